Source: an optimization exercise on an open RTL-to-GDS flow (aim: small area). Production flows keep margins and buffers that such runs may drop.
In this exercise RTL edits were held to simulation tests only and were not proved equivalent to the original.
Order is by start time. A run may have started before the one above it ended, and the first run may already hold edits.
The series may have gaps, and a smaller design here may also do less where the tests do not look.
No activity file was given, so power comes from the tool's default toggle rates.

==> design.v <==
package reg_file_pkg;
  localparam int RF_DATA_W = 32;
  localparam int RF_ADDR_W = 5;
  localparam int RF_NREGS  = 32;
  localparam logic [RF_ADDR_W-1:0] REG_ZERO = 5'd0;
endpackage
module reg_en_word
#(
  parameter int DATA_W = reg_file_pkg::RF_DATA_W
) (
  input  logic              clk_i,
  input  logic              rst_i,
  input  logic              en_i,
  input  logic [DATA_W-1:0] d_i,
  output logic [DATA_W-1:0] q_o
);
  logic [DATA_W-1:0] word_q;
  logic [DATA_W-1:0] word_d;
  always_comb begin
    word_d = word_q;
    if (en_i) begin
      word_d = d_i;
    end
  end
  always_ff @(posedge clk_i or posedge rst_i) begin
    if (rst_i) begin
      word_q <= '0;
    end else begin
      word_q <= word_d;
    end
  end
  assign q_o = word_q;
endmodule
module reg_file
#(
  parameter int DATA_W = reg_file_pkg::RF_DATA_W,
  parameter int ADDR_W = reg_file_pkg::RF_ADDR_W,
  parameter int NREGS  = reg_file_pkg::RF_NREGS
) (
  input  logic              clk,
  input  logic              reset,
  input  logic              wr_en,
  input  logic [ADDR_W-1:0] wr_addr,
  input  logic [DATA_W-1:0] wr_data,
  input  logic [ADDR_W-1:0] rs_addr,
  input  logic [ADDR_W-1:0] rt_addr,
  output logic [DATA_W-1:0] rs_data,
  output logic [DATA_W-1:0] rt_data
);
  logic [DATA_W-1:0] words [NREGS];
  logic [NREGS-1:1]  wr_sel;
  always_comb begin
    wr_sel = '0;
    for (int i = 1; i < NREGS; i++) begin
      wr_sel[i] = wr_en && (wr_addr == ADDR_W'(i));
    end
  end
  assign words[0] = '0;
  for (genvar g = 1; g < NREGS; g++) begin : g_row
    reg_en_word #(
      .DATA_W (DATA_W)
    ) u_row (
      .clk_i (clk),
      .rst_i (reset),
      .en_i  (wr_sel[g]),
      .d_i   (wr_data),
      .q_o   (words[g])
    );
  end
  assign rs_data = words[rs_addr];
  assign rt_data = words[rt_addr];
endmodule
==> run.sh <==
#!/bin/bash
# synth_recipe.tcl (not shown) runs the flow's synth.tcl, then flattens the netlist and writes it again
# the make line also repeats each setting of config.mk as NAME=value (left out here)
make -C /OpenROAD-flow-scripts/flow DESIGN_CONFIG=/design/flow/config.mk WORK_HOME=/design/flow/orfs CLKGATE_MAP_FILE= SYNTH_SCRIPT=/design/flow/synth_recipe.tcl finish
==> config.mk <==
export PLATFORM = sky130hd
export DESIGN_NAME = reg_file
export DESIGN_NICKNAME = reg_file
export VERILOG_FILES = /design/flow/design.v
export SDC_FILE = /design/flow/constraint.sdc
export NUM_CORES = 4
export LEC_CHECK = 0
export CAP_MARGIN = 20
export CORE_MARGIN = 2
export CORE_UTILIZATION = 40
export SLEW_MARGIN = 20
==> constraint.sdc <==
create_clock -name core_clock -period 7.0 [get_ports {clk}]
set_input_delay 1.4000 -clock core_clock [delete_from_list [all_inputs] [get_ports {clk}]]
set_output_delay 1.4000 -clock core_clock [all_outputs]
set_load 0.01 [all_outputs]
==> results.py, run 1 <==
metrics = {
    "yosys": {
        "synth.lib_cells_used.distinct": 58,
        "synth_instances": 4219,
        "yosys_warnings": 4,
        "synthDominantAreaCellType": "sky130_fd_sc_hd__dfrtp_1",
        "synth.net_count": 4269,
        "ys_seq_elements": 992,
        "count_of_flip_flops_with_a_built_in_enable_after_synthesis": 0,
        "yosysTopAreaCellShare_pct": 49.22,
        "synthFlopType": "sky130_fd_sc_hd__dfrtp_1",
        "ys_seq_area_share_pct": 49.22,
        "mappedNetlistArea_sq_um": 50430,
        "avgSynthCellArea_sq_um": 11.95,
        "synth_area_leaders": "sky130_fd_sc_hd__dfrtp_1 (49%), sky130_fd_sc_hd__mux2_2 (22%), sky130_fd_sc_hd__a22oi_1 (8.9%)",
        "ys_async_sr_fraction_pct": 100.0,
    },
    "clock_tree": {
        "cts.sinks": 992,
        "htree_num_levels": 3,
        "post_cts.resized_instances": 0,
        "cts.clk_slew.worst_paths_ns": 0.06,
        "post_cts_setup_driven_buffer_insertion_count": 0,
        "post_cts_hold_buffer_count": 0,
        "ctsRootBufferMaster": "sky130_fd_sc_hd__clkbuf_16",
        "clk_latency_ns": 0.77,
        "cts_made_buffers": 107,
        "clock_tree_from_tritoncts": "done",
        "ctsLongestPathBuffers": 3,
    },
    "worst_hold_path": {
        "hold-path-cell-count": 1,
        "hold_crit_class": "reg2reg",
    },
    "route": {
        "ant_nets": 0,
        "per_cell_routed_wire_length_microns": 39.57,
        "drt-pass1-iter-count": 6,
        "detailroute.via_count": 43150,
        "remaining_drc_errors": 0,
        "post_drt_via_cell_ratio": 7.248,
        "drt-total-wl_microns": 235600,
        "drt_iter0_markers": 7721,
    },
    "global_routing": {
        "globalRoute.totalOverflow": 0,
        "grt_use_met3_pct": 12.74,
        "via_count_of_the_first_global_routing_pass": 41660,
        "track_usage_pct": 35.65,
        "grt_first_pass_wirelength_microns": 328200,
        "top_usage_layer": "met2",
        "grt_start_max_net_pins": 158,
        "globalRouteMet2Util_pct": 49.69,
        "antenna_found_initial": 25,
        "use_met1_pct": 46.46,
    },
    "sta": {
        "report.final.slew_viol_count": 0,
        "finalSetupViolCount": 0,
        "timing_hold_violations_final": 0,
        "fin_worst_skew_ns": 0,
        "rsz0062_at_grt": "no",
        "fmax_ghz": 0.1470,
        "relative_slew_slack_pct": 19.29,
        "final_cycle_utilization_of_the_critical_path_pct": 97.15,
        "tns_ns": 0,
        "tightest_slew_ns": 1.208,
        "time_the_worst_path_needs_with_i_o_delays_and_setup_ns": 6.801,
    },
    "worst_setup_path": {
        "worst_ep_required_time_ns": 5.60,
        "worst-r2r-setup-slack_ns": 6.10,
        "worst_setup_path_endpoint": "rt_data[30]",
        "worst-endpoint-arrival_ns": 5.40,
        "r2r_start": "g_row[8].u_row.word_q[13]",
        "r2r_end": "g_row[8].u_row.word_q[13]",
        "crit_fanout": 18,
        "crit_path_start_kind": "input port",
        "crit_path_start": "rt_addr[3]",
        "crit_type": "in2out",
        "worst_setup_path_end_kind": "output port",
        "worstRegToRegCells": 1,
    },
    "power": {
        "ir_drop_mv": 0.2094,
        "standby_leakage_power_uw": 0.02659,
        "pwr_density_cell_nw_per_um2": 283.1,
    },
    "die": {
        "core.rowCount": 130,
        "dieArea_sq_um": 128900,
        "number_of_ports_placed_on_the_die_boundary": 114,
        "core_area_sq_um": 125400,
        "horizontal_die_dimension_microns": 359.1,
        "die_h_microns": 359.1,
        "initial_core_util_pct": 40.21,
    },
    "final_layout": {
        "fillerInstances": 11310,
        "final_common_cell": "sky130_fd_sc_hd__dfrtp_1",
        "fin_area_sq_um": 58100,
        "finalCoreUtilization_pct": 46.33,
        "largest_register_ffs": 992,
        "area.growth.synth_to_final_pct": 15.21,
        "final_nets": 4249,
        "register_name_with_the_most_flops": "g_row.u_row.word_q",
        "fraction_of_final_layout_cells_with_drive_strength_greater_than_1_pct": 35.00,
        "top_regs": "g_row.u_row.word_q: 992 flops",
        "mostFrequentLayoutCells": "sky130_fd_sc_hd__dfrtp_1 (992), sky130_fd_sc_hd__mux2_2 (965), sky130_fd_sc_hd__a22oi_1 (598)",
    },
    "place": {
        "io_buffer_count": 113,
        "detailed_place_hpwl_microns": 142900,
        "detailed_place.area_sq_um": 54240,
        "gp_congestion": 0.9827,
    },
    "job": {
        "cap_violations": 0,
    },
    "outcome": {
        "status": "complete, no violations",
    },
}
-- kinds of logic (layout without fill, tap and decap cells) --
kind of cell,Yosys count,count (layout),share of synthesized area (%)
flops,992,992,49.22
other cells,0,18,0
mux,1009,1009,22.56
buf+inv,462,529,3.756
compound gates,827,827,13.52
simple gates,929,929,10.94
-- synthesized netlist by cell type (45+ instances only) --
| cell | n |
|---|---|
| sky130_fd_sc_hd__nand3_1 | 174 |
| sky130_fd_sc_hd__nand4_1 | 82 |
| sky130_fd_sc_hd__clkbuf_1 | 349 |
| sky130_fd_sc_hd__nor2_1 | 50 |
| sky130_fd_sc_hd__a22oi_1 | 598 |
| sky130_fd_sc_hd__or4_1 | 62 |
| sky130_fd_sc_hd__mux2_2 | 965 |
| sky130_fd_sc_hd__a2111oi_0 | 100 |
| sky130_fd_sc_hd__and3_1 | 418 |
| sky130_fd_sc_hd__nand2_1 | 45 |
| sky130_fd_sc_hd__buf_1 | 60 |
| sky130_fd_sc_hd__dfrtp_1 | 992 |
-- worst min-delay path by stage --
stage	endpoint	slack, ns	start
finish	g_row[22].u_row.word_q[10]	0.52	g_row[22].u_row.word_q[10]
global route	g_row[14].u_row.word_q[22]	0.53	g_row[14].u_row.word_q[22]
CTS	g_row[3].u_row.word_q[20]	0.52	g_row[3].u_row.word_q[20]
detailed placement	g_row[28].u_row.word_q[20]	0.51	g_row[28].u_row.word_q[20]
global placement	g_row[3].u_row.word_q[24]	0.50	g_row[3].u_row.word_q[24]
floorplan	g_row[18].u_row.word_q[24]	0.48	g_row[18].u_row.word_q[24]
-- cell type report --
type | instances | area, sq um | share of cell area [%]
clock buffers | 146 | 3004 | 5.171
multi-input cells | 2765 | 24200 | 41.65
clock inverters | 50 | 764.5 | 1.316
repair buffers | 330 | 3181 | 5.474
diodes | 18 | 45.04 | 0.07753
well taps | 1650 | 2064 | 3.553
flip-flops and latches | 992 | 24820 | 42.73
inverters | 3 | 15.01 | 0.02584
-- per-layer routing --
metal,vias up,share of wire [%]
li1,16350,-
met1,21870,37
met2,3866,41
met3,1053,14
met4,16,7.7
met5,-,0.049
-- report_power, final --
| part | leakage, uW | switching (uW) | internal (uW) | total (uW) |
|---|---|---|---|---|
| registers | 0.0127 | 1060 | 6860 | 7920 |
| clock network | 0.00183 | 2610 | 3550 | 6150 |
| logic | 0.0121 | 1140 | 1240 | 2370 |
-- worst max-delay path, cell delays in order --
cell and delay, ns:
sky130_fd_sc_hd__clkdlybuf4s50_1 0.72, sky130_fd_sc_hd__or2_2 0.53, sky130_fd_sc_hd__nor2_4 0.88, sky130_fd_sc_hd__buf_4 0.64, sky130_fd_sc_hd__a22oi_1 0.19, sky130_fd_sc_hd__nand4_1 0.16
sky130_fd_sc_hd__or3b_1 0.24, sky130_fd_sc_hd__clkdlybuf4s50_1 0.58
-- per-stage QoR --
step / hold WS [ns] / std cells / total power, uW / worst slack [ns]
CTS: 0.5199 / 5933 / 16370 / 0.4521
floorplan: 0.4793 / 4219 / 9121 / -8.066
detailed placement: 0.5059 / 5737 / 10280 / 0.4645
global placement: 0.4967 / 5735 / 10200 / 0.4824
global route: 0.5335 / 5939 / 16940 / 0.2976
finish: 0.5198 / 5954 / 16450 / 0.1992
==> run 2, diff against run 1 <==
==> design.v (replaced) <==
package reg_file_pkg;
  localparam int RF_DATA_W = 32;
  localparam int RF_ADDR_W = 5;
  localparam int RF_NREGS  = 32;
  localparam logic [RF_ADDR_W-1:0] REG_ZERO = 5'd0;
endpackage
module rf_aoi222 (
  input  logic s0_i,
  input  logic d0_i,
  input  logic s1_i,
  input  logic d1_i,
  input  logic s2_i,
  input  logic d2_i,
  output logic y_no
);
  assign y_no = ~((s0_i & d0_i) | (s1_i & d1_i) | (s2_i & d2_i));
endmodule
module reg_file
#(
  parameter int DATA_W = reg_file_pkg::RF_DATA_W,
  parameter int ADDR_W = reg_file_pkg::RF_ADDR_W,
  parameter int NREGS  = reg_file_pkg::RF_NREGS
) (
  input  logic              clk,
  input  logic              reset,
  input  logic              wr_en,
  input  logic [ADDR_W-1:0] wr_addr,
  input  logic [DATA_W-1:0] wr_data,
  input  logic [ADDR_W-1:0] rs_addr,
  input  logic [ADDR_W-1:0] rt_addr,
  output logic [DATA_W-1:0] rs_data,
  output logic [DATA_W-1:0] rt_data
);
  localparam int NGRP = (NREGS - 1) / 3;
  logic [DATA_W-1:0] words [NREGS];
  logic [NREGS-1:1]  wr_sel;
  logic [NREGS-1:1]  valid_q;
  logic [NREGS-1:1]  rs_sel;
  logic [NREGS-1:1]  rt_sel;
  always_comb begin
    wr_sel = '0;
    for (int i = 1; i < NREGS; i++) begin
      wr_sel[i] = wr_en && (wr_addr == ADDR_W'(i));
    end
  end
  always_ff @(posedge clk or posedge reset) begin
    if (reset) begin
      valid_q <= '0;
    end else begin
      valid_q <= valid_q | wr_sel;
    end
  end
  assign words[0] = '0;
  for (genvar g = 1; g < NREGS; g++) begin : g_row
    logic [DATA_W-1:0] word_q;
    always_ff @(posedge clk) begin
      if (wr_sel[g]) begin
        word_q <= wr_data;
      end
    end
    assign words[g] = word_q;
  end
  always_comb begin
    for (int i = 1; i < NREGS; i++) begin
      rs_sel[i] = valid_q[i] && (rs_addr == ADDR_W'(i));
      rt_sel[i] = valid_q[i] && (rt_addr == ADDR_W'(i));
    end
  end
  for (genvar b = 0; b < DATA_W; b++) begin : g_bit
    logic [NGRP-1:0] rs_grp_n;
    logic [NGRP-1:0] rt_grp_n;
    logic            rs_rest;
    logic            rt_rest;
    for (genvar k = 0; k < NGRP; k++) begin : g_grp
      rf_aoi222 u_rs (
        .s0_i (rs_sel[3*k+1]), .d0_i (words[3*k+1][b]),
        .s1_i (rs_sel[3*k+2]), .d1_i (words[3*k+2][b]),
        .s2_i (rs_sel[3*k+3]), .d2_i (words[3*k+3][b]),
        .y_no (rs_grp_n[k])
      );
      rf_aoi222 u_rt (
        .s0_i (rt_sel[3*k+1]), .d0_i (words[3*k+1][b]),
        .s1_i (rt_sel[3*k+2]), .d1_i (words[3*k+2][b]),
        .s2_i (rt_sel[3*k+3]), .d2_i (words[3*k+3][b]),
        .y_no (rt_grp_n[k])
      );
    end
    always_comb begin
      rs_rest = 1'b0;
      rt_rest = 1'b0;
      for (int i = 3 * NGRP + 1; i < NREGS; i++) begin
        rs_rest = rs_rest | (rs_sel[i] & words[i][b]);
        rt_rest = rt_rest | (rt_sel[i] & words[i][b]);
      end
    end
    assign rs_data[b] = rs_rest | ~&rs_grp_n;
    assign rt_data[b] = rt_rest | ~&rt_grp_n;
  end
endmodule
--- a/config.mk
+++ b/config.mk
@@ -9,3 +9,4 @@
 export CORE_MARGIN = 2
 export CORE_UTILIZATION = 40
 export SLEW_MARGIN = 20
+export SYNTH_HIERARCHICAL = 1
==> run 2 against run 1 <==
Effect of this change: clock skew stayed put; non-clock buffer count is 124 lower; critical path depth stayed put; combinational power is 64% lower; sequential share of layout area is 22 points higher; design area is 19% lower; clock power is 8.8% lower; die area is 21% lower; critical path type unchanged; critical endpoint is now rs_data[15]; largest cell class unchanged.
==> results.py, run 2 <==
metrics = {
    "outcome": {
        "status": "complete, no violations",
    },
    "final_layout": {
        "top_regs": "g_row.word_q: 992 flops, valid_q: 31 flops",
        "final_nets": 2448,
        "final_cell_count_no_fill": 3771,
        "final_common_cell": "sky130_fd_sc_hd__edfxtp_1",
        "finalCoreUtilization_pct": 47.68,
        "register_name_with_the_most_flops": "g_row.word_q",
        "fraction_of_final_layout_cells_with_drive_strength_greater_than_1_pct": 15.27,
        "mostFrequentLayoutCells": "sky130_fd_sc_hd__edfxtp_1 (992), sky130_fd_sc_hd__a222oi_1 (640), sky130_fd_sc_hd__nand4_1 (129)",
        "fillerInstances": 8117,
        "largest_register_ffs": 992,
        "area.growth.synth_to_final_pct": 17.92,
    },
    "route": {
        "remaining_drc_errors": 0,
        "ant_nets": 0,
        "detailroute.via_count": 28690,
        "drt-total-wl_microns": 148700,
        "drt-pass1-iter-count": 12,
        "drt_iter0_markers": 7417,
        "per_cell_routed_wire_length_microns": 39.43,
        "post_drt_via_cell_ratio": 7.607,
    },
    "place": {
        "placed_insts": 3583,
        "io_buffer_count": 113,
        "detailed_place_hpwl_microns": 88530,
        "gp_congestion": 0.9393,
    },
    "global_routing": {
        "antenna_found_initial": 7,
        "globalRoute.totalOverflow": 0,
        "track_usage_pct": 28.27,
        "grt_start_max_net_pins": 34,
        "grt_first_pass_wirelength_microns": 207600,
        "via_count_of_the_first_global_routing_pass": 28340,
    },
    "yosys": {
        "count_of_flip_flops_with_a_built_in_enable_after_synthesis": 992,
        "yosysTopAreaCellShare_pct": 74.64,
        "avgSynthCellArea_sq_um": 18.97,
        "synth_instances": 2104,
        "synthFlopType": "sky130_fd_sc_hd__edfxtp_1",
        "synth_area_leaders": "sky130_fd_sc_hd__edfxtp_1 (75%), sky130_fd_sc_hd__a222oi_1 (16%), sky130_fd_sc_hd__nand4_1 (2.0%)",
        "synth.net_count": 2154,
        "post_synth_mux_area_share_pct": 0,
        "yosys.cell_count.top_type": "sky130_fd_sc_hd__edfxtp_1",
        "area_share_of_xor_xnor_cells_in_the_synthesized_design_pct": 0,
        "yosys_warnings": 9,
        "mappedNetlistArea_sq_um": 39910,
        "synth_compound_gate_area_share_pct": 18.14,
        "synthDominantAreaCellType": "sky130_fd_sc_hd__edfxtp_1",
        "yosys.area_share.simple_pct": 4.922,
        "ys_seq_area_share_pct": 76.59,
        "ys_async_sr_fraction_pct": 3.030,
        "ys_top_cells_by_count": "sky130_fd_sc_hd__edfxtp_1 (992), sky130_fd_sc_hd__a222oi_1 (640), sky130_fd_sc_hd__nand4_1 (129)",
        "ys_seq_elements": 1023,
        "synth.lib_cells_used.distinct": 27,
        "yosys.area_share.adder_pct": 0,
        "main_combinational_cell_family_by_area_after_synthesis": "compound AO/OA/AOI/OAI gates",
    },
    "job": {
        "cap_violations": 0,
    },
    "sta": {
        "tightest_slew_ns": 1.237,
        "fmax_ghz": 0.1555,
        "relative_slew_slack_pct": 17.54,
        "holdWs_ns": 0.4844,
        "final_cycle_utilization_of_the_critical_path_pct": 91.89,
        "finalSetupViolCount": 0,
        "time_the_worst_path_needs_with_i_o_delays_and_setup_ns": 6.432,
        "fin_worst_skew_ns": 0,
        "tns_ns": 0,
        "rsz0062_at_grt": "no",
        "report.final.slew_viol_count": 0,
        "timing_hold_violations_final": 0,
    },
    "worst_setup_path": {
        "crit_path_start_kind": "input port",
        "cp_cell_sequence": "clkdlybuf4s50_1, nor2b_1, nor2b_1, and3_2, a222oi_1, nand4_1, a2111o_1, clkdlybuf4s50_1",
        "worst_path_max_delay_cell": "sky130_fd_sc_hd__and3_2",
        "crit_fanout": 32,
        "worst_ep_required_time_ns": 5.60,
        "worst-endpoint-arrival_ns": 5.03,
        "max_stage_delay_ns": 1.00,
        "worst_setup_path_end_kind": "output port",
        "crit_type": "in2out",
    },
    "power": {
        "pwr_density_cell_nw_per_um2": 283.8,
        "finalPower_uw": 13360,
        "standby_leakage_power_uw": 0.01503,
        "ir_drop_mv": 0.1893,
    },
    "clock_tree": {
        "cts.sinks": 1023,
        "clock_tree_from_tritoncts": "done",
        "clk_latency_ns": 0.66,
        "post_cts_setup_driven_buffer_insertion_count": 0,
        "post_cts_hold_buffer_count": 0,
        "cts.clk_slew.worst_paths_ns": 0.06,
        "ctsRootBufferMaster": "sky130_fd_sc_hd__clkbuf_16",
        "htree_num_levels": 3,
        "cts_made_buffers": 100,
        "post_cts.resized_instances": 0,
        "ctsLongestPathBuffers": 3,
    },
    "worst_hold_path": {
        "hold_crit_class": "reg2reg",
    },
    "die": {
        "horizontal_die_dimension_microns": 319.9,
        "dieArea_sq_um": 102300,
        "core.rowCount": 115,
        "number_of_ports_placed_on_the_die_boundary": 114,
        "die_h_microns": 319.9,
        "initial_core_util_pct": 40.43,
        "core_area_sq_um": 98710,
    },
}
[run 2: cell type report]
| type | instances | area (sq um) | share of cell area (%) |
|---|---|---|---|
| Tap cell | 1287 | 1610 | 3.422 |
| Timing Repair Buffer | 206 | 1934 | 4.111 |
| Clock inverter | 70 | 813.3 | 1.728 |
| Multi-Input combinational cell | 1066 | 9513 | 20.21 |
| Sequential cell | 1023 | 30560 | 64.95 |
| Inverter | 1 | 3.754 | 0.007976 |
| Antenna cell | 2 | 5.005 | 0.01064 |
| Clock buffer | 116 | 2615 | 5.557 |
[run 2: path summary, 6_finish.rpt]
path	start	to	slack, ns	depth (start not counted)
min in group asynchronous	reset	valid_q[31]	1.13	3
worst min register to register	valid_q[7]	valid_q[7]	0.48	1
worst max register to register	valid_q[31]	valid_q[31]	6.15	1
max in group asynchronous	reset	valid_q[12]	5.53	3
worst min-delay path	valid_q[7]	valid_q[7]	0.48	1
worst max-delay path	rs_addr[3]	rs_data[15]	0.57	8
[run 2: critical path: cells and delay by family]
| family | cells | cell delay (ns) |
|---|---|---|
| compound gates | 2 | 0.51 |
| simple gates | 4 | 1.99 |
| buf+inv | 2 | 1.11 |
[run 2: routing by layer]
layer | track usage [%] | share of wire (%)
met1 | 35.29 | 35
met2 | 45.29 | 46
met3 | 8.606 | 14
met4 | 12.94 | 4.9
met5 | 0 | 0.044
[run 2: logic make-up (layout without fill, tap and decap cells)]
kind of cell	Yosys count	after routing
buf+inv	15	393
compound gates	719	719
flops	1023	1023
simple gates	347	347
other cells	0	2
[run 2: report_power, final]
part           internal, uW  switching (uW)
Combinational           311             540
Sequential             6830            67.3
Clock                  3280            2330
Total                 10400            2940
[run 2: modules after synthesis, one instance, submodules excluded]
module	times used	cell area, sq um	cells
reg_file	1	33500	1464
rf_aoi222	640	10.01	1
[run 2: stage by stage]
step | worst slack, ns | cell area [sq um]
2_1_floorplan | 2.514 | 39910
3_3_place_gp | 0.5582 | 43720
3_5_place_dp | 0.7173 | 43740
4_1_cts | 0.7104 | 47170
5_1_grt | 0.5639 | 47050
6_report | 0.5680 | 47060
==> run 3, diff against run 2 <==
--- a/design.v
+++ b/design.v
@@ -4,6 +4,15 @@
   localparam int RF_NREGS  = 32;
   localparam logic [RF_ADDR_W-1:0] REG_ZERO = 5'd0;
 endpackage
+module rf_hold (
+  input  logic en_i,
+  input  logic en_ni,
+  input  logic x_i,
+  input  logic q_i,
+  output logic d_o
+);
+  assign d_o = ~((en_ni | x_i) & (en_i | q_i));
+endmodule
 module rf_aoi222 (
   input  logic s0_i,
   input  logic d0_i,
@@ -35,8 +44,15 @@
   logic [DATA_W-1:0] words [NREGS];
   logic [NREGS-1:1]  wr_sel;
   logic [NREGS-1:1]  valid_q;
+  logic [NREGS-1:0]  valid_ext;
   logic [NREGS-1:1]  rs_sel;
   logic [NREGS-1:1]  rt_sel;
+  logic              phase_q;
+  logic [DATA_W-1:0] wr_enc;
+  logic [DATA_W-1:0] rs_raw;
+  logic [DATA_W-1:0] rt_raw;
+  logic              rs_flip;
+  logic              rt_flip;
   always_comb begin
     wr_sel = '0;
     for (int i = 1; i < NREGS; i++) begin
@@ -50,13 +66,31 @@
       valid_q <= valid_q | wr_sel;
     end
   end
+  always_ff @(posedge clk or posedge reset) begin
+    if (reset) begin
+      phase_q <= 1'b0;
+    end else begin
+      phase_q <= ~phase_q;
+    end
+  end
+  assign wr_enc = ~(wr_data ^ {DATA_W{phase_q}});
   assign words[0] = '0;
   for (genvar g = 1; g < NREGS; g++) begin : g_row
     logic [DATA_W-1:0] word_q;
+    logic [DATA_W-1:0] word_d;
+    logic              wr_sel_n;
+    assign wr_sel_n = ~wr_sel[g];
+    for (genvar b = 0; b < DATA_W; b++) begin : g_bit
+      rf_hold u_hold (
+        .en_i  (wr_sel[g]),
+        .en_ni (wr_sel_n),
+        .x_i   (wr_enc[b]),
+        .q_i   (word_q[b]),
+        .d_o   (word_d[b])
+      );
+    end
     always_ff @(posedge clk) begin
-      if (wr_sel[g]) begin
-        word_q <= wr_data;
-      end
+      word_q <= word_d;
     end
     assign words[g] = word_q;
   end
@@ -93,7 +127,12 @@
         rt_rest = rt_rest | (rt_sel[i] & words[i][b]);
       end
     end
-    assign rs_data[b] = rs_rest | ~&rs_grp_n;
-    assign rt_data[b] = rt_rest | ~&rt_grp_n;
+    assign rs_raw[b] = rs_rest | ~&rs_grp_n;
+    assign rt_raw[b] = rt_rest | ~&rt_grp_n;
   end
+  assign valid_ext = {valid_q, 1'b0};
+  assign rs_flip   = valid_ext[rs_addr] & ~phase_q;
+  assign rt_flip   = valid_ext[rt_addr] & ~phase_q;
+  assign rs_data = rs_raw ^ {DATA_W{rs_flip}};
+  assign rt_data = rt_raw ^ {DATA_W{rt_flip}};
 endmodule
--- a/config.mk
+++ b/config.mk
@@ -7,6 +7,9 @@
 export LEC_CHECK = 0
 export CAP_MARGIN = 20
 export CORE_MARGIN = 2
-export CORE_UTILIZATION = 40
+export CORE_UTILIZATION = 65
+export CTS_BUF_LIST = sky130_fd_sc_hd__clkbuf_16
+export CTS_CLUSTER_DIAMETER = 80
+export CTS_CLUSTER_SIZE = 24
 export SLEW_MARGIN = 20
 export SYNTH_HIERARCHICAL = 1
==> run 3 against run 2 <==
Effect of this change: now fails the layout checks on setup timing; utilization is 27 points higher; clock skew grew 0.034 ns; register-to-register slack got worse by 1.5 ns; design area is 8.6% lower; die area decreased by 42%; routed wire length up 17%; worst hold slack lost 0.0061 ns; synthesized cell count up 57%; cell count rose by 17%; area after synthesis decreased by 5.8%; non-clock buffer count is 120 higher; global-route usage rose by 27 points; largest cell class unchanged.
==> results.py, run 3 <==
metrics = {
    "final_layout": {
        "fraction_of_final_layout_cells_with_drive_strength_greater_than_1_pct": 9.071,
        "fillerInstances": 3936,
        "fin_area_sq_um": 43030,
        "final_nets": 3702,
        "top_regs": "g_row.word_q: 992 flops, valid_q: 31 flops, phase_q: 1 flops",
        "register_name_with_the_most_flops": "g_row.word_q",
        "ff_latch_area_sq_um": 20660,
        "area.growth.synth_to_final_pct": 14.44,
        "multi_input_area_sq_um": 16920,
        "largest_register_ffs": 992,
        "mostFrequentLayoutCells": "sky130_fd_sc_hd__o22ai_1 (992), sky130_fd_sc_hd__dfxtp_1 (992), sky130_fd_sc_hd__a222oi_1 (640)",
    },
    "power": {
        "finalPower_uw": 13760,
        "pwr_density_cell_nw_per_um2": 319.8,
        "standby_leakage_power_uw": 0.01583,
        "ir_drop_mv": 0.3020,
    },
    "die": {
        "dieArea_sq_um": 59790,
        "number_of_ports_placed_on_the_die_boundary": 114,
        "die_h_microns": 244.5,
        "horizontal_die_dimension_microns": 244.5,
        "initial_core_util_pct": 65.42,
        "core_area_sq_um": 57480,
        "core.rowCount": 88,
    },
    "worst_setup_path": {
        "r2r_start": "phase_q",
        "worst-r2r-setup-slack_ns": 4.66,
        "worst-endpoint-arrival_ns": 5.63,
        "worst_ep_required_time_ns": 5.60,
        "crit_path_start_kind": "input port",
        "crit_fanout": 32,
        "crit_type": "in2out",
        "worst_setup_path_end_kind": "output port",
        "worstRegToRegCells": 4,
        "r2r_end": "g_row[12].word_q[13]",
    },
    "yosys": {
        "ys_seq_elements": 1024,
        "ys_top_cells_by_count": "sky130_fd_sc_hd__dfxtp_1 (992), sky130_fd_sc_hd__o22ai_1 (992), sky130_fd_sc_hd__a222oi_1 (640)",
        "ys_async_sr_fraction_pct": 3.125,
        "synth.lib_cells_used.distinct": 49,
        "ys_seq_area_share_pct": 54.94,
        "count_of_flip_flops_with_a_built_in_enable_after_synthesis": 0,
        "mappedNetlistArea_sq_um": 37600,
        "yosysTopAreaCellShare_pct": 52.81,
        "synthFlopType": "sky130_fd_sc_hd__dfxtp_1",
        "avgSynthCellArea_sq_um": 11.36,
        "synthDominantAreaCellType": "sky130_fd_sc_hd__dfxtp_1",
        "yosys_warnings": 9,
        "synth.net_count": 3359,
        "synth_area_leaders": "sky130_fd_sc_hd__dfxtp_1 (53%), sky130_fd_sc_hd__a222oi_1 (17%), sky130_fd_sc_hd__o22ai_1 (17%)",
        "synth_instances": 3309,
    },
    "route": {
        "drt-total-wl_microns": 173600,
        "ant_nets": 0,
        "per_cell_routed_wire_length_microns": 39.20,
        "post_drt_via_cell_ratio": 9.315,
        "drt-pass1-iter-count": 17,
        "drt_iter0_markers": 12470,
        "detailroute.via_count": 41250,
        "remaining_drc_errors": 0,
    },
    "job": {
        "cap_violations": 0,
    },
    "worst_hold_path": {
        "hold-path-cell-count": 1,
        "hold_path_startpoint": "g_row[23].word_q[20]",
        "hold_crit_class": "reg2reg",
        "worst_hold_path_ep": "g_row[23].word_q[20]",
    },
    "clock_tree": {
        "cts.sinks": 1024,
        "ctsRootBufferMaster": "sky130_fd_sc_hd__clkbuf_16",
        "clock_tree_from_tritoncts": "done",
        "clk_latency_ns": 0.67,
        "htree_num_levels": 2,
        "post_cts_setup_driven_buffer_insertion_count": 0,
        "cts_made_buffers": 49,
        "ctsLongestPathBuffers": 3,
        "cts.clk_slew.worst_paths_ns": 0.09,
    },
    "sta": {
        "relative_slew_slack_pct": 17.09,
        "finalSetupViolCount": 3,
        "setup_ws_ns": -0.02687,
        "tns_ns": -0.05280,
        "fmax_ghz": 0.1423,
        "report.final.slew_viol_count": 0,
        "timing_hold_violations_final": 0,
        "time_the_worst_path_needs_with_i_o_delays_and_setup_ns": 7.027,
        "final_cycle_utilization_of_the_critical_path_pct": 100.4,
        "tightest_slew_ns": 1.244,
        "rsz0062_at_grt": "no",
        "fin_worst_skew_ns": 0.03360,
    },
    "place": {
        "gp_congestion": 1.047,
        "io_buffer_count": 113,
        "detailed_place_hpwl_microns": 98470,
        "detailed_place.area_sq_um": 41620,
    },
    "global_routing": {
        "via_count_of_the_first_global_routing_pass": 40020,
        "grt_start_max_net_pins": 35,
        "grt_first_pass_wirelength_microns": 252500,
        "globalRoute.totalOverflow": 0,
        "track_usage_pct": 55.61,
        "antenna_found_initial": 3,
    },
    "outcome": {
        "status": "finished with violations",
        "violations": "setup timing",
    },
}
==> run 3: per-layer routing <==
layer	global-route usage [%]	wire, microns
met5	0.4902	42
met4	42.97	18530
met3	26.92	34830
met2	75.34	66140
met1	67.26	54020
==> run 3: worst max-delay path by stage <==
stage | from | to | slack, ns
global route | rt_addr[2] | rt_data[13] | 0.02
global placement | rs_addr[3] | rs_data[6] | 0.04
floorplan | rt_addr[0] | rt_data[30] | 0.44
CTS | rs_addr[3] | rs_data[6] | 0.04
finish | rs_addr[0] | rs_data[8] | -0.03
detailed placement | rs_addr[3] | rs_data[6] | 0.05
==> run 3: cells by family after synthesis <==
kind of cell	count (synthesis)	synth area share, %
and+or+nand+nor	390	5.730
buffers and inverters	68	0.8518
AOI/OAI and AO/OA	1708	35.35
DFF	1024	54.94
xor gates and xnor gates	96	2.236
muxes	23	0.8918
==> run 3: area by class of cell <==
cell class	count	share of cell area, %
inverters	34	0.2966
diodes	3	0.01744
multi-input cells	2217	39.31
clock inverters	8	0.1396
flip-flops and latches	1024	48.02
well taps	765	2.224
repair buffers	326	7.030
clock buffers	51	2.966
==> run 3: worst max-delay path, stage by stage <==
cell                              delay [ns]
sky130_fd_sc_hd__clkdlybuf4s50_1        0.56
sky130_fd_sc_hd__nor2b_1                0.29
sky130_fd_sc_hd__nor2b_1                0.21
sky130_fd_sc_hd__and3_1                 0.22
sky130_fd_sc_hd__buf_4                  0.33
sky130_fd_sc_hd__a222oi_1               0.46
sky130_fd_sc_hd__nand4_1                0.74
sky130_fd_sc_hd__a2111oi_2              0.55
sky130_fd_sc_hd__xor2_1                 0.25
sky130_fd_sc_hd__clkdlybuf4s50_1        0.60
==> run 3: report_power, final <==
group	total, uW	internal, uW	switching, uW
logic	2110	1020	1080
registers	8440	7250	1200
clock network	3210	1320	1900
total	13800	9590	4180
==> run 3: through the flow <==
step                      setup WS [ns]  utilization, %  hold WS (ns)  cells
after floorplan                  0.4376               -        0.4381   3309
after global placement          0.03915           72.42        0.4476   4365
after global routing            0.02088           74.86        0.4907   4425
after detailed placement        0.05106           72.42        0.4586   4365
final                          -0.02687           74.87        0.4782   4428
after CTS                       0.04093           74.75        0.4772   4424
==> run 3: modules after synthesis (local to each module, per instance) <==
module     cells inside  cell area, sq um
rf_hold               1             6.256
reg_file           1677             24990
rf_aoi222             1             10.01
==> run 3: what timing repair did <==
action | 4_1_cts | 5_1_grt
gates resized for setup | 0 | 14
endpoints found under the setup margin | 0 | 9
hold buffers | 0 | 0
==> run 4, diff against run 3 <==
==> flow/run.sh (new file) <==
#!/bin/bash
# The standard ORFS layout, with one change: the buffers that the flow puts
# on every input and output port are the smallest buffer cell (buf_1) instead
# of the cell buffer_ports picks by default (clkdlybuf4s50_1). Every port still
# gets its own buffer. The make output goes to standard_flow.log here; ORFS
# keeps each step's log under orfs/logs/.
set -euo pipefail
bash standard.sh "BUFFER_PORTS_ARGS=-buffer_cell sky130_fd_sc_hd__buf_1" finish > standard_flow.log 2>&1
==> standard.sh (new file) <==
#!/bin/bash
# synth_recipe.tcl (not shown) runs the flow's synth.tcl, then flattens the netlist and writes it again
# the make line also repeats each setting of config.mk as NAME=value (left out here)
make -C /OpenROAD-flow-scripts/flow DESIGN_CONFIG=/design/flow/config.mk WORK_HOME=/design/flow/orfs CLKGATE_MAP_FILE= SYNTH_SCRIPT=/design/flow/synth_recipe.tcl "${@:-finish}"
--- a/config.mk
+++ b/config.mk
@@ -7,7 +7,7 @@
 export LEC_CHECK = 0
 export CAP_MARGIN = 20
 export CORE_MARGIN = 2
-export CORE_UTILIZATION = 65
+export CORE_UTILIZATION = 45
 export CTS_BUF_LIST = sky130_fd_sc_hd__clkbuf_16
 export CTS_CLUSTER_DIAMETER = 80
 export CTS_CLUSTER_SIZE = 24
removed: run.sh
==> run 4 against run 3 <==
Effect of this change: non-clock buffer count is 24 higher; die area is 44% higher; cell count is 7.9% higher; sequential power is 0.5% lower; critical endpoint is now rt_data[29]; sequential share of layout area hardly changed; clock power is about 10% higher; the run now finishes clean.
==> results.py, run 4 <==
metrics = {
    "sta": {
        "relative_slew_slack_pct": 15.40,
        "fin_worst_skew_ns": 0.01665,
        "report.final.slew_viol_count": 0,
        "final_cycle_utilization_of_the_critical_path_pct": 98.08,
        "tns_ns": 0,
        "setup_ws_ns": 0.1344,
        "rsz0062_at_grt": "no",
        "finalSetupViolCount": 0,
        "tightest_slew_ns": 1.269,
        "timing_hold_violations_final": 0,
        "time_the_worst_path_needs_with_i_o_delays_and_setup_ns": 6.866,
        "fmax_ghz": 0.1457,
    },
    "clock_tree": {
        "cts_made_buffers": 52,
        "ctsRootBufferMaster": "sky130_fd_sc_hd__clkbuf_16",
        "post_cts.resized_instances": 0,
        "htree_num_levels": 2,
        "clock_tree_from_tritoncts": "done",
        "clk_latency_ns": 0.67,
        "post_cts_hold_buffer_count": 0,
        "ctsLongestPathBuffers": 3,
        "post_cts_setup_driven_buffer_insertion_count": 0,
        "cts.clk_slew.worst_paths_ns": 0.10,
        "cts.sinks": 1024,
    },
    "die": {
        "initial_core_util_pct": 45.22,
        "horizontal_die_dimension_microns": 293.1,
        "core.rowCount": 106,
        "die_h_microns": 293.1,
        "number_of_ports_placed_on_the_die_boundary": 114,
        "dieArea_sq_um": 85890,
        "core_area_sq_um": 83160,
    },
    "worst_setup_path": {
        "path_common_cell": "sky130_fd_sc_hd__buf_1",
        "max_stage_delay_ns": 1.14,
        "crit_type": "in2out",
        "worst_ep_required_time_ns": 5.60,
        "r2r_start": "phase_q",
        "largest_delay_contributor_family_on_the_critical_path": "simple AND/OR/NAND/NOR gates",
        "critical_path_buf_inv_count": 3,
        "worst-endpoint-arrival_ns": 5.47,
        "worst_setup_path_end_kind": "output port",
        "crit_path_start_kind": "input port",
        "worst_path_max_delay_cell": "sky130_fd_sc_hd__and3_1",
        "crit_path_start": "rt_addr[4]",
        "cp_cell_sequence": "buf_1, nor3b_1, and3_1, buf_4, a222oi_1, nand4_1, a2111oi_0, xor2_1, buf_1",
        "crit_fanout": 14,
    },
    "yosys": {
        "count_of_flip_flops_with_a_built_in_enable_after_synthesis": 0,
        "mappedNetlistArea_sq_um": 37600,
        "ys_seq_area_share_pct": 54.94,
        "synthFlopType": "sky130_fd_sc_hd__dfxtp_1",
        "yosys_warnings": 9,
        "synthDominantAreaCellType": "sky130_fd_sc_hd__dfxtp_1",
        "synth.lib_cells_used.distinct": 49,
        "ys_async_sr_fraction_pct": 3.125,
        "synth.net_count": 3359,
        "synth_instances": 3309,
        "ys_seq_elements": 1024,
        "ys_top_cells_by_count": "sky130_fd_sc_hd__dfxtp_1 (992), sky130_fd_sc_hd__o22ai_1 (992), sky130_fd_sc_hd__a222oi_1 (640)",
        "synth_area_leaders": "sky130_fd_sc_hd__dfxtp_1 (53%), sky130_fd_sc_hd__a222oi_1 (17%), sky130_fd_sc_hd__o22ai_1 (17%)",
        "yosysTopAreaCellShare_pct": 52.81,
        "avgSynthCellArea_sq_um": 11.36,
    },
    "power": {
        "ir_drop_mv": 0.2315,
        "internal_cell_power_uw": 9671,
        "p_clk_share_pct": 25.5,
        "switching_share_pct": 30.38,
        "part_of_the_total_power_dissipated_in_sequential_elements_pct": 60.5,
        "standby_leakage_power_uw": 0.01578,
        "pwr_density_cell_nw_per_um2": 322.8,
        "share_comb_of_total_power_pct": 14.1,
        "power_switching_uw": 4220,
    },
    "final_layout": {
        "fillerInstances": 7282,
        "top_regs": "g_row.word_q: 992 flops, valid_q: 31 flops, phase_q: 1 flops",
        "fraction_of_final_layout_cells_with_drive_strength_greater_than_1_pct": 10.19,
        "area.growth.synth_to_final_pct": 14.44,
        "register_name_with_the_most_flops": "g_row.word_q",
        "final_nets": 3729,
        "antenna_cells": 0,
        "mostFrequentLayoutCells": "sky130_fd_sc_hd__o22ai_1 (992), sky130_fd_sc_hd__dfxtp_1 (992), sky130_fd_sc_hd__a222oi_1 (640)",
        "largest_register_ffs": 992,
    },
    "global_routing": {
        "globalRoute.totalOverflow": 0,
        "antenna_found_initial": 2,
        "grt_first_pass_wirelength_microns": 260100,
        "grt_start_max_net_pins": 35,
        "track_usage_pct": 40.29,
        "via_count_of_the_first_global_routing_pass": 38240,
    },
    "route": {
        "per_cell_routed_wire_length_microns": 37.87,
        "remaining_drc_errors": 0,
        "detailroute.via_count": 39940,
        "ant_nets": 0,
        "drt_iter0_markers": 9583,
        "post_drt_via_cell_ratio": 8.360,
        "drt-total-wl_microns": 181000,
        "drt-pass1-iter-count": 15,
    },
    "worst_hold_path": {
        "hold_crit_class": "reg2reg",
        "hold_path_startpoint": "g_row[31].word_q[5]",
    },
    "place": {
        "io_buffer_count": 113,
        "placement.setup.worst_slack_ns": 0.3520,
        "detailed_place_hpwl_microns": 111600,
        "gp_congestion": 1.056,
    },
    "job": {
        "cap_violations": 0,
    },
    "outcome": {
        "status": "complete, no violations",
    },
}
run 4: cell counts after synthesis:
No cell type changed its count.
run 4: power by group through the flow:
| stage | sequential [uW] | clock, uW | combinational [uW] |
|---|---|---|---|
| floorplan | 8140 | 0 | 1230 |
| global placement | 8370 | 0 | 1790 |
| detailed placement | 8450 | 0 | 1880 |
| CTS | 8330 | 3550 | 1880 |
| global route | 8540 | 3750 | 2070 |
| finish | 8400 | 3540 | 1950 |
run 4: layout make-up:
| cell class | instances | area (sq um) | area share [%] |
|---|---|---|---|
| well taps | 1080 | 1351 | 3.140 |
| multi-input cells | 2217 | 16920 | 39.32 |
| inverters | 34 | 127.6 | 0.2966 |
| clock inverters | 20 | 235.2 | 0.5466 |
| flip-flops and latches | 1024 | 20660 | 48.02 |
| repair buffers | 350 | 2406 | 5.591 |
| clock buffers | 53 | 1326 | 3.082 |
run 4: per-layer routing:
layer | vias up | wire length [microns] | global-route usage, %
met4 | 2 | 13170 | 25.37
met2 | 3923 | 72590 | 56.31
li1 | 15960 | - | -
met5 | - | 7 | 0.1702
met1 | 19310 | 65560 | 53.41
met3 | 750 | 29640 | 13.17
run 4: cell families (layout without fill, tap and decap cells):
logic type | after synthesis | after routing | share of synthesized area, %
and+or+nand+nor | 390 | 390 | 5.730
buffers and inverters | 68 | 457 | 0.8518
DFF | 1024 | 1024 | 54.94
AOI/OAI and AO/OA | 1708 | 1708 | 35.35
muxes | 23 | 23 | 0.8918
xor gates and xnor gates | 96 | 96 | 2.236
run 4: metrics by stage:
step	power [uW]	std cells	util (%)	hold slack [ns]	instance area (sq um)
after floorplan	9364	3309	-	0.4381	37600
after global placement	10160	4703	49.80	0.4485	41410
after detailed placement	10330	4703	49.81	0.4568	41420
after CTS	13770	4776	51.69	0.4767	42980
after global routing	14370	4778	51.75	0.4875	43030
final	13890	4778	51.75	0.4726	43030
run 4: path summary, 6_finish.rpt:
path / to / slack (ns) / depth (start not counted)
max in group asynchronous: valid_q[2] / 5.83 / 3
max reg2reg: g_row[25].word_q[30] / 4.55 / 4
min in group asynchronous: valid_q[23] / 0.80 / 3
min: g_row[31].word_q[5] / 0.47 / 1
min reg2reg: g_row[31].word_q[5] / 0.47 / 1
max: rt_data[29] / 0.13 / 9
run 4: modules after synthesis, one instance, submodules excluded:
| module | times used | flip-flops and latches |
|---|---|---|
| reg_file | 1 | 1024 |
| rf_aoi222 | 640 | 0 |
| rf_hold | 992 | 0 |
==> run 5, diff against run 4 <==
--- a/config.mk
+++ b/config.mk
@@ -9,7 +9,7 @@
 export CORE_MARGIN = 2
 export CORE_UTILIZATION = 45
 export CTS_BUF_LIST = sky130_fd_sc_hd__clkbuf_16
-export CTS_CLUSTER_DIAMETER = 80
-export CTS_CLUSTER_SIZE = 24
+export CTS_CLUSTER_DIAMETER = 90
+export CTS_CLUSTER_SIZE = 28
 export SLEW_MARGIN = 20
 export SYNTH_HIERARCHICAL = 1
==> run 5 against run 4 <==
Effect of this change: worst hold slack improved by 0.0049 ns; non-clock buffer count unchanged; critical path depth unchanged; largest power group unchanged; largest cell class unchanged.
==> results.py, run 5 <==
metrics = {
    "outcome": {
        "status": "complete, no violations",
    },
    "power": {
        "finalPower_uw": 13500,
        "ir_drop_mv": 0.2005,
        "standby_leakage_power_uw": 0.01563,
        "switching_share_pct": 30.70,
        "p_clk_share_pct": 23.3,
        "share_comb_of_total_power_pct": 14.5,
        "pwr_density_cell_nw_per_um2": 316.0,
        "power_switching_uw": 4145,
        "internal_cell_power_uw": 9358,
        "part_of_the_total_power_dissipated_in_sequential_elements_pct": 62.2,
    },
    "place": {
        "gp_congestion": 1.056,
        "detailed_place.area_sq_um": 41420,
        "detailed_place_hpwl_microns": 111600,
        "io_buffer_count": 113,
    },
    "worst_setup_path": {
        "path_common_cell": "sky130_fd_sc_hd__buf_1",
        "critical_path_buf_inv_count": 3,
        "worst_ep_required_time_ns": 5.60,
        "crit_fanout": 15,
        "max_stage_delay_ns": 0.96,
        "largest_delay_contributor_family_on_the_critical_path": "compound AO/OA/AOI/OAI gates",
        "crit_type": "in2out",
        "worst_path_max_delay_cell": "sky130_fd_sc_hd__a2111oi_0",
        "worst-endpoint-arrival_ns": 5.39,
        "worst-r2r-setup-slack_ns": 4.51,
        "crit_path_start_kind": "input port",
        "worst_setup_path_end_kind": "output port",
        "cp_cell_sequence": "buf_1, nor2b_1, and3_1, buf_4, a222oi_1, nand4_1, a2111oi_0, xor2_1, buf_1",
    },
    "final_layout": {
        "top_regs": "g_row.word_q: 992 flops, valid_q: 31 flops, phase_q: 1 flops",
        "fraction_of_final_layout_cells_with_drive_strength_greater_than_1_pct": 9.821,
        "final_nets": 3721,
        "area.growth.synth_to_final_pct": 13.64,
        "largest_register_ffs": 992,
        "fin_area_sq_um": 42730,
        "mostFrequentLayoutCells": "sky130_fd_sc_hd__o22ai_1 (992), sky130_fd_sc_hd__dfxtp_1 (992), sky130_fd_sc_hd__a222oi_1 (640)",
        "register_name_with_the_most_flops": "g_row.word_q",
    },
    "yosys": {
        "ys_top_cells_by_count": "sky130_fd_sc_hd__dfxtp_1 (992), sky130_fd_sc_hd__o22ai_1 (992), sky130_fd_sc_hd__a222oi_1 (640)",
        "synth_area_leaders": "sky130_fd_sc_hd__dfxtp_1 (53%), sky130_fd_sc_hd__a222oi_1 (17%), sky130_fd_sc_hd__o22ai_1 (17%)",
        "synthFlopType": "sky130_fd_sc_hd__dfxtp_1",
        "synthDominantAreaCellType": "sky130_fd_sc_hd__dfxtp_1",
        "synth_instances": 3309,
        "mappedNetlistArea_sq_um": 37600,
        "ys_seq_area_share_pct": 54.94,
        "count_of_flip_flops_with_a_built_in_enable_after_synthesis": 0,
        "ys_async_sr_fraction_pct": 3.125,
        "avgSynthCellArea_sq_um": 11.36,
        "ys_seq_elements": 1024,
        "synth.net_count": 3359,
        "yosysTopAreaCellShare_pct": 52.81,
        "yosys_warnings": 9,
        "synth.lib_cells_used.distinct": 49,
    },
    "die": {
        "number_of_ports_placed_on_the_die_boundary": 114,
        "dieArea_sq_um": 85890,
        "core.rowCount": 106,
        "initial_core_util_pct": 45.22,
        "die_h_microns": 293.1,
        "core_area_sq_um": 83160,
        "horizontal_die_dimension_microns": 293.1,
    },
    "route": {
        "post_drt_via_cell_ratio": 8.353,
        "ant_nets": 0,
        "drt-pass1-iter-count": 12,
        "detailroute.via_count": 39830,
        "drt_iter0_markers": 9467,
        "remaining_drc_errors": 0,
        "per_cell_routed_wire_length_microns": 38.00,
        "drt-total-wl_microns": 181200,
    },
    "sta": {
        "report.final.slew_viol_count": 0,
        "timing_hold_violations_final": 0,
        "final_cycle_utilization_of_the_critical_path_pct": 97.00,
        "tightest_slew_ns": 1.199,
        "fin_worst_skew_ns": 0.01580,
        "rsz0062_at_grt": "no",
        "fmax_ghz": 0.1473,
        "relative_slew_slack_pct": 18.00,
        "time_the_worst_path_needs_with_i_o_delays_and_setup_ns": 6.790,
        "tns_ns": 0,
        "finalSetupViolCount": 0,
    },
    "worst_hold_path": {
        "hold_crit_class": "reg2reg",
    },
    "global_routing": {
        "grt_first_pass_wirelength_microns": 259800,
        "grt_start_max_net_pins": 35,
        "antenna_found_initial": 0,
        "via_count_of_the_first_global_routing_pass": 38120,
        "globalRoute.totalOverflow": 0,
        "track_usage_pct": 40.21,
    },
    "clock_tree": {
        "ctsLongestPathBuffers": 3,
        "cts_made_buffers": 44,
        "ctsRootBufferMaster": "sky130_fd_sc_hd__clkbuf_16",
        "clk_latency_ns": 0.64,
        "clock_tree_from_tritoncts": "done",
        "cts.clk_slew.worst_paths_ns": 0.11,
        "post_cts_setup_driven_buffer_insertion_count": 0,
        "post_cts.resized_instances": 0,
        "htree_num_levels": 2,
        "cts.sinks": 1024,
        "post_cts_hold_buffer_count": 0,
    },
    "job": {
        "cap_violations": 0,
    },
}
## run 5: kinds of logic after synthesis
| family | share of synthesized area (%) |
|---|---|
| buffers and inverters | 0.8518 |
| xor gates and xnor gates | 2.236 |
| DFF | 54.94 |
| AOI/OAI and AO/OA | 35.35 |
| muxes | 0.8918 |
| and+or+nand+nor | 5.730 |
## run 5: metrics by stage
| stage | setup WS, ns | hold slack, ns | utilization (%) | instances |
|---|---|---|---|---|
| after detailed placement | 0.3520 | 0.4568 | 49.81 | 4703 |
| after floorplan | 0.4376 | 0.4381 | - | 3309 |
| after global routing | 0.2042 | 0.4937 | 51.38 | 4766 |
| after CTS | 0.3323 | 0.4778 | 51.32 | 4764 |
| final | 0.2101 | 0.4775 | 51.39 | 4768 |
| after global placement | 0.02035 | 0.4485 | 49.80 | 4703 |
## run 5: cell type report
type | count | area [sq um]
fill | 7320 | 40430
sequential | 1024 | 20660
multi-input combinational | 2217 | 16920
timing repair buffer | 350 | 2406
tap | 1080 | 1351
clock buffer | 45 | 1126
clock inverter | 16 | 130.1
inverter | 34 | 127.6
antenna | 2 | 5.005
## run 5: power groups by stage
stage	combinational, uW	clock (uW)	sequential, uW
after floorplan	1230	0	8140
after global placement	1790	0	8370
final	1960	3140	8400
after global routing	2070	3340	8540
after detailed placement	1880	0	8450
after CTS	1880	3150	8330
## run 5: path summary, 6_finish.rpt
| kind | start | end | cells past startpoint |
|---|---|---|---|
| hold / removal | g_row[31].word_q[5] | g_row[31].word_q[5] | 1 |
| min in group asynchronous | reset | valid_q[24] | 3 |
| max in group asynchronous | reset | valid_q[1] | 3 |
| setup / recovery | rs_addr[2] | rs_data[25] | 9 |
| hold reg to reg | g_row[31].word_q[5] | g_row[31].word_q[5] | 1 |
| setup reg to reg | phase_q | g_row[25].word_q[30] | 4 |
## run 5: Yosys stat by module, one instance, submodules excluded
module | cell area [sq um] | flip-flops and latches
rf_aoi222 | 10.01 | 0
reg_file | 24990 | 1024
rf_hold | 6.256 | 0
## run 5: worst register-to-register path, stage by stage (launching register included)
cell and delay [ns]:
sky130_fd_sc_hd__dfrtp_4 0.71, sky130_fd_sc_hd__buf_4 0.76, sky130_fd_sc_hd__xnor2_2 0.21, sky130_fd_sc_hd__buf_4 0.44, sky130_fd_sc_hd__o22ai_1 0.22
## run 5: routing by layer
layer,vias up,routed length (microns),track usage (%)
met2,3946,72950,56.51
met3,734,28800,12.16
met1,19230,66090,53.71
met4,0,13330,25.23
li1,15920,-,-
met5,-,0,0.05672
==> run 6, diff against run 5 <==
--- a/design.v
+++ b/design.v
@@ -44,7 +44,6 @@
   logic [DATA_W-1:0] words [NREGS];
   logic [NREGS-1:1]  wr_sel;
   logic [NREGS-1:1]  valid_q;
-  logic [NREGS-1:0]  valid_ext;
   logic [NREGS-1:1]  rs_sel;
   logic [NREGS-1:1]  rt_sel;
   logic              phase_q;
@@ -130,9 +129,8 @@
     assign rs_raw[b] = rs_rest | ~&rs_grp_n;
     assign rt_raw[b] = rt_rest | ~&rt_grp_n;
   end
-  assign valid_ext = {valid_q, 1'b0};
-  assign rs_flip   = valid_ext[rs_addr] & ~phase_q;
-  assign rt_flip   = valid_ext[rt_addr] & ~phase_q;
+  assign rs_flip = (|rs_sel) & ~phase_q;
+  assign rt_flip = (|rt_sel) & ~phase_q;
   assign rs_data = rs_raw ^ {DATA_W{rs_flip}};
   assign rt_data = rt_raw ^ {DATA_W{rt_flip}};
 endmodule
==> run 6 against run 5 <==
Effect of this change: still clean on timing, DRC and antenna; die area fell by 0.80%; synthesized cell count fell by 0.97%; routed wire length is 0.25% lower; design area is 1.8% lower; total power down 0.33%; clock power about the same; area after synthesis is 0.81% lower; cell count shrank 1.4%; utilization is 0.26 points lower; worst hold slack better by 0.0052 ns; worst setup slack improved by 0.22 ns; via count fell by 0.83%; critical endpoint is now rt_data[15].
==> results.py, run 6 <==
metrics = {
    "outcome": {
        "status": "complete, no violations",
    },
    "die": {
        "die_h_microns": 291.9,
        "core_area_sq_um": 82110,
        "core.rowCount": 105,
        "horizontal_die_dimension_microns": 291.9,
        "dieArea_sq_um": 85200,
        "number_of_ports_placed_on_the_die_boundary": 114,
        "initial_core_util_pct": 45.42,
    },
    "global_routing": {
        "use_met1_pct": 52.00,
        "via_count_of_the_first_global_routing_pass": 37880,
        "globalRouteMet2Util_pct": 57.75,
        "track_usage_pct": 40.17,
        "antenna_found_initial": 11,
        "grt_first_pass_wirelength_microns": 257400,
        "grt_use_met3_pct": 12.11,
        "grt_start_max_net_pins": 35,
        "top_usage_layer": "met2",
        "globalRoute.totalOverflow": 0,
    },
    "final_layout": {
        "area.growth.synth_to_final_pct": 12.55,
        "final_nets": 3652,
        "ff_latch_area_sq_um": 20660,
        "register_name_with_the_most_flops": "g_row.word_q",
        "mostFrequentLayoutCells": "sky130_fd_sc_hd__o22ai_1 (992), sky130_fd_sc_hd__dfxtp_1 (992), sky130_fd_sc_hd__a222oi_1 (640)",
        "fillerInstances": 7357,
        "fraction_of_final_layout_cells_with_drive_strength_greater_than_1_pct": 9.480,
        "largest_register_ffs": 992,
        "multi_input_area_sq_um": 16670,
        "top_regs": "g_row.word_q: 992 flops, valid_q: 31 flops, phase_q: 1 flops",
    },
    "yosys": {
        "ys_async_sr_fraction_pct": 3.125,
        "yosys_warnings": 9,
        "synth.lib_cells_used.distinct": 44,
        "count_of_flip_flops_with_a_built_in_enable_after_synthesis": 0,
        "synthDominantAreaCellType": "sky130_fd_sc_hd__dfxtp_1",
        "mappedNetlistArea_sq_um": 37300,
        "ys_top_cells_by_count": "sky130_fd_sc_hd__dfxtp_1 (992), sky130_fd_sc_hd__o22ai_1 (992), sky130_fd_sc_hd__a222oi_1 (640)",
        "yosysTopAreaCellShare_pct": 53.24,
        "synth.net_count": 3327,
        "synth_area_leaders": "sky130_fd_sc_hd__dfxtp_1 (53%), sky130_fd_sc_hd__a222oi_1 (17%), sky130_fd_sc_hd__o22ai_1 (17%)",
        "ys_seq_area_share_pct": 55.39,
        "synth_instances": 3277,
        "ys_seq_elements": 1024,
        "synthFlopType": "sky130_fd_sc_hd__dfxtp_1",
        "avgSynthCellArea_sq_um": 11.38,
    },
    "sta": {
        "finalSetupViolCount": 0,
        "timing_hold_violations_final": 0,
        "final_cycle_utilization_of_the_critical_path_pct": 93.92,
        "fmax_ghz": 0.1521,
        "tightest_slew_ns": 1.236,
        "rsz0062_at_grt": "no",
        "time_the_worst_path_needs_with_i_o_delays_and_setup_ns": 6.575,
        "tns_ns": 0,
        "fin_worst_skew_ns": 0.01564,
        "relative_slew_slack_pct": 17.57,
        "report.final.slew_viol_count": 0,
    },
    "route": {
        "post_drt_via_cell_ratio": 8.406,
        "drt-total-wl_microns": 180700,
        "drt_iter0_markers": 9742,
        "remaining_drc_errors": 0,
        "detailroute.via_count": 39500,
        "per_cell_routed_wire_length_microns": 38.46,
        "drt-pass1-iter-count": 14,
        "ant_nets": 0,
    },
    "worst_setup_path": {
        "worst-endpoint-arrival_ns": 5.17,
        "crit_fanout": 21,
        "crit_type": "in2out",
        "worstRegToRegCells": 4,
        "crit_path_start_kind": "input port",
        "worst-r2r-setup-slack_ns": 4.69,
        "r2r_start": "phase_q",
        "worst_setup_path_end_kind": "output port",
        "r2r_end": "g_row[13].word_q[15]",
        "worst_ep_required_time_ns": 5.60,
    },
    "clock_tree": {
        "post_cts_setup_driven_buffer_insertion_count": 0,
        "ctsLongestPathBuffers": 3,
        "clock_tree_from_tritoncts": "done",
        "clk_latency_ns": 0.65,
        "post_cts_hold_buffer_count": 0,
        "cts.sinks": 1024,
        "ctsRootBufferMaster": "sky130_fd_sc_hd__clkbuf_16",
        "htree_num_levels": 2,
        "cts.clk_slew.worst_paths_ns": 0.11,
        "post_cts.resized_instances": 0,
        "cts_made_buffers": 44,
    },
    "worst_hold_path": {
        "hold-path-cell-count": 1,
        "hold_crit_class": "reg2reg",
        "worst_hold_path_ep": "g_row[24].word_q[17]",
        "hold_path_startpoint": "g_row[24].word_q[17]",
    },
    "place": {
        "gp_congestion": 0.9524,
        "io_buffer_count": 113,
        "detailed_place_hpwl_microns": 108900,
    },
    "power": {
        "pwr_density_cell_nw_per_um2": 320.6,
        "finalPower_uw": 13460,
        "ir_drop_mv": 0.1743,
        "standby_leakage_power_uw": 0.01530,
    },
    "job": {
        "cap_violations": 0,
    },
}
-- run 6: changes by cell type after synthesis, sizes merged, moves of 4 or more --
cell    change
and3        +5
mux2i      -11
a22oi       +4
and3b       +5
nor2b       -5
clkbuf      -7
nor3b       +5
and4        -4
mux4        -7
nand2       -5
-- run 6: modules after synthesis, one instance, submodules excluded --
module,cells,copies in the design
reg_file,1645,1
rf_hold,1,992
rf_aoi222,1,640
-- run 6: stage by stage --
stage               setup slack [ns]  cells  utilization, %  hold WS, ns  instance area, sq um
floorplan                      1.086   3277               -       0.4381                 37300
global placement              0.3622   4626           49.54       0.4477                 40680
detailed placement            0.5898   4626           49.55       0.4577                 40680
CTS                           0.5848   4688           51.08       0.4784                 41940
global route                  0.4488   4696           51.12       0.4915                 41970
finish                        0.4255   4699           51.13       0.4827                 41980
-- run 6: worst max-delay path by stage --
stage / from / endpoint / slack [ns] / cells after the start
floorplan: rs_addr[4] / rs_data[10] / 1.09 / 9
global placement: rt_addr[2] / rt_data[15] / 0.36 / 10
detailed placement: rt_addr[2] / rt_data[15] / 0.59 / 10
CTS: rt_addr[2] / rt_data[15] / 0.58 / 10
global route: rt_addr[2] / rt_data[15] / 0.45 / 10
finish: rt_addr[2] / rt_data[15] / 0.43 / 10
-- run 6: logic make-up (layout without fill, tap and decap cells) --
group / count (synthesis) / in the layout / share of synthesized area [%]
AO/OA/AOI/OAI: 1709 / 1709 / 35.62
XOR/XNOR: 96 / 96 / 2.254
buffers and inverters: 62 / 403 / 0.8051
flip-flops: 1024 / 1024 / 55.39
multiplexers: 5 / 5 / 0.1811
other: 0 / 11 / 0
AND/OR/NAND/NOR: 381 / 381 / 5.746
-- run 6: metal layers --
metal  up-vias  routed length [microns]
met5         -                       12
met3       800                    28110
met2      3875                    74260
met4         2                    13930
met1     19060                    64400
li1      15770                        -
-- run 6: cell type report --
class,instances,area share (%)
tap,1070,3.189
clock inverter,17,0.3189
inverter,33,0.2951
timing repair buffer,308,4.527
antenna,11,0.06557
multi-input combinational,2191,39.70
clock buffer,45,2.682
sequential,1024,49.22
-- run 6: critical path, cell delays in order --
cell	delay, ns
sky130_fd_sc_hd__buf_1	0.31
sky130_fd_sc_hd__and3b_1	0.26
sky130_fd_sc_hd__and3_1	0.49
sky130_fd_sc_hd__buf_4	0.39
sky130_fd_sc_hd__a222oi_1	0.41
sky130_fd_sc_hd__nand4_1	0.36
sky130_fd_sc_hd__a2111oi_1	0.97
sky130_fd_sc_hd__buf_4	0.24
sky130_fd_sc_hd__xor2_1	0.15
sky130_fd_sc_hd__buf_1	0.18
-- run 6: report_power, final --
part | total, uW | internal, uW | switching, uW
registers | 8400 | 7240 | 1150
logic | 1900 | 863 | 1040
clock network | 3160 | 1230 | 1930
==> run 7, diff against run 6 <==
==> flow/run.sh (replaced) <==
#!/bin/bash
# The standard ORFS layout, with two changes:
#  - the buffers that the flow puts on every input and output port are the
#    smallest buffer cell (buf_1) instead of the cell buffer_ports picks by
#    default (clkdlybuf4s50_1); every port still gets its own buffer;
#  - before global placement, flow/upsize.tcl gives the drivers of high-fanout
#    nets a stronger drive strength, so that placement inserts fewer buffers.
# The make output goes to standard_flow.log here; ORFS keeps each step's log
# under orfs/logs/.
set -euo pipefail
here=$(pwd)
bash standard.sh "BUFFER_PORTS_ARGS=-buffer_cell sky130_fd_sc_hd__buf_1" \
  "PRE_GLOBAL_PLACE_TCL=$here/flow/upsize.tcl" finish > standard_flow.log 2>&1
==> flow/upsize.tcl (new file) <==
# Sourced before global placement (PRE_GLOBAL_PLACE_TCL). Gives the driver of
# every signal net with 12 or more loads a stronger drive strength of the same
# cell (drive 2, else drive 4), so that the placement-time repair needs fewer
# buffers on those nets. Only the drive strength changes; flip-flops and clock
# nets are left alone.
set block [ord::get_db_block]
set n_up 0
foreach net [$block getNets] {
  set st [$net getSigType]
  if {$st eq "POWER" || $st eq "GROUND" || $st eq "CLOCK"} continue
  set drv ""
  set nload 0
  foreach it [$net getITerms] {
    if {[$it isOutputSignal]} { set drv $it } elseif {[$it isInputSignal]} { incr nload }
  }
  if {$drv eq "" || $nload < 12} continue
  set inst [$drv getInst]
  set m [[$inst getMaster] getName]
  if {[string match "*df*" $m]} continue
  if {![regexp {^(sky130_fd_sc_hd__[a-z0-9]+)_(\d+)$} $m -> base sz]} continue
  foreach t {2 4} {
    if {$t <= $sz} continue
    set nm [[ord::get_db] findMaster ${base}_$t]
    if {$nm ne "NULL"} { $inst swapMaster $nm; incr n_up; break }
  }
}
puts "upsize.tcl: upsized $n_up high-fanout drivers"
==> run 7 against run 6 <==
Effect of this change: still clean on timing, DRC and antenna; sequential share of layout area is 0.38 points higher; design area is 0.77% lower; cell count is 1.7% lower; first-iteration DRC count is 8.7% higher; count of clock-buffer cells in the layout is 1 higher; critical path type unchanged; largest cell class unchanged; highest routed layer unchanged.
==> results.py, run 7 <==
metrics = {
    "worst_setup_path": {
        "worst_path_max_delay_cell": "sky130_fd_sc_hd__a2111oi_0",
        "worst_setup_path_end_kind": "output port",
        "worst-endpoint-arrival_ns": 5.05,
        "worstRegToRegCells": 3,
        "r2r_start": "phase_q",
        "path_common_cell": "sky130_fd_sc_hd__buf_1",
        "crit_path_start_kind": "input port",
        "crit_fanout": 33,
        "worst-r2r-setup-slack_ns": 4.32,
        "r2r_end": "g_row[16].word_q[15]",
        "max_stage_delay_ns": 1.00,
        "worst_ep_required_time_ns": 5.60,
        "cp_cell_sequence": "buf_1, and3b_1, and3_2, a222oi_1, nand4_1, a2111oi_0, buf_4, xor2_1, buf_1",
        "crit_type": "in2out",
    },
    "clock_tree": {
        "htree_num_levels": 2,
        "ctsLongestPathBuffers": 3,
        "post_cts_hold_buffer_count": 0,
        "ctsRootBufferMaster": "sky130_fd_sc_hd__clkbuf_16",
        "post_cts.resized_instances": 0,
        "clock_tree_from_tritoncts": "done",
        "clk_latency_ns": 0.66,
        "post_cts_setup_driven_buffer_insertion_count": 0,
        "cts.sinks": 1024,
        "cts.clk_slew.worst_paths_ns": 0.10,
        "cts_made_buffers": 44,
    },
    "final_layout": {
        "final_nets": 3572,
        "area.growth.synth_to_final_pct": 11.69,
        "top_regs": "g_row.word_q: 992 flops, valid_q: 31 flops, phase_q: 1 flops",
        "finalCoreUtilization_pct": 50.73,
        "fraction_of_final_layout_cells_with_drive_strength_greater_than_1_pct": 9.695,
        "register_name_with_the_most_flops": "g_row.word_q",
        "largest_register_ffs": 992,
        "final_cell_count_no_fill": 4618,
        "mostFrequentLayoutCells": "sky130_fd_sc_hd__o22ai_1 (992), sky130_fd_sc_hd__dfxtp_1 (992), sky130_fd_sc_hd__a222oi_1 (640)",
    },
    "place": {
        "placement.setup.worst_slack_ns": 0.7755,
        "detailed_place_hpwl_microns": 105100,
        "io_buffer_count": 113,
        "placed_insts": 4544,
        "gp_congestion": 1.004,
    },
    "die": {
        "core_area_sq_um": 82110,
        "initial_core_util_pct": 45.42,
        "die_h_microns": 291.9,
        "dieArea_sq_um": 85200,
        "number_of_ports_placed_on_the_die_boundary": 114,
        "core.rowCount": 105,
        "horizontal_die_dimension_microns": 291.9,
    },
    "sta": {
        "timing_hold_violations_final": 0,
        "relative_slew_slack_pct": 15.37,
        "finalSetupViolCount": 0,
        "final_cycle_utilization_of_the_critical_path_pct": 92.13,
        "fin_worst_skew_ns": 0.02448,
        "tns_ns": 0,
        "tightest_slew_ns": 1.269,
        "setup_ws_ns": 0.5507,
        "fmax_ghz": 0.1551,
        "time_the_worst_path_needs_with_i_o_delays_and_setup_ns": 6.449,
        "report.final.slew_viol_count": 0,
        "rsz0062_at_grt": "no",
    },
    "yosys": {
        "synth_area_leaders": "sky130_fd_sc_hd__dfxtp_1 (53%), sky130_fd_sc_hd__a222oi_1 (17%), sky130_fd_sc_hd__o22ai_1 (17%)",
        "ys_async_sr_fraction_pct": 3.125,
        "synth.lib_cells_used.distinct": 44,
        "ys_top_cells_by_count": "sky130_fd_sc_hd__dfxtp_1 (992), sky130_fd_sc_hd__o22ai_1 (992), sky130_fd_sc_hd__a222oi_1 (640)",
        "synthDominantAreaCellType": "sky130_fd_sc_hd__dfxtp_1",
        "synthFlopType": "sky130_fd_sc_hd__dfxtp_1",
        "synth.net_count": 3327,
        "yosysTopAreaCellShare_pct": 53.24,
        "synth_instances": 3277,
        "ys_seq_elements": 1024,
        "ys_seq_area_share_pct": 55.39,
        "count_of_flip_flops_with_a_built_in_enable_after_synthesis": 0,
        "mappedNetlistArea_sq_um": 37300,
        "avgSynthCellArea_sq_um": 11.38,
        "yosys_warnings": 9,
    },
    "power": {
        "power_switching_uw": 4164,
        "pwr_density_cell_nw_per_um2": 324.6,
        "switching_share_pct": 30.79,
        "internal_cell_power_uw": 9359,
        "standby_leakage_power_uw": 0.01482,
        "finalPower_uw": 13520,
        "share_comb_of_total_power_pct": 14.0,
        "p_clk_share_pct": 23.8,
        "part_of_the_total_power_dissipated_in_sequential_elements_pct": 62.3,
        "ir_drop_mv": 0.2027,
    },
    "route": {
        "met2WireLength_microns": 75270,
        "per_cell_routed_wire_length_microns": 40.03,
        "m1WireLength_microns": 64470,
        "post_drt_via_cell_ratio": 8.635,
        "remaining_drc_errors": 0,
        "routed.top_layer": "met5",
        "drt_iter0_markers": 10590,
        "drt-pass1-iter-count": 22,
        "ant_nets": 0,
        "drt-total-wl_microns": 184800,
        "detailroute.via_count": 39880,
        "met3_routed_wirelength_microns": 30530,
    },
    "global_routing": {
        "grt_start_max_net_pins": 35,
        "grt_first_pass_wirelength_microns": 260700,
        "globalRoute.totalOverflow": 0,
        "track_usage_pct": 40.90,
        "antenna_found_initial": 11,
        "via_count_of_the_first_global_routing_pass": 38150,
    },
    "worst_hold_path": {
        "worst_hold_path_ep": "g_row[31].word_q[29]",
        "hold_crit_class": "reg2reg",
        "hold-path-cell-count": 1,
        "hold_path_startpoint": "g_row[31].word_q[29]",
    },
    "job": {
        "cap_violations": 0,
    },
    "outcome": {
        "status": "complete, no violations",
    },
}
run 7: cell count changes in the layout (fill, tap and decap cells not counted), moves of 7 or more:
cell                      previous run  this run
sky130_fd_sc_hd__nand2_1            90        71
sky130_fd_sc_hd__and3_2             27        52
sky130_fd_sc_hd__nand2_2            12        31
sky130_fd_sc_hd__buf_4             194       110
sky130_fd_sc_hd__inv_2               0        32
sky130_fd_sc_hd__xnor2_2            32        25
sky130_fd_sc_hd__and3_1             33         5
sky130_fd_sc_hd__inv_1              41         7
sky130_fd_sc_hd__xnor2_4             0         7
run 7: per-module statistics from Yosys, one instance, submodules excluded:
module     flip-flops and latches  area [sq um]  cells inside  times used
rf_hold                         0         6.256             1         992
rf_aoi222                       0         10.01             1         640
reg_file                     1024         24690          1645           1
run 7: how the worst max path moves through the flow:
stage	from	to	cells past startpoint
CTS	rt_addr[0]	rt_data[16]	9
finish	rt_addr[2]	rt_data[27]	9
global route	rt_addr[0]	rt_data[16]	9
floorplan	rs_addr[4]	rs_data[10]	9
detailed placement	rt_addr[0]	rt_data[16]	9
global placement	rt_addr[2]	rt_data[27]	9
run 7: metal layers:
metal | GRT usage [%] | vias to the layer above
li1 | - | 15600
met1 | 52.14 | 19080
met2 | 58.74 | 4251
met3 | 13.50 | 947
met4 | 27.52 | 2
met5 | 0 | -
run 7: power by group through the flow:
| stage | logic, uW | registers, uW | clock network, uW |
|---|---|---|---|
| after detailed placement | 1810 | 8440 | 0 |
| after CTS | 1810 | 8330 | 3200 |
| final | 1890 | 8420 | 3210 |
| after floorplan | 1190 | 8130 | 0 |
| after global routing | 1980 | 8540 | 3410 |
| after global placement | 1720 | 8360 | 0 |
run 7: per-stage QoR:
step / hold slack [ns] / area (sq um)
6_report: 0.4819 / 41660
3_3_place_gp: 0.4472 / 40280
4_1_cts: 0.4801 / 41580
3_5_place_dp: 0.4588 / 40280
2_1_floorplan: 0.4381 / 37300
5_1_grt: 0.4931 / 41650
run 7: worst max-delay path, delay by kind of cell:
kind                      cells  cell delay [ns]
AOI/OAI and AO/OA             2             1.56
xor gates and xnor gates      1             0.16
buffers and inverters         3             0.70
and+or+nand+nor               3             1.22
run 7: layout make-up:
class                   count  area (sq um)
fillers                  7236         40450
inverters                  33         123.9
diodes                     10         25.02
repair buffers            228          1365
multi-input cells        2191         16840
flip-flops and latches   1024         20660
clock inverters            16         147.6
clock buffers              46          1151
well taps                1070          1339
run 7: logic make-up (layout without fill, tap and decap cells):
| logic type | Yosys count | in the layout | synth area share (%) |
|---|---|---|---|
| AOI/OAI and AO/OA | 1709 | 1709 | 35.62 |
| xor gates and xnor gates | 96 | 96 | 2.254 |
| buffers and inverters | 62 | 323 | 0.8051 |
| DFF | 1024 | 1024 | 55.39 |
| muxes | 5 | 5 | 0.1811 |
| other | 0 | 10 | 0 |
| and+or+nand+nor | 381 | 381 | 5.746 |
==> run 8, diff against run 7 <==
--- a/config.mk
+++ b/config.mk
@@ -7,7 +7,7 @@
 export LEC_CHECK = 0
 export CAP_MARGIN = 20
 export CORE_MARGIN = 2
-export CORE_UTILIZATION = 45
+export CORE_UTILIZATION = 52
 export CTS_BUF_LIST = sky130_fd_sc_hd__clkbuf_16
 export CTS_CLUSTER_DIAMETER = 90
 export CTS_CLUSTER_SIZE = 28
==> run 8 against run 7 <==
Effect of this change: still clean; via count decreased by 1.5%; cell count fell by 2.8%; die area shrank 13%.
==> results.py, run 8 <==
metrics = {
    "worst_hold_path": {
        "hold_path_startpoint": "g_row[31].word_q[0]",
        "hold_crit_class": "reg2reg",
        "hold-path-cell-count": 1,
        "worst_hold_path_ep": "g_row[31].word_q[0]",
    },
    "final_layout": {
        "final_nets": 3573,
        "top_regs": "g_row.word_q: 992 flops, valid_q: 31 flops, phase_q: 1 flops",
        "fraction_of_final_layout_cells_with_drive_strength_greater_than_1_pct": 9.819,
        "register_name_with_the_most_flops": "g_row.word_q",
        "fin_area_sq_um": 41310,
        "area.growth.synth_to_final_pct": 10.76,
        "finalCoreUtilization_pct": 57.99,
        "largest_register_ffs": 992,
        "mostFrequentLayoutCells": "sky130_fd_sc_hd__o22ai_1 (992), sky130_fd_sc_hd__dfxtp_1 (992), sky130_fd_sc_hd__a222oi_1 (640)",
    },
    "clock_tree": {
        "ctsRootBufferMaster": "sky130_fd_sc_hd__clkbuf_16",
        "htree_num_levels": 2,
        "post_cts_setup_driven_buffer_insertion_count": 0,
        "cts.sinks": 1024,
        "cts_made_buffers": 43,
        "post_cts_hold_buffer_count": 0,
        "clock_tree_from_tritoncts": "done",
        "clk_latency_ns": 0.63,
        "post_cts.resized_instances": 0,
        "cts.clk_slew.worst_paths_ns": 0.11,
        "ctsLongestPathBuffers": 3,
    },
    "power": {
        "internal_cell_power_uw": 9319,
        "switching_share_pct": 30.45,
        "ir_drop_mv": 0.2730,
        "standby_leakage_power_uw": 0.01478,
        "p_clk_share_pct": 23.2,
        "share_comb_of_total_power_pct": 14.2,
        "part_of_the_total_power_dissipated_in_sequential_elements_pct": 62.6,
        "power_switching_uw": 4079,
        "pwr_density_cell_nw_per_um2": 324.3,
    },
    "yosys": {
        "yosys_warnings": 9,
        "synth_instances": 3277,
        "yosysTopAreaCellShare_pct": 53.24,
        "mappedNetlistArea_sq_um": 37300,
        "ys_async_sr_fraction_pct": 3.125,
        "synthFlopType": "sky130_fd_sc_hd__dfxtp_1",
        "ys_seq_elements": 1024,
        "synth_area_leaders": "sky130_fd_sc_hd__dfxtp_1 (53%), sky130_fd_sc_hd__a222oi_1 (17%), sky130_fd_sc_hd__o22ai_1 (17%)",
        "ys_seq_area_share_pct": 55.39,
        "count_of_flip_flops_with_a_built_in_enable_after_synthesis": 0,
        "synth.lib_cells_used.distinct": 44,
        "synthDominantAreaCellType": "sky130_fd_sc_hd__dfxtp_1",
        "ys_top_cells_by_count": "sky130_fd_sc_hd__dfxtp_1 (992), sky130_fd_sc_hd__o22ai_1 (992), sky130_fd_sc_hd__a222oi_1 (640)",
        "avgSynthCellArea_sq_um": 11.38,
        "synth.net_count": 3327,
    },
    "sta": {
        "finalSetupViolCount": 0,
        "fmax_ghz": 0.1511,
        "setup_ws_ns": 0.3839,
        "fin_worst_skew_ns": 0.01833,
        "tightest_slew_ns": 1.304,
        "holdWs_ns": 0.4781,
        "final_cycle_utilization_of_the_critical_path_pct": 94.52,
        "report.final.slew_viol_count": 0,
        "tns_ns": 0,
        "timing_hold_violations_final": 0,
        "relative_slew_slack_pct": 12.81,
        "time_the_worst_path_needs_with_i_o_delays_and_setup_ns": 6.616,
        "rsz0062_at_grt": "no",
    },
    "route": {
        "ant_nets": 0,
        "drt-total-wl_microns": 177200,
        "drt_iter0_markers": 9843,
        "drt-pass1-iter-count": 14,
        "per_cell_routed_wire_length_microns": 39.49,
        "remaining_drc_errors": 0,
        "detailroute.via_count": 39290,
        "post_drt_via_cell_ratio": 8.753,
    },
    "global_routing": {
        "antenna_found_initial": 5,
        "grt_start_max_net_pins": 36,
        "globalRoute.totalOverflow": 0,
        "via_count_of_the_first_global_routing_pass": 37420,
        "grt_first_pass_wirelength_microns": 252800,
        "track_usage_pct": 45.57,
    },
    "die": {
        "dieArea_sq_um": 73890,
        "horizontal_die_dimension_microns": 271.8,
        "die_h_microns": 271.8,
        "number_of_ports_placed_on_the_die_boundary": 114,
        "core_area_sq_um": 71240,
        "initial_core_util_pct": 52.36,
        "core.rowCount": 98,
    },
    "outcome": {
        "status": "complete, no violations",
    },
    "place": {
        "placement.setup.worst_slack_ns": 0.7852,
        "detailed_place.area_sq_um": 40060,
        "io_buffer_count": 113,
        "gp_congestion": 0.9969,
        "detailed_place_hpwl_microns": 100800,
    },
    "worst_setup_path": {
        "worst_path_max_delay_cell": "sky130_fd_sc_hd__a2111oi_1",
        "worst_ep_required_time_ns": 5.60,
        "crit_type": "in2out",
        "max_stage_delay_ns": 1.15,
        "crit_path_start_kind": "input port",
        "worst-r2r-setup-slack_ns": 4.77,
        "worstRegToRegCells": 3,
        "worst-endpoint-arrival_ns": 5.22,
        "r2r_end": "g_row[7].word_q[21]",
        "worst_setup_path_end_kind": "output port",
        "crit_fanout": 33,
        "cp_cell_sequence": "buf_1, nor2_1, and3_2, a222oi_1, nand4_1, a2111oi_1, xor2_1, buf_1",
        "r2r_start": "phase_q",
        "path_common_cell": "sky130_fd_sc_hd__buf_1",
    },
    "job": {
        "cap_violations": 0,
    },
}
## run 8: cell counts after synthesis
No cell type changed its count.
## run 8: through the flow
step | instances | power (uW)
final | 4488 | 13400
after global routing | 4487 | 13810
after CTS | 4484 | 13200
after detailed placement | 4428 | 10230
after global placement | 4428 | 10060
after floorplan | 3277 | 9321
## run 8: area by class of cell
cell class / instances / area (sq um)
Antenna cell: 4 / 10.01
Clock buffer: 45 / 1126
Clock inverter: 11 / 88.84
Fill cell: 6037 / 29930
Inverter: 33 / 123.9
Multi-Input combinational cell: 2191 / 16800
Sequential cell: 1024 / 20660
Tap cell: 950 / 1189
Timing Repair Buffer: 230 / 1315
## run 8: how the worst max path moves through the flow
| stage | from | end | cells past startpoint |
|---|---|---|---|
| 5_1_grt | rs_addr[1] | rs_data[14] | 8 |
| 4_1_cts | rt_addr[1] | rt_data[26] | 8 |
| 2_1_floorplan | rs_addr[4] | rs_data[10] | 9 |
| 3_5_place_dp | rt_addr[1] | rt_data[26] | 8 |
| 3_3_place_gp | rt_addr[2] | rt_data[0] | 10 |
| 6_report | rs_addr[1] | rs_data[14] | 8 |
## run 8: per-module statistics from Yosys, one instance, submodules excluded
module,flip-flops and latches,cells inside,copies in the design
reg_file,1024,1645,1
rf_hold,0,1,992
rf_aoi222,0,1,640
## run 8: per-layer routing
metal  global-route usage, %  wire length, microns  vias up
li1                        -                     -    15580
met1                   58.36                 61450    18820
met3                   14.67                 28660      855
met2                   66.00                 73500     4032
met5                       0                     0        -
met4                   29.89                 13630        0
## run 8: power groups by stage
stage | clock network, uW | logic [uW] | registers, uW
after floorplan | 0 | 1190 | 8130
after global placement | 0 | 1730 | 8330
after detailed placement | 0 | 1820 | 8410
after CTS | 3080 | 1810 | 8310
after global routing | 3280 | 2000 | 8520
final | 3110 | 1910 | 8380
## run 8: cells by family (layout without fill, tap and decap cells)
group / Yosys count / after routing / synth area share (%)
AO/OA/AOI/OAI: 1709 / 1709 / 35.62
XOR/XNOR: 96 / 96 / 2.254
buffers and inverters: 62 / 319 / 0.8051
flip-flops: 1024 / 1024 / 55.39
multiplexers: 5 / 5 / 0.1811
other: 0 / 4 / 0
AND/OR/NAND/NOR: 381 / 381 / 5.746
## run 8: critical path, delay by kind of cell
kind	cells	cell delay [ns]
AOI/OAI and AO/OA	2	1.67
and+or+nand+nor	3	1.34
buffers and inverters	2	0.54
xor gates and xnor gates	1	0.20
==> run 9, diff against run 8 <==
--- a/config.mk
+++ b/config.mk
@@ -7,7 +7,7 @@
 export LEC_CHECK = 0
 export CAP_MARGIN = 20
 export CORE_MARGIN = 2
-export CORE_UTILIZATION = 52
+export CORE_UTILIZATION = 58
 export CTS_BUF_LIST = sky130_fd_sc_hd__clkbuf_16
 export CTS_CLUSTER_DIAMETER = 90
 export CTS_CLUSTER_SIZE = 28
==> run 9 against run 8 <==
Effect of this change: maximum frequency fell by 1.3%; die area down 10%; highest routed layer is now met5; total power about the same; utilization rose by 7.3 points; critical endpoint is now rt_data[25]; area after synthesis did not move; cell count shrank 2.2%; worst setup slack worse by 0.084 ns; still clean on timing, DRC and antenna; design area barely moved; worst hold slack gained 0.0047 ns; clock skew rose by 0.013 ns.
==> results.py, run 9 <==
metrics = {
    "yosys": {
        "synthFlopType": "sky130_fd_sc_hd__dfxtp_1",
        "synth.net_count": 3327,
        "avgSynthCellArea_sq_um": 11.38,
        "yosysTopAreaCellShare_pct": 53.24,
        "ys_async_sr_fraction_pct": 3.125,
        "ys_top_cells_by_count": "sky130_fd_sc_hd__dfxtp_1 (992), sky130_fd_sc_hd__o22ai_1 (992), sky130_fd_sc_hd__a222oi_1 (640)",
        "yosys_warnings": 9,
        "synth.lib_cells_used.distinct": 44,
        "synthDominantAreaCellType": "sky130_fd_sc_hd__dfxtp_1",
        "synth_area_leaders": "sky130_fd_sc_hd__dfxtp_1 (53%), sky130_fd_sc_hd__a222oi_1 (17%), sky130_fd_sc_hd__o22ai_1 (17%)",
        "ys_seq_area_share_pct": 55.39,
        "ys_seq_elements": 1024,
        "count_of_flip_flops_with_a_built_in_enable_after_synthesis": 0,
        "mappedNetlistArea_sq_um": 37300,
        "synth_instances": 3277,
    },
    "global_routing": {
        "antenna_found_initial": 17,
        "track_usage_pct": 51.84,
        "globalRoute.totalOverflow": 0,
        "grt_first_pass_wirelength_microns": 257300,
        "via_count_of_the_first_global_routing_pass": 37640,
        "grt_start_max_net_pins": 35,
    },
    "clock_tree": {
        "ctsLongestPathBuffers": 3,
        "clock_tree_from_tritoncts": "done",
        "post_cts.resized_instances": 0,
        "htree_num_levels": 2,
        "ctsRootBufferMaster": "sky130_fd_sc_hd__clkbuf_16",
        "clk_latency_ns": 0.67,
        "post_cts_setup_driven_buffer_insertion_count": 0,
        "cts.sinks": 1024,
        "cts.clk_slew.worst_paths_ns": 0.10,
        "cts_made_buffers": 42,
        "post_cts_hold_buffer_count": 0,
    },
    "worst_setup_path": {
        "worst_ep_required_time_ns": 5.60,
        "r2r_end": "g_row[18].word_q[18]",
        "worst_setup_path_end_kind": "output port",
        "r2r_start": "phase_q",
        "worst-endpoint-arrival_ns": 5.30,
        "worst-r2r-setup-slack_ns": 4.41,
        "crit_path_start_kind": "input port",
        "crit_fanout": 23,
        "crit_type": "in2out",
        "worstRegToRegCells": 4,
    },
    "die": {
        "dieArea_sq_um": 66350,
        "horizontal_die_dimension_microns": 257.6,
        "number_of_ports_placed_on_the_die_boundary": 114,
        "initial_core_util_pct": 58.91,
        "die_h_microns": 257.6,
        "core_area_sq_um": 63310,
        "core.rowCount": 92,
    },
    "route": {
        "detailroute.via_count": 40490,
        "drt_iter0_markers": 12270,
        "ant_nets": 0,
        "drt-pass1-iter-count": 17,
        "remaining_drc_errors": 0,
        "per_cell_routed_wire_length_microns": 41.55,
        "post_drt_via_cell_ratio": 9.228,
        "drt-total-wl_microns": 182300,
    },
    "sta": {
        "rsz0062_at_grt": "no",
        "time_the_worst_path_needs_with_i_o_delays_and_setup_ns": 6.701,
        "finalSetupViolCount": 0,
        "fin_worst_skew_ns": 0.03146,
        "tightest_slew_ns": 1.251,
        "timing_hold_violations_final": 0,
        "final_cycle_utilization_of_the_critical_path_pct": 95.72,
        "report.final.slew_viol_count": 0,
        "tns_ns": 0,
        "fmax_ghz": 0.1492,
        "relative_slew_slack_pct": 16.61,
        "holdWs_ns": 0.4828,
    },
    "outcome": {
        "status": "complete, no violations",
    },
    "final_layout": {
        "area.growth.synth_to_final_pct": 10.80,
        "largest_register_ffs": 992,
        "register_name_with_the_most_flops": "g_row.word_q",
        "final_nets": 3577,
        "fin_area_sq_um": 41330,
        "fraction_of_final_layout_cells_with_drive_strength_greater_than_1_pct": 9.649,
        "finalCoreUtilization_pct": 65.27,
        "mostFrequentLayoutCells": "sky130_fd_sc_hd__o22ai_1 (992), sky130_fd_sc_hd__dfxtp_1 (992), sky130_fd_sc_hd__a222oi_1 (640)",
        "final_cell_count_no_fill": 4388,
        "top_regs": "g_row.word_q: 992 flops, valid_q: 31 flops, phase_q: 1 flops",
    },
    "power": {
        "standby_leakage_power_uw": 0.01482,
        "ir_drop_mv": 0.2777,
        "pwr_density_cell_nw_per_um2": 324.2,
    },
    "worst_hold_path": {
        "hold_crit_class": "reg2reg",
        "hold_path_startpoint": "g_row[31].word_q[22]",
        "hold-path-cell-count": 1,
        "worst_hold_path_ep": "g_row[31].word_q[22]",
    },
    "place": {
        "gp_congestion": 1.039,
        "io_buffer_count": 113,
        "placed_insts": 4323,
        "detailed_place_hpwl_microns": 108200,
        "detailed_place.area_sq_um": 40020,
    },
    "job": {
        "cap_violations": 0,
    },
}
-- run 9: cell counts after synthesis --
Identical to the previous run, type by type.
-- run 9: logic make-up after synthesis --
logic type / after synthesis / synth area share (%)
AO/OA/AOI/OAI: 1709 / 35.62
flip-flops: 1024 / 55.39
AND/OR/NAND/NOR: 381 / 5.746
XOR/XNOR: 96 / 2.254
buffers and inverters: 62 / 0.8051
multiplexers: 5 / 0.1811
-- run 9: routing by layer --
| layer | global-route usage (%) | up-vias | wire (microns) |
|---|---|---|---|
| met5 | 1.496 | - | 252 |
| met4 | 35.00 | 14 | 16530 |
| met3 | 23.42 | 1146 | 34600 |
| met2 | 71.28 | 4475 | 71030 |
| met1 | 64.84 | 19300 | 59920 |
| li1 | - | 15550 | - |
-- run 9: cell type report --
| cell class | count | area [sq um] |
|---|---|---|
| flip-flops and latches | 1024 | 20660 |
| clock inverters | 7 | 36.28 |
| multi-input cells | 2191 | 16860 |
| fillers | 4996 | 21980 |
| well taps | 846 | 1059 |
| clock buffers | 44 | 1101 |
| repair buffers | 235 | 1458 |
| inverters | 33 | 123.9 |
| diodes | 8 | 20.02 |
-- run 9: worst max-delay path by stage --
stage                     startpoint     endpoint  slack (ns)  cells after the start
after floorplan           rs_addr[4]  rs_data[10]        1.09                      9
after CTS                 rt_addr[3]  rt_data[25]        0.57                     10
after global placement    rt_addr[3]  rt_data[25]        0.78                      9
after global routing      rt_addr[3]  rt_data[25]        0.40                     10
final                     rt_addr[3]  rt_data[25]        0.30                     10
after detailed placement  rt_addr[3]  rt_data[25]        0.68                     10
-- run 9: critical path, cell delays in order --
cell and delay, ns:
sky130_fd_sc_hd__buf_1 0.31, sky130_fd_sc_hd__and3b_1 0.26, sky130_fd_sc_hd__and3_2 0.47, sky130_fd_sc_hd__buf_4 0.32
sky130_fd_sc_hd__a222oi_1 0.97, sky130_fd_sc_hd__nand4_1 0.36, sky130_fd_sc_hd__a2111oi_0 0.65, sky130_fd_sc_hd__buf_4 0.22
sky130_fd_sc_hd__xor2_1 0.14, sky130_fd_sc_hd__buf_1 0.17
-- run 9: metrics by stage --
step	power [uW]	setup slack, ns
after floorplan	9321	1.086
after global placement	10080	0.7775
after detailed placement	10270	0.6830
after CTS	13120	0.5733
after global routing	13720	0.4034
final	13400	0.2994
-- run 9: report_power, final --
group | internal, uW | switching, uW
registers | 7250 | 1190
logic | 851 | 1090
clock network | 1140 | 1880
-- run 9: per-module statistics from Yosys (local to each module, per instance) --
module     times used  cells  flops+latches  area [sq um]
rf_hold           992      1              0         6.256
rf_aoi222         640      1              0         10.01
reg_file            1   1645           1024         24690
==> run 10, diff against run 9 <==
--- a/config.mk
+++ b/config.mk
@@ -7,9 +7,9 @@
 export LEC_CHECK = 0
 export CAP_MARGIN = 20
 export CORE_MARGIN = 2
-export CORE_UTILIZATION = 58
+export CORE_UTILIZATION = 52
 export CTS_BUF_LIST = sky130_fd_sc_hd__clkbuf_16
 export CTS_CLUSTER_DIAMETER = 90
-export CTS_CLUSTER_SIZE = 28
+export CTS_CLUSTER_SIZE = 30
 export SLEW_MARGIN = 20
 export SYNTH_HIERARCHICAL = 1
==> run 10 against run 9 <==
Effect of this change: still clean; worst setup slack better by 0.21 ns; routed wire length decreased by 2.9%; total power fell by 0.39%; design area hardly changed; worst hold slack got worse by 0.0026 ns; sequential share of layout area about the same; cell count increased by 2.3%; utilization fell by 7.3 points; largest cell class unchanged.
==> results.py, run 10 <==
metrics = {
    "outcome": {
        "status": "complete, no violations",
    },
    "yosys": {
        "yosysTopAreaCellShare_pct": 53.24,
        "synth.lib_cells_used.distinct": 44,
        "ys_async_sr_fraction_pct": 3.125,
        "synthDominantAreaCellType": "sky130_fd_sc_hd__dfxtp_1",
        "yosys_warnings": 9,
        "mappedNetlistArea_sq_um": 37300,
        "ys_seq_elements": 1024,
        "synth_instances": 3277,
        "count_of_flip_flops_with_a_built_in_enable_after_synthesis": 0,
        "synthFlopType": "sky130_fd_sc_hd__dfxtp_1",
        "avgSynthCellArea_sq_um": 11.38,
        "ys_top_cells_by_count": "sky130_fd_sc_hd__dfxtp_1 (992), sky130_fd_sc_hd__o22ai_1 (992), sky130_fd_sc_hd__a222oi_1 (640)",
        "synth.net_count": 3327,
        "synth_area_leaders": "sky130_fd_sc_hd__dfxtp_1 (53%), sky130_fd_sc_hd__a222oi_1 (17%), sky130_fd_sc_hd__o22ai_1 (17%)",
        "ys_seq_area_share_pct": 55.39,
    },
    "route": {
        "drt_iter0_markers": 10270,
        "remaining_drc_errors": 0,
        "detailroute.via_count": 39210,
        "drt-total-wl_microns": 177000,
        "ant_nets": 0,
        "per_cell_routed_wire_length_microns": 39.44,
        "drt-pass1-iter-count": 15,
        "post_drt_via_cell_ratio": 8.737,
    },
    "worst_setup_path": {
        "crit_fanout": 32,
        "critical_path_buf_inv_count": 2,
        "r2r_start": "phase_q",
        "path_common_cell": "sky130_fd_sc_hd__buf_1",
        "worst_path_max_delay_cell": "sky130_fd_sc_hd__a2111oi_1",
        "worst_ep_required_time_ns": 5.60,
        "worst-endpoint-arrival_ns": 5.09,
        "crit_path_start_kind": "input port",
        "max_stage_delay_ns": 1.16,
        "largest_delay_contributor_family_on_the_critical_path": "compound AO/OA/AOI/OAI gates",
        "cp_cell_sequence": "buf_1, nor2b_1, and3_2, a222oi_1, nand4_1, a2111oi_1, xor2_1, buf_1",
        "crit_type": "in2out",
        "crit_path_start": "rt_addr[1]",
        "worst_setup_path_end_kind": "output port",
    },
    "power": {
        "power_switching_uw": 4090,
        "ir_drop_mv": 0.3132,
        "share_comb_of_total_power_pct": 14.3,
        "standby_leakage_power_uw": 0.01477,
        "p_clk_share_pct": 22.9,
        "pwr_density_cell_nw_per_um2": 323.1,
        "internal_cell_power_uw": 9257,
        "switching_share_pct": 30.64,
        "part_of_the_total_power_dissipated_in_sequential_elements_pct": 62.8,
    },
    "sta": {
        "tns_ns": 0,
        "time_the_worst_path_needs_with_i_o_delays_and_setup_ns": 6.493,
        "finalSetupViolCount": 0,
        "timing_hold_violations_final": 0,
        "tightest_slew_ns": 1.296,
        "final_cycle_utilization_of_the_critical_path_pct": 92.76,
        "holdWs_ns": 0.4802,
        "report.final.slew_viol_count": 0,
        "relative_slew_slack_pct": 13.37,
        "fin_worst_skew_ns": 0.03138,
        "fmax_ghz": 0.1540,
        "rsz0062_at_grt": "no",
    },
    "global_routing": {
        "globalRoute.totalOverflow": 0,
        "antenna_found_initial": 3,
        "grt_first_pass_wirelength_microns": 252500,
        "via_count_of_the_first_global_routing_pass": 37540,
        "grt_start_max_net_pins": 36,
        "track_usage_pct": 45.44,
    },
    "final_layout": {
        "mostFrequentLayoutCells": "sky130_fd_sc_hd__o22ai_1 (992), sky130_fd_sc_hd__dfxtp_1 (992), sky130_fd_sc_hd__a222oi_1 (640)",
        "largest_register_ffs": 992,
        "register_name_with_the_most_flops": "g_row.word_q",
        "fillerInstances": 6033,
        "fin_area_sq_um": 41300,
        "area.growth.synth_to_final_pct": 10.74,
        "fraction_of_final_layout_cells_with_drive_strength_greater_than_1_pct": 9.734,
        "top_regs": "g_row.word_q: 992 flops, valid_q: 31 flops, phase_q: 1 flops",
        "final_nets": 3572,
        "finalCoreUtilization_pct": 57.98,
    },
    "clock_tree": {
        "htree_num_levels": 2,
        "cts.sinks": 1024,
        "ctsRootBufferMaster": "sky130_fd_sc_hd__clkbuf_16",
        "ctsLongestPathBuffers": 3,
        "cts.clk_slew.worst_paths_ns": 0.11,
        "cts_made_buffers": 42,
        "clk_latency_ns": 0.65,
        "post_cts_hold_buffer_count": 0,
        "post_cts.resized_instances": 0,
        "clock_tree_from_tritoncts": "done",
        "post_cts_setup_driven_buffer_insertion_count": 0,
    },
    "die": {
        "core_area_sq_um": 71240,
        "dieArea_sq_um": 73890,
        "initial_core_util_pct": 52.36,
        "die_h_microns": 271.8,
        "horizontal_die_dimension_microns": 271.8,
        "number_of_ports_placed_on_the_die_boundary": 114,
        "core.rowCount": 98,
    },
    "place": {
        "detailed_place.area_sq_um": 40060,
        "detailed_place_hpwl_microns": 100800,
        "io_buffer_count": 113,
        "gp_congestion": 0.9969,
    },
    "worst_hold_path": {
        "hold_path_startpoint": "g_row[31].word_q[0]",
        "hold_crit_class": "reg2reg",
    },
    "job": {
        "cap_violations": 0,
    },
}
[run 10: cell counts after synthesis]
Identical to the previous run, type by type.
[run 10: power by group through the flow]
| stage | Combinational (uW) | Clock (uW) | Sequential [uW] |
|---|---|---|---|
| 2_1_floorplan | 1190 | 0 | 8130 |
| 3_3_place_gp | 1730 | 0 | 8330 |
| 3_5_place_dp | 1820 | 0 | 8410 |
| 4_1_cts | 1810 | 3060 | 8310 |
| 5_1_grt | 2000 | 3250 | 8520 |
| 6_report | 1900 | 3060 | 8380 |
[run 10: final cells by class]
type | count | area (sq um) | share of cell area [%]
flip-flops and latches | 1024 | 20660 | 50.03
clock buffers | 43 | 1076 | 2.605
multi-input cells | 2191 | 16800 | 40.67
clock inverters | 13 | 130.1 | 0.3150
inverters | 33 | 123.9 | 0.2999
diodes | 4 | 10.01 | 0.02423
repair buffers | 230 | 1315 | 3.184
well taps | 950 | 1189 | 2.878
[run 10: metrics by stage]
stage          total power [uW]  setup slack [ns]  instances
2_1_floorplan              9321             1.086       3277
3_3_place_gp              10060            0.9002       4428
3_5_place_dp              10230            0.7852       4428
4_1_cts                   13180            0.7653       4484
5_1_grt                   13770            0.5591       4487
6_report                  13350            0.5065       4488
[run 10: path summary, 6_finish.rpt]
kind                                  endpoint  slack, ns  cells after the start
hold reg to reg            g_row[31].word_q[0]       0.48                      1
setup / recovery                   rt_data[14]       0.51                      8
hold / removal             g_row[31].word_q[0]       0.48                      1
min in group asynchronous           valid_q[5]       0.90                      2
setup reg to reg           g_row[9].word_q[30]       4.76                      3
max in group asynchronous              phase_q       5.52                      2
[run 10: logic make-up (layout without fill, tap and decap cells)]
logic type / count (synthesis) / after routing / synth area share, %
simple gates: 381 / 381 / 5.746
xor+xnor: 96 / 96 / 2.254
other cells: 0 / 4 / 0
flops: 1024 / 1024 / 55.39
mux: 5 / 5 / 0.1811
buf+inv: 62 / 319 / 0.8051
compound gates: 1709 / 1709 / 35.62
[run 10: per-module statistics from Yosys (local to each module, per instance)]
module	cell area, sq um	flops+latches	times used
rf_hold	6.256	0	992
rf_aoi222	10.01	0	640
reg_file	24690	1024	1
[run 10: per-layer routing]
layer	vias to the layer above	routed length, microns	GRT usage, %
li1	15580	-	-
met1	18930	62180	58.67
met2	3891	73610	65.25
met3	810	27500	14.17
met4	0	13710	30.64
met5	-	0	0

## port drivers added, routing unchanged
In the flow no input, the clock included, has a driving cell. The finished layouts below were timed again as built, in two steps.
Step 1 (the two cells are an assumption about what drives the block):
set clk [get_ports {clk}]
set_driving_cell -lib_cell sky130_fd_sc_hd__clkbuf_16 $clk
set_driving_cell -lib_cell sky130_fd_sc_hd__buf_2 [delete_from_list [all_inputs] $clk]
Step 2 also shifts input and output timing later by t, the mid clock arrival at the registers, as if the neighbouring blocks saw the same clock.
Slacks: no drivers / after step 1 / after step 2; pairs: no drivers / after step 1.
| run | t (ns) | setup slack, ns | worst setup path at the end | slew at the worst register clock pin (ns) |
|---|---|---|---|---|
| run 1 | 0.821 | 0.199 / 0.091 / 0.091 | input to output | 0.07 / 0.07 |
| run 2 | 0.729 | 0.568 / 0.546 / 0.546 | input to output | 0.07 / 0.07 |
| run 3 | 0.718 | -0.027 / -0.062 / -0.062 | input to output | 0.10 / 0.10 |
| run 4 | 0.728 | 0.134 / 0.104 / 0.104 | input to output | 0.10 / 0.10 |
| run 5 | 0.707 | 0.210 / 0.183 / 0.183 | input to output | 0.12 / 0.12 |
| run 6 | 0.706 | 0.425 / 0.313 / 0.313 | input to output | 0.12 / 0.12 |
| run 7 | 0.729 | 0.551 / 0.451 / 0.451 | input to output | 0.12 / 0.12 |
| run 8 | 0.702 | 0.384 / 0.352 / 0.352 | input to output | 0.11 / 0.11 |
| run 9 | 0.718 | 0.299 / 0.264 / 0.264 | input to output | 0.12 / 0.12 |
| run 10 | 0.691 | 0.507 / 0.483 / 0.483 | input to output | 0.12 / 0.12 |
For run 6, which loses most, drivers alone change the setup slack by -0.112 ns; drivers and shift together by -0.112 ns.
